Source: an optimization exercise on an open RTL-to-GDS flow (aim: a short achievable clock period and few clock cycles). Production flows keep margins and buffers that such runs may drop. In this exercise RTL edits were held to simulation tests only and were not proved equivalent to the original. The runs stand in the order in which they began. Some may have run side by side, so a run need not build on the results above it, and the first need not be the original design. Some runs may be left out. An edit can pass the tests and still lose a function that they never use. No activity file was given, so power comes from the tool's default toggle rates.

==> flow/design.v <==
`timescale 1ns/10ps
package riscv_pkg;
    localparam int xlen       = 32;
    localparam int reg_addr_w = 5;
    localparam int num_regs   = 32;
    localparam int num_src    = 2;
    localparam logic [xlen-1:0] pc_reset = '0;
    localparam logic [6:0] op_reg   = 7'b0110011;
    localparam logic [6:0] op_imm   = 7'b0010011;
    localparam logic [6:0] op_load  = 7'b0000011;
    localparam logic [6:0] op_store = 7'b0100011;
    localparam logic [6:0] op_lui   = 7'b0110111;
    typedef logic [xlen-1:0]       word_t;
    typedef logic [reg_addr_w-1:0] reg_idx_t;
    typedef enum logic [3:0] {
        alu_add    = 4'd0,
        alu_sub    = 4'd1,
        alu_and    = 4'd2,
        alu_or     = 4'd3,
        alu_xor    = 4'd4,
        alu_sll    = 4'd5,
        alu_srl    = 4'd6,
        alu_sra    = 4'd7,
        alu_slt    = 4'd8,
        alu_sltu   = 4'd9,
        alu_pass_b = 4'd10
    } alu_op_e;
    typedef struct packed {
        logic     ex_mem_write;
        reg_idx_t ex_mem_rd;
        word_t    ex_mem_value;
        logic     wb_write;
        reg_idx_t wb_rd;
        word_t    wb_value;
    } bypass_t;
    typedef struct packed {
        reg_idx_t [num_src-1:0] rs;
        word_t    [num_src-1:0] rs_data;
        word_t                  imm;
        reg_idx_t               rd;
        alu_op_e                alu_op;
        logic                   alu_src_imm;
        logic                   reg_write;
        logic                   mem_read;
        logic                   mem_write;
        logic                   mem_to_reg;
    } id_ex_t;
endpackage
`timescale 1ns/10ps
module fetch_stage (
    input  logic              clk,
    input  logic              rst,
    input  logic              stall,
    output riscv_pkg::word_t  imem_addr,
    input  riscv_pkg::word_t  imem_data,
    output riscv_pkg::word_t  if_id_instr
);
    riscv_pkg::word_t pc;
    assign imem_addr = pc;
    always_ff @(posedge clk or posedge rst) begin
        if (rst) begin
            pc <= riscv_pkg::pc_reset;
        end else if (!stall) begin
            pc <= pc + riscv_pkg::word_t'(4);
        end
    end
    always_ff @(posedge clk or posedge rst) begin
        if (rst) begin
            if_id_instr <= '0;
        end else if (!stall) begin
            if_id_instr <= imem_data;
        end
    end
endmodule
`timescale 1ns/10ps
module reg_file (
    input  logic                                           clk,
    input  logic                                           rst,
    input  riscv_pkg::reg_idx_t [riscv_pkg::num_src-1:0]   raddr,
    output riscv_pkg::word_t    [riscv_pkg::num_src-1:0]   rdata,
    input  riscv_pkg::bypass_t                             byp
);
    riscv_pkg::word_t regs [riscv_pkg::num_regs];
    always_ff @(posedge clk or posedge rst) begin
        if (rst) begin
            for (int r = 0; r < riscv_pkg::num_regs; r++) begin
                regs[r] <= '0;
            end
        end else if (byp.wb_write && (byp.wb_rd != '0)) begin
            regs[byp.wb_rd] <= byp.wb_value;
        end
    end
    always_comb begin
        for (int p = 0; p < riscv_pkg::num_src; p++) begin
            if (byp.wb_write && (byp.wb_rd != '0) && (byp.wb_rd == raddr[p])) begin
                rdata[p] = byp.wb_value;
            end else begin
                rdata[p] = regs[raddr[p]];
            end
        end
    end
endmodule
`timescale 1ns/10ps
module operand_bypass (
    input  riscv_pkg::reg_idx_t  src_idx,
    input  riscv_pkg::word_t     reg_value,
    input  riscv_pkg::bypass_t   byp,
    output riscv_pkg::word_t     operand
);
    logic hit_ex_mem;
    logic hit_wb;
    assign hit_ex_mem = byp.ex_mem_write && (src_idx != '0) && (byp.ex_mem_rd == src_idx);
    assign hit_wb     = byp.wb_write && (src_idx != '0) && (byp.wb_rd == src_idx);
    always_comb begin
        if (hit_ex_mem) begin
            operand = byp.ex_mem_value;
        end else if (hit_wb) begin
            operand = byp.wb_value;
        end else begin
            operand = reg_value;
        end
    end
endmodule
`timescale 1ns/10ps
module decode_stage (
    input  logic               clk,
    input  logic               rst,
    input  riscv_pkg::word_t   if_id_instr,
    output logic               stall,
    output riscv_pkg::id_ex_t  id_ex,
    input  riscv_pkg::bypass_t byp
);
    logic [6:0]             opcode;
    logic [2:0]             funct3;
    logic [6:0]             funct7;
    riscv_pkg::word_t                  imm_i;
    riscv_pkg::word_t                  imm_s;
    riscv_pkg::word_t                  imm_u;
    riscv_pkg::id_ex_t                 dec;
    riscv_pkg::word_t [riscv_pkg::num_src-1:0]    src_data;
    function automatic riscv_pkg::alu_op_e alu_decode(input logic [2:0] f3, input logic alt);
        riscv_pkg::alu_op_e op;
        case (f3)
            3'b000:  op = alt ? riscv_pkg::alu_sub : riscv_pkg::alu_add;
            3'b001:  op = riscv_pkg::alu_sll;
            3'b010:  op = riscv_pkg::alu_slt;
            3'b011:  op = riscv_pkg::alu_sltu;
            3'b100:  op = riscv_pkg::alu_xor;
            3'b101:  op = alt ? riscv_pkg::alu_sra : riscv_pkg::alu_srl;
            3'b110:  op = riscv_pkg::alu_or;
            default: op = riscv_pkg::alu_and;
        endcase
        alu_decode = op;
    endfunction
    assign opcode = if_id_instr[6:0];
    assign funct3 = if_id_instr[14:12];
    assign funct7 = if_id_instr[31:25];
    assign imm_i = {{20{if_id_instr[31]}}, if_id_instr[31:20]};
    assign imm_s = {{20{if_id_instr[31]}}, if_id_instr[31:25], if_id_instr[11:7]};
    assign imm_u = {if_id_instr[31:12], 12'b0};
    always_comb begin
        dec    = '0;
        dec.rd = if_id_instr[11:7];
        case (opcode)
            riscv_pkg::op_reg: begin
                dec.rs[0]     = if_id_instr[19:15];
                dec.rs[1]     = if_id_instr[24:20];
                dec.reg_write = 1'b1;
                dec.alu_op    = alu_decode(funct3, funct7[5]);
            end
            riscv_pkg::op_imm: begin
                dec.rs[0]       = if_id_instr[19:15];
                dec.imm         = imm_i;
                dec.alu_src_imm = 1'b1;
                dec.reg_write   = 1'b1;
                dec.alu_op      = alu_decode(funct3, (funct3 == 3'b101) && funct7[5]);
            end
            riscv_pkg::op_load: begin
                dec.rs[0]       = if_id_instr[19:15];
                dec.imm         = imm_i;
                dec.alu_src_imm = 1'b1;
                dec.reg_write   = 1'b1;
                dec.mem_read    = 1'b1;
                dec.mem_to_reg  = 1'b1;
            end
            riscv_pkg::op_store: begin
                dec.rs[0]       = if_id_instr[19:15];
                dec.rs[1]       = if_id_instr[24:20];
                dec.imm         = imm_s;
                dec.alu_src_imm = 1'b1;
                dec.mem_write   = 1'b1;
            end
            riscv_pkg::op_lui: begin
                dec.imm         = imm_u;
                dec.alu_src_imm = 1'b1;
                dec.reg_write   = 1'b1;
                dec.alu_op      = riscv_pkg::alu_pass_b;
            end
            default: dec.rd = '0;
        endcase
    end
    reg_file i_reg_file (
        .clk   (clk),
        .rst   (rst),
        .raddr (dec.rs),
        .rdata (src_data),
        .byp   (byp)
    );
    assign stall = id_ex.mem_read && (id_ex.rd != '0) &&
                   ((id_ex.rd == dec.rs[0]) || (id_ex.rd == dec.rs[1]));
    always_ff @(posedge clk or posedge rst) begin
        if (rst) begin
            id_ex <= '0;
        end else if (stall) begin
            id_ex <= '0;
        end else begin
            id_ex         <= dec;
            id_ex.rs_data <= src_data;
        end
    end
endmodule
`timescale 1ns/10ps
module execute_stage (
    input  logic                                        clk,
    input  logic                                        rst,
    input  riscv_pkg::id_ex_t                           id_ex,
    input  riscv_pkg::word_t [riscv_pkg::num_src-1:0]   operand,
    output logic                                        ex_mem_write,
    output riscv_pkg::reg_idx_t                         ex_mem_rd,
    output riscv_pkg::word_t                            ex_mem_value,
    output riscv_pkg::word_t                            ex_mem_store_data,
    output logic                                        ex_mem_read,
    output logic                                        ex_mem_store,
    output logic                                        ex_mem_to_reg
);
    riscv_pkg::word_t       op_a;
    riscv_pkg::word_t       op_b;
    riscv_pkg::word_t       alu_result;
    logic [4:0]  shamt;
    assign op_a  = operand[0];
    assign op_b  = id_ex.alu_src_imm ? id_ex.imm : operand[1];
    assign shamt = op_b[4:0];
    always_comb begin
        case (id_ex.alu_op)
            riscv_pkg::alu_add:    alu_result = op_a + op_b;
            riscv_pkg::alu_sub:    alu_result = op_a - op_b;
            riscv_pkg::alu_and:    alu_result = op_a & op_b;
            riscv_pkg::alu_or:     alu_result = op_a | op_b;
            riscv_pkg::alu_xor:    alu_result = op_a ^ op_b;
            riscv_pkg::alu_sll:    alu_result = op_a << shamt;
            riscv_pkg::alu_srl:    alu_result = op_a >> shamt;
            riscv_pkg::alu_sra:    alu_result = riscv_pkg::word_t'($signed(op_a) >>> shamt);
            riscv_pkg::alu_slt:    alu_result = riscv_pkg::word_t'($signed(op_a) < $signed(op_b));
            riscv_pkg::alu_sltu:   alu_result = riscv_pkg::word_t'(op_a < op_b);
            riscv_pkg::alu_pass_b: alu_result = op_b;
            default:    alu_result = '0;
        endcase
    end
    always_ff @(posedge clk or posedge rst) begin
        if (rst) begin
            ex_mem_write  <= 1'b0;
            ex_mem_read   <= 1'b0;
            ex_mem_store  <= 1'b0;
            ex_mem_to_reg <= 1'b0;
        end else begin
            ex_mem_write  <= id_ex.reg_write;
            ex_mem_read   <= id_ex.mem_read;
            ex_mem_store  <= id_ex.mem_write;
            ex_mem_to_reg <= id_ex.mem_to_reg;
        end
    end
    always_ff @(posedge clk) begin
        ex_mem_rd         <= id_ex.rd;
        ex_mem_value      <= alu_result;
        ex_mem_store_data <= operand[1];
    end
endmodule
`timescale 1ns/10ps
module mem_wb_stage (
    input  logic                 clk,
    input  logic                 rst,
    input  logic                 ex_mem_write,
    input  riscv_pkg::reg_idx_t  ex_mem_rd,
    input  riscv_pkg::word_t     ex_mem_value,
    input  riscv_pkg::word_t     ex_mem_store_data,
    input  logic                 ex_mem_read,
    input  logic                 ex_mem_store,
    input  logic                 ex_mem_to_reg,
    output logic                 dmem_read,
    output logic                 dmem_write,
    output riscv_pkg::word_t     dmem_addr,
    output riscv_pkg::word_t     dmem_wdata,
    input  riscv_pkg::word_t     dmem_rdata,
    output riscv_pkg::bypass_t   byp
);
    logic      mem_wb_write;
    logic      mem_wb_to_reg;
    riscv_pkg::reg_idx_t  mem_wb_rd;
    riscv_pkg::word_t     mem_wb_alu;
    riscv_pkg::word_t     mem_wb_load;
    assign dmem_read  = ex_mem_read;
    assign dmem_write = ex_mem_store;
    assign dmem_addr  = ex_mem_value;
    assign dmem_wdata = ex_mem_store_data;
    always_ff @(posedge clk or posedge rst) begin
        if (rst) begin
            mem_wb_write  <= 1'b0;
            mem_wb_to_reg <= 1'b0;
        end else begin
            mem_wb_write  <= ex_mem_write;
            mem_wb_to_reg <= ex_mem_to_reg;
        end
    end
    always_ff @(posedge clk) begin
        mem_wb_rd   <= ex_mem_rd;
        mem_wb_alu  <= ex_mem_value;
        mem_wb_load <= dmem_rdata;
    end
    assign byp.ex_mem_write = ex_mem_write && !ex_mem_to_reg;
    assign byp.ex_mem_rd    = ex_mem_rd;
    assign byp.ex_mem_value = ex_mem_value;
    assign byp.wb_write = mem_wb_write;
    assign byp.wb_rd    = mem_wb_rd;
    assign byp.wb_value = mem_wb_to_reg ? mem_wb_load : mem_wb_alu;
endmodule
`timescale 1ns/10ps
module riscv_core (
    input  logic              clk,
    input  logic              rst,
    output riscv_pkg::word_t  imem_addr,
    input  riscv_pkg::word_t  imem_data,
    output logic              dmem_read,
    output logic              dmem_write,
    output riscv_pkg::word_t  dmem_addr,
    output riscv_pkg::word_t  dmem_wdata,
    input  riscv_pkg::word_t  dmem_rdata
);
    logic                 stall;
    riscv_pkg::word_t                if_id_instr;
    riscv_pkg::id_ex_t               id_ex;
    riscv_pkg::word_t [riscv_pkg::num_src-1:0]  operand;
    logic                 ex_mem_write;
    riscv_pkg::reg_idx_t             ex_mem_rd;
    riscv_pkg::word_t                ex_mem_value;
    riscv_pkg::word_t                ex_mem_store_data;
    logic                 ex_mem_read;
    logic                 ex_mem_store;
    logic                 ex_mem_to_reg;
    riscv_pkg::bypass_t              byp;
    fetch_stage i_fetch (
        .clk         (clk),
        .rst         (rst),
        .stall       (stall),
        .imem_addr   (imem_addr),
        .imem_data   (imem_data),
        .if_id_instr (if_id_instr)
    );
    decode_stage i_decode (
        .clk         (clk),
        .rst         (rst),
        .if_id_instr (if_id_instr),
        .stall       (stall),
        .id_ex       (id_ex),
        .byp         (byp)
    );
    for (genvar i = 0; i < riscv_pkg::num_src; i++) begin : g_src
        operand_bypass i_bypass (
            .src_idx   (id_ex.rs[i]),
            .reg_value (id_ex.rs_data[i]),
            .byp       (byp),
            .operand   (operand[i])
        );
    end
    execute_stage i_execute (
        .clk               (clk),
        .rst               (rst),
        .id_ex             (id_ex),
        .operand           (operand),
        .ex_mem_write      (ex_mem_write),
        .ex_mem_rd         (ex_mem_rd),
        .ex_mem_value      (ex_mem_value),
        .ex_mem_store_data (ex_mem_store_data),
        .ex_mem_read       (ex_mem_read),
        .ex_mem_store      (ex_mem_store),
        .ex_mem_to_reg     (ex_mem_to_reg)
    );
    mem_wb_stage i_mem_wb (
        .clk               (clk),
        .rst               (rst),
        .ex_mem_write      (ex_mem_write),
        .ex_mem_rd         (ex_mem_rd),
        .ex_mem_value      (ex_mem_value),
        .ex_mem_store_data (ex_mem_store_data),
        .ex_mem_read       (ex_mem_read),
        .ex_mem_store      (ex_mem_store),
        .ex_mem_to_reg     (ex_mem_to_reg),
        .dmem_read         (dmem_read),
        .dmem_write        (dmem_write),
        .dmem_addr         (dmem_addr),
        .dmem_wdata        (dmem_wdata),
        .dmem_rdata        (dmem_rdata),
        .byp               (byp)
    );
endmodule
==> flow/run.sh <==
#!/bin/bash
# synth_recipe.tcl (not shown) runs the flow's synth.tcl, then flattens the netlist and writes it again
# the make line also repeats each setting of config.mk as NAME=value (left out here)
make -C /OpenROAD-flow-scripts/flow DESIGN_CONFIG=/design/flow/config.mk WORK_HOME=/design/flow/orfs CLKGATE_MAP_FILE= SYNTH_SCRIPT=/design/flow/synth_recipe.tcl finish
==> flow/config.mk <==
export PLATFORM = sky130hd
export DESIGN_NAME = riscv_core
export DESIGN_NICKNAME = riscv_core
export VERILOG_FILES = /design/flow/design.v
export SDC_FILE = /design/flow/constraint.sdc
export NUM_CORES = 4
export LEC_CHECK = 0
export CAP_MARGIN = 20
export CORE_MARGIN = 2
export CORE_UTILIZATION = 40
export SLEW_MARGIN = 20
==> flow/constraint.sdc <==
create_clock -name core_clock -period 6.0 [get_ports {clk}]
set_input_delay 1.2000 -clock core_clock [delete_from_list [all_inputs] [get_ports {clk}]]
set_output_delay 1.2000 -clock core_clock [all_outputs]
set_load 0.01 [all_outputs]
==> qor.txt, run 1 <==
run status: no timing/DRC/antenna violations
I/O pin count: 164
cell taking the most area after synthesis: dfrtp_1
max-capacitance violation count: 0
VDD IR-drop max: 275 uV
max FFs per register: 1024
share of layout cells above drive strength 1: 11.3%
CP startpoint: i_decode.id_ex[110]
Pwr Density: 249 mW/mm^2
Critical Path Sink Type: register
RSZ-0062 raised after global routing: false
Post-Route Skew: 0.0523 ns
Setup crit start kind: register
detailed-route wire length per cell: 33.3 um
predominant post-synthesis flop cell: dfrtp_1
Global Route Usage Sum: 37.0%
Design Area, Final: 0.0797 sq mm
Die ar.: 0.176 sq mm
Final TNS setup: 0 ns
first-pass GRT wire length: 471000 um
Synth area leaders: dfrtp_1 44%, a21oi_1 6.1%, a22oi_1 5.1%
most frequent cells in the layout: 1209 x dfrtp_1, 840 x a21oi_1, 757 x nor2_1
vias in the first global route: 63300
Biggest register: i_decode.i_reg_file.regs
HP Class: reg -> reg
I/O Buffers: 161
Clock Pin Slew Worst Setup and Hold Paths: 0.06 ns
Yosys top cell area share: 43.8%
final net count: 7718
Ys Warns: 7
sequential fraction of the synthesis area: 47.8%
DRT iter0 DRCs: 10100
syn avg cell area: 9.06 sq um
Layout area overhead: 15.3%
fillcell total: 16400
routability congestion estimate: 1.04
Setup Viol. Count Final: 0
largest net degree at the start of global routing: 166
FMAX: 176 MHz
CP Data Required Time: 6.74 ns
Seq cells post-synth: 1348
max-slew violations: 0
Overflow after GRT: 0
worst-path fanout max: 38
length of the first detailed-routing pass in iterations: 7
slew margin rel.: 21.5%
CP arrival: 6.42 ns
RR Startpoint: i_decode.id_ex[110]
CTS buffer count: 152
remaining antenna violation count after routing: 0
Syn Std Cell Area: 0.0691 sq mm
# DRC: 0
Unique masters post-synth: 104
DRT Wirelength: 332000 um
H-Tree Level Count: 4
largest registers: i_decode.i_reg_file.regs (1024), i_decode.id_ex (119)
Inst Count DP: 9701
Worst-Skew Late Latency: 0.87 ns
Period minus WS final: 5.69 ns
initial antenna violation count: 20
Core Region: 0.172 sq mm
Worst Min Path Start: i_decode.id_ex[3]
Clock Path Buffers: 3
drt via density: 6.73
worst setup path class: reg -> reg
Worst-Margin Slew: 1.18 ns
Design Power: 19.9 mW
total clock sinks: 1348
fraction of registers with async set or reset after synthesis: 89.8%
post-CTS setup buffer count: 0
vias post-DR: 67200
FP Rows: 152
placed inst area: 0.0747 sq mm
die extent in x: 420 um
Reg2Reg Setup Slack: 0.31 ns
non-filler cells, final: 9986
Final period util: 94.8%
static leakage power: 33.5 nW
endpoints failing hold: 0
Die Y: 420 um
Post-Syn Instances: 7634
Detail Placement HPWL: 221000 um
CTS root buf: clkbuf_16
CTS tree: built
commonest non-fill, non-tap cell in the layout: dfrtp_1
Starting Density: 40.3%
number of synthesized flops with an enable pin: 0
Post-Route Utilization: 46.4%
## power by group
part | total (mW) | leakage [nW] | switching [mW] | internal [mW]
combinational | 1.09 | 13.1 | 0.749 | 0.344
sequential | 9.27 | 17.9 | 0.116 | 9.16
clock | 9.50 | 2.46 | 4.15 | 5.34
total | 19.9 | 33.5 | 5.02 | 14.8
## cells in the mapped netlist (all sizes together), types with 43 or more instances
cell type	instances
xnor2	49
nor2	836
and3	49
nand3	83
clkbuf	641
nor3	120
dfxtp	138
o211ai	43
a21oi	846
buf	120
dfrtp	1210
a221oi	275
ha	105
mux2	54
inv	104
a22oi	468
nand2	701
mux2i	119
a22o	253
o21ai	645
nand4	203
## repair_timing
| item | 4_1_cts | 5_1_grt |
|---|---|---|
| setup endpoints to repair | 0 | 5 |
| gates resized for setup | 0 | 5 |
| hold buffers | 0 | 0 |
## layer usage
layer | vias up | part of all wire [%] | global-route usage [%]
met5 | - | 0.12 | 1.22
met4 | 20 | 8.4 | 25.0
met3 | 1517 | 13 | 13.3
met2 | 5079 | 42 | 53.4
met1 | 32700 | 37 | 46.1
li1 | 27900 | - | -
## final timing paths
kind | to | cells past startpoint
max | i_execute.ex_mem_value[0] | 21
min | i_execute.ex_mem_write | 0
max reg2reg | i_execute.ex_mem_value[0] | 21
min reg2reg | i_execute.ex_mem_write | 0
max in group asynchronous | i_decode.i_reg_file.regs[22][2] | 4
min in group asynchronous | i_decode.i_reg_file.regs[9][21] | 2
## cells by family (layout without fill, tap and decap cells)
logic type | count (synthesis) | count (layout) | synth area share [%]
compound gates | 2895 | 2895 | 27.6
xor+xnor | 66 | 66 | 0.836
fa+ha+maj | 107 | 107 | 1.96
buf+inv | 866 | 898 | 5.12
flops | 1348 | 1348 | 47.8
mux | 179 | 179 | 2.80
other cells | 1 | 11 | 0.00542
simple gates | 2172 | 2172 | 13.9
## layout make-up
type	instances	area (sq um)	area share [%]
Inverter	105	402	0.504
Timing Repair Buffer	517	4720	5.92
Clock buffer	220	4420	5.55
Antenna cell	9	22.5	0.0282
Clock inverter	56	559	0.701
Multi-Input combinational cell	5421	33700	42.2
Tap cell	2310	2890	3.62
Sequential cell	1348	33000	41.4
## through the flow
step           hold WS [ns]  worst slack (ns)
2_1_floorplan         0.331            -11.92
3_3_place_gp          0.337             0.337
3_5_place_dp          0.337             0.262
4_1_cts               0.351             0.255
5_1_grt               0.359            0.0380
6_report              0.349             0.313
## worst max-delay path, cell delays in order (launching register included)
cell and delay [ns]:
dfrtp_1 0.43, xor2_1 0.19, nor4_4 0.29, and3_4 0.23, buf_4 0.54, nand2_1 0.14
o31ai_2 0.19, inv_1 0.15, ha_1 0.28, fa_1 0.48, nand2b_1 0.18, a21oi_1 0.21
o211ai_1 0.22, a21o_1 0.28, a21oi_1 0.38, a21oi_1 0.26, o21ai_0 0.28, nor2_1 0.11
a21oi_1 0.16, buf_4 0.15, a2111oi_0 0.11, a2111o_1 0.34
Testbench counts, summed over its fixed seeds: cycles 12,428.
==> inputs of run 2 (changes only) <==
==> flow/design.v (replaced) <==
`timescale 1ns/10ps
package riscv_pkg;
    localparam int xlen       = 32;
    localparam int reg_addr_w = 5;
    localparam int num_regs   = 32;
    localparam logic [6:0] op_reg   = 7'b0110011;
    localparam logic [6:0] op_imm   = 7'b0010011;
    localparam logic [6:0] op_load  = 7'b0000011;
    localparam logic [6:0] op_store = 7'b0100011;
    localparam logic [6:0] op_lui   = 7'b0110111;
    typedef logic [xlen-1:0]       word_t;
    typedef logic [reg_addr_w-1:0] reg_idx_t;
    localparam int sel_add  = 0;    
    localparam int sel_sub  = 1;
    localparam int sel_slt  = 2;
    localparam int sel_sltu = 3;
    localparam int sel_xor  = 4;
    localparam int sel_or   = 5;
    localparam int sel_and  = 6;
    localparam int sel_sll  = 7;
    localparam int sel_sr   = 8;    
    localparam int num_sel  = 9;
endpackage
`timescale 1ns/10ps
module fetch_stage (
    input  logic                          clk,
    input  logic                          rst,
    input  logic                          stall,
    output riscv_pkg::word_t              imem_addr,
    input  riscv_pkg::word_t              imem_data,
    output riscv_pkg::reg_idx_t           d_rs1,
    output riscv_pkg::reg_idx_t           d_rs2,
    output logic [riscv_pkg::num_regs-1:1] d_rs1_oh,
    output logic [riscv_pkg::num_regs-1:1] d_rs2_oh,
    output riscv_pkg::reg_idx_t           d_rd,
    output logic                          d_use_rs1,
    output logic                          d_use_rs2,
    output logic                          d_use_imm,
    output riscv_pkg::word_t              d_imm,
    output logic                          d_reg_write,
    output logic                          d_load,
    output logic                          d_store,
    output logic                          d_sub,
    output logic                          d_arith,
    output logic [riscv_pkg::num_sel-1:0] d_sel
);
    logic [29:0] pc;
    assign imem_addr = {pc, 2'b00};
    always_ff @(posedge clk or posedge rst) begin
        if (rst) begin
            pc <= '0;
        end else if (!stall) begin
            pc <= pc + 30'd1;
        end
    end
    logic [6:0] opcode;
    logic [2:0] f3;
    logic       is_reg, is_imm, is_load, is_store, is_lui, is_alu;
    logic       alt;
    riscv_pkg::word_t imm;
    logic [riscv_pkg::num_sel-1:0] sel;
    assign opcode   = imem_data[6:0];
    assign f3       = imem_data[14:12];
    assign is_reg   = (opcode == riscv_pkg::op_reg);
    assign is_imm   = (opcode == riscv_pkg::op_imm);
    assign is_load  = (opcode == riscv_pkg::op_load);
    assign is_store = (opcode == riscv_pkg::op_store);
    assign is_lui   = (opcode == riscv_pkg::op_lui);
    assign is_alu   = is_reg || is_imm;
    assign alt      = imem_data[30] && (is_reg || (f3 == 3'b101));
    always_comb begin
        if (is_lui)        imm = {imem_data[31:12], 12'b0};
        else if (is_store) imm = {{20{imem_data[31]}}, imem_data[31:25], imem_data[11:7]};
        else               imm = {{20{imem_data[31]}}, imem_data[31:20]};
    end
    always_comb begin
        sel = '0;
        if (is_alu) begin
            case (f3)
                3'b000: if (alt) sel[riscv_pkg::sel_sub] = 1'b1;
                        else     sel[riscv_pkg::sel_add] = 1'b1;
                3'b001: sel[riscv_pkg::sel_sll]  = 1'b1;
                3'b010: sel[riscv_pkg::sel_slt]  = 1'b1;
                3'b011: sel[riscv_pkg::sel_sltu] = 1'b1;
                3'b100: sel[riscv_pkg::sel_xor]  = 1'b1;
                3'b101: sel[riscv_pkg::sel_sr]   = 1'b1;
                3'b110: sel[riscv_pkg::sel_or]   = 1'b1;
                default: sel[riscv_pkg::sel_and] = 1'b1;
            endcase
        end else begin
            sel[riscv_pkg::sel_add] = 1'b1;
        end
    end
    riscv_pkg::reg_idx_t rs1, rs2;
    logic [riscv_pkg::num_regs-1:1] rs1_oh, rs2_oh;
    assign rs1 = (is_alu || is_load || is_store) ? imem_data[19:15] : 5'd0;
    assign rs2 = (is_reg || is_store) ? imem_data[24:20] : 5'd0;
    always_comb begin
        for (int r = 1; r < riscv_pkg::num_regs; r++) begin
            rs1_oh[r] = (rs1 == 5'(r));
            rs2_oh[r] = (rs2 == 5'(r));
        end
    end
    always_ff @(posedge clk or posedge rst) begin
        if (rst) begin
            d_reg_write <= 1'b0;
            d_load      <= 1'b0;
            d_store     <= 1'b0;
        end else if (!stall) begin
            d_reg_write <= (is_alu || is_lui || is_load) && (imem_data[11:7] != '0);
            d_load      <= is_load;
            d_store     <= is_store;
        end
    end
    always_ff @(posedge clk) begin
        if (!stall) begin
            d_use_rs1 <= is_alu || is_load || is_store;
            d_use_rs2 <= is_reg || is_store;
            d_rs1     <= rs1;
            d_rs2     <= rs2;
            d_rs1_oh  <= rs1_oh;
            d_rs2_oh  <= rs2_oh;
            d_rd      <= imem_data[11:7];
            d_use_imm <= !is_reg;
            d_imm     <= imm;
            d_sub     <= is_reg ? (f3 == 3'b000 ? alt : (f3 == 3'b010 || f3 == 3'b011))
                                : (is_imm && (f3 == 3'b010 || f3 == 3'b011));
            d_arith   <= alt;
            d_sel     <= sel;
        end
    end
endmodule
`timescale 1ns/10ps
module reg_file (
    input  logic                 clk,
    input  logic                 rst,
    input  logic [riscv_pkg::num_regs-1:1] rsel1,
    input  logic [riscv_pkg::num_regs-1:1] rsel2,
    output riscv_pkg::word_t     rdata1,
    output riscv_pkg::word_t     rdata2,
    input  logic                 we,
    input  riscv_pkg::reg_idx_t  waddr,
    input  riscv_pkg::word_t     wdata
);
    riscv_pkg::word_t regs [1:riscv_pkg::num_regs-1];
    always_ff @(posedge clk or posedge rst) begin
        if (rst) begin
            for (int r = 1; r < riscv_pkg::num_regs; r++) begin
                regs[r] <= '0;
            end
        end else if (we) begin
            regs[waddr] <= wdata;
        end
    end
    always_comb begin
        rdata1 = '0;
        rdata2 = '0;
        for (int r = 1; r < riscv_pkg::num_regs; r++) begin
            rdata1 = rdata1 | ({riscv_pkg::xlen{rsel1[r]}} & regs[r]);
            rdata2 = rdata2 | ({riscv_pkg::xlen{rsel2[r]}} & regs[r]);
        end
    end
endmodule
`timescale 1ns/10ps
module operand_bypass (
    input  riscv_pkg::reg_idx_t  src_idx,
    input  riscv_pkg::word_t     reg_value,
    input  logic                 wb_write,
    input  riscv_pkg::reg_idx_t  wb_rd,
    input  riscv_pkg::word_t     wb_value,
    output riscv_pkg::word_t     operand
);
    assign operand = (wb_write && (wb_rd == src_idx)) ? wb_value : reg_value;
endmodule
`timescale 1ns/10ps
module decode_stage (
    input  logic                          clk,
    input  logic                          rst,
    input  riscv_pkg::reg_idx_t           d_rs1,
    input  riscv_pkg::reg_idx_t           d_rs2,
    input  logic [riscv_pkg::num_regs-1:1] d_rs1_oh,
    input  logic [riscv_pkg::num_regs-1:1] d_rs2_oh,
    input  riscv_pkg::reg_idx_t           d_rd,
    input  logic                          d_use_rs1,
    input  logic                          d_use_rs2,
    input  logic                          d_use_imm,
    input  riscv_pkg::word_t              d_imm,
    input  logic                          d_reg_write,
    input  logic                          d_load,
    input  logic                          d_store,
    input  logic                          d_sub,
    input  logic                          d_arith,
    input  logic [riscv_pkg::num_sel-1:0] d_sel,
    input  logic                          wb_write,
    input  riscv_pkg::reg_idx_t           wb_rd,
    input  riscv_pkg::word_t              wb_value,
    input  logic                          y_reg_write,
    input  riscv_pkg::reg_idx_t           y_rd,
    output logic                          stall,
    output riscv_pkg::word_t              x_a,
    output riscv_pkg::word_t              x_b,
    output riscv_pkg::word_t              x_s,
    output logic                          x_a_fwd_p,
    output logic                          x_a_fwd_n,
    output logic                          x_a_reg,
    output logic                          x_b_fwd,
    output logic                          x_b_reg,
    output logic                          x_fwd_s,
    output logic                          x_fwd_s2,
    output riscv_pkg::reg_idx_t           x_rd,
    output logic                          x_reg_write,
    output logic                          x_load,
    output logic                          x_store,
    output logic                          x_sub,
    output logic                          x_arith,
    output logic [riscv_pkg::num_sel-1:0] x_sel
);
    riscv_pkg::word_t rf1, rf2;
    riscv_pkg::word_t src1, src2;
    logic             hit1, hit2;
    reg_file i_reg_file (
        .clk    (clk),
        .rst    (rst),
        .rsel1  (d_rs1_oh),
        .rsel2  (d_rs2_oh),
        .rdata1 (rf1),
        .rdata2 (rf2),
        .we     (wb_write),
        .waddr  (wb_rd),
        .wdata  (wb_value)
    );
    operand_bypass i_byp1 (
        .src_idx   (d_rs1),
        .reg_value (rf1),
        .wb_write  (wb_write),
        .wb_rd     (wb_rd),
        .wb_value  (wb_value),
        .operand   (src1)
    );
    operand_bypass i_byp2 (
        .src_idx   (d_rs2),
        .reg_value (rf2),
        .wb_write  (wb_write),
        .wb_rd     (wb_rd),
        .wb_value  (wb_value),
        .operand   (src2)
    );
    logic hit1_x, hit2_x, hit1_y, hit2_y;
    assign hit1_x = x_reg_write && (x_rd == d_rs1);
    assign hit2_x = x_reg_write && (x_rd == d_rs2);
    assign hit1_y = y_reg_write && (y_rd == d_rs1);
    assign hit2_y = y_reg_write && (y_rd == d_rs2);
    assign stall = hit1_x || (hit2_x && !d_use_imm);
    always_ff @(posedge clk or posedge rst) begin
        if (rst) begin
            x_reg_write <= 1'b0;
            x_load      <= 1'b0;
            x_store     <= 1'b0;
        end else begin
            x_reg_write <= d_reg_write && !stall;
            x_load      <= d_load && !stall;
            x_store     <= d_store && !stall;
        end
    end
    always_ff @(posedge clk) begin
        x_a       <= d_sub ? ~src1 : src1;
        x_b       <= d_use_imm ? d_imm : src2;
        x_s       <= src2;
        x_a_fwd_p <= hit1_y && !d_sub;
        x_a_fwd_n <= hit1_y && d_sub;
        x_a_reg   <= !hit1_y;
        x_b_fwd   <= hit2_y && !d_use_imm;
        x_b_reg   <= !(hit2_y && !d_use_imm);
        x_fwd_s   <= hit2_y && !hit2_x;
        x_fwd_s2  <= hit2_x;
        x_rd      <= d_rd;
        x_sub     <= d_sub;
        x_arith   <= d_arith;
        x_sel     <= d_sel;
    end
endmodule
`timescale 1ns/10ps
module execute_stage (
    input  logic                          clk,
    input  logic                          rst,
    input  riscv_pkg::word_t              x_a,
    input  riscv_pkg::word_t              x_b,
    input  riscv_pkg::word_t              x_s,
    input  logic                          x_a_fwd_p,
    input  logic                          x_a_fwd_n,
    input  logic                          x_a_reg,
    input  logic                          x_b_fwd,
    input  logic                          x_b_reg,
    input  logic                          x_fwd_s,
    input  logic                          x_fwd_s2,
    input  riscv_pkg::reg_idx_t           x_rd,
    input  logic                          x_reg_write,
    input  logic                          x_load,
    input  logic                          x_store,
    input  logic                          x_arith,
    input  logic [riscv_pkg::num_sel-1:0] x_sel,
    input  riscv_pkg::word_t              wb_value,
    output logic                          y_reg_write,
    output riscv_pkg::reg_idx_t           y_rd,
    output riscv_pkg::word_t              m_res,
    output riscv_pkg::word_t              m_addr,
    output riscv_pkg::word_t              m_sdata,
    output riscv_pkg::reg_idx_t           m_rd,
    output logic                          m_reg_write,
    output logic                          m_load_sel,
    output logic                          m_read,
    output logic                          m_write
);
    riscv_pkg::word_t a, b, s;
    riscv_pkg::word_t p, g;
    riscv_pkg::word_t gg [0:2];
    riscv_pkg::word_t pp [0:2];
    riscv_pkg::word_t sll1, sr1;
    logic [4:0]       shamt;
    riscv_pkg::word_t other;
    assign a = ({32{x_a_fwd_p}} & wb_value) | ({32{x_a_fwd_n}} & ~wb_value) | ({32{x_a_reg}} & x_a);
    assign b = ({32{x_b_fwd}} & wb_value) | ({32{x_b_reg}} & x_b);
    assign s = x_fwd_s ? wb_value : x_s;
    assign p = a ^ b;
    assign g = a & b;
    assign gg[0] = g;
    assign pp[0] = p;
    for (genvar l = 0; l < 2; l++) begin : g_lvl1
        for (genvar i = 0; i < 32; i++) begin : g_bit
            if (i >= (1 << l)) begin : g_op
                assign gg[l+1][i] = gg[l][i] | (pp[l][i] & gg[l][i - (1 << l)]);
                assign pp[l+1][i] = pp[l][i] & pp[l][i - (1 << l)];
            end else begin : g_pass
                assign gg[l+1][i] = gg[l][i];
                assign pp[l+1][i] = pp[l][i];
            end
        end
    end
    assign shamt = b[4:0];
    assign sll1 = a << shamt[1:0];
    assign sr1  = riscv_pkg::word_t'($signed({x_arith & a[31], a}) >>> shamt[1:0]);
    assign other = ({32{x_sel[riscv_pkg::sel_xor]}} & p)
                 | ({32{x_sel[riscv_pkg::sel_or]}}  & (a | b))
                 | ({32{x_sel[riscv_pkg::sel_and]}} & g);
    riscv_pkg::word_t y_p, y_g, y_t, y_other, y_s;
    riscv_pkg::word_t y_sll, y_sr;
    logic [4:2]       y_shamt;
    logic             y_sel_sll, y_sel_sr, y_sign;
    logic             y_a31, y_b31;
    logic             y_add, y_sub, y_slt, y_sltu;
    logic             y_load, y_store, y_fwd_s;
    always_ff @(posedge clk or posedge rst) begin
        if (rst) begin
            y_reg_write <= 1'b0;
            y_load      <= 1'b0;
            y_store     <= 1'b0;
        end else begin
            y_reg_write <= x_reg_write;
            y_load      <= x_load;
            y_store     <= x_store;
        end
    end
    always_ff @(posedge clk) begin
        y_p     <= p;
        y_g     <= gg[2];
        y_t     <= pp[2];
        y_sll   <= sll1;
        y_sr    <= sr1;
        y_shamt <= shamt[4:2];
        y_sign  <= x_arith & a[31];
        y_sel_sll <= x_sel[riscv_pkg::sel_sll];
        y_sel_sr  <= x_sel[riscv_pkg::sel_sr];
        y_other <= other;
        y_s     <= s;
        y_fwd_s <= x_fwd_s2;
        y_a31   <= a[31];
        y_b31   <= b[31];
        y_add   <= x_sel[riscv_pkg::sel_add];
        y_sub   <= x_sel[riscv_pkg::sel_sub];
        y_slt   <= x_sel[riscv_pkg::sel_slt];
        y_sltu  <= x_sel[riscv_pkg::sel_sltu];
        y_rd    <= x_rd;
    end
    riscv_pkg::word_t gg3, pp3, gg4, pp4, gg5;
    riscv_pkg::word_t sll, sr;
    riscv_pkg::word_t sum;
    logic             lt_s, lt_u;
    riscv_pkg::word_t result;
    for (genvar i = 0; i < 32; i++) begin : g_lvl2
        if (i >= 4) begin : g_op3
            assign gg3[i] = y_g[i] | (y_t[i] & y_g[i - 4]);
            assign pp3[i] = y_t[i] & y_t[i - 4];
        end else begin : g_pass3
            assign gg3[i] = y_g[i];
            assign pp3[i] = y_t[i];
        end
        if (i >= 8) begin : g_op4
            assign gg4[i] = gg3[i] | (pp3[i] & gg3[i - 8]);
            assign pp4[i] = pp3[i] & pp3[i - 8];
        end else begin : g_pass4
            assign gg4[i] = gg3[i];
            assign pp4[i] = pp3[i];
        end
        if (i >= 16) begin : g_op5
            assign gg5[i] = gg4[i] | (pp4[i] & gg4[i - 16]);
        end else begin : g_pass5
            assign gg5[i] = gg4[i];
        end
    end
    assign sum  = y_p ^ {gg5[30:0], 1'b0};
    assign lt_u = gg5[31];
    assign lt_s = (y_a31 == y_b31) ? !y_a31 : !sum[31];
    assign sll = y_sll << {y_shamt, 2'b00};
    assign sr  = riscv_pkg::word_t'($signed({y_sign, y_sr}) >>> {y_shamt, 2'b00});
    always_comb begin
        result = ({32{y_add}} & sum)
               | ({32{y_sub}} & ~sum)
               | ({32{y_sel_sll}} & sll)
               | ({32{y_sel_sr}}  & sr)
               | y_other;
        result[0] = result[0] | (y_slt & lt_s) | (y_sltu & lt_u);
    end
    always_ff @(posedge clk or posedge rst) begin
        if (rst) begin
            m_reg_write <= 1'b0;
            m_read      <= 1'b0;
            m_write     <= 1'b0;
        end else begin
            m_reg_write <= y_reg_write;
            m_read      <= y_load;
            m_write     <= y_store;
        end
    end
    always_ff @(posedge clk) begin
        m_res      <= result;
        m_rd       <= y_rd;
        m_load_sel <= y_load;
        m_addr     <= sum;
    end
    always_ff @(posedge clk) begin
        if (y_store) begin
            m_sdata <= y_fwd_s ? wb_value : y_s;
        end
    end
endmodule
`timescale 1ns/10ps
module mem_wb_stage (
    input  riscv_pkg::word_t     m_res,
    input  riscv_pkg::word_t     m_addr,
    input  riscv_pkg::word_t     m_sdata,
    input  logic                 m_load_sel,
    input  logic                 m_read,
    input  logic                 m_write,
    output logic                 dmem_read,
    output logic                 dmem_write,
    output riscv_pkg::word_t     dmem_addr,
    output riscv_pkg::word_t     dmem_wdata,
    input  riscv_pkg::word_t     dmem_rdata,
    output riscv_pkg::word_t     wb_value
);
    assign dmem_read  = m_read;
    assign dmem_write = m_write;
    assign dmem_addr  = m_addr;
    assign dmem_wdata = m_sdata;
    assign wb_value = m_load_sel ? dmem_rdata : m_res;
endmodule
`timescale 1ns/10ps
module riscv_core (
    input  logic              clk,
    input  logic              rst,
    output riscv_pkg::word_t  imem_addr,
    input  riscv_pkg::word_t  imem_data,
    output logic              dmem_read,
    output logic              dmem_write,
    output riscv_pkg::word_t  dmem_addr,
    output riscv_pkg::word_t  dmem_wdata,
    input  riscv_pkg::word_t  dmem_rdata
);
    logic                          stall;
    riscv_pkg::reg_idx_t           d_rs1, d_rs2, d_rd;
    logic [riscv_pkg::num_regs-1:1] d_rs1_oh, d_rs2_oh;
    logic                          d_use_rs1, d_use_rs2, d_use_imm;
    riscv_pkg::word_t              d_imm;
    logic                          d_reg_write, d_load, d_store, d_sub, d_arith;
    logic [riscv_pkg::num_sel-1:0] d_sel;
    riscv_pkg::word_t              x_a, x_b, x_s;
    logic                          x_a_fwd_p, x_a_fwd_n, x_a_reg, x_b_fwd, x_b_reg, x_fwd_s, x_fwd_s2;
    logic                          y_reg_write;
    riscv_pkg::reg_idx_t           y_rd;
    riscv_pkg::reg_idx_t           x_rd;
    logic                          x_reg_write, x_load, x_store, x_sub, x_arith;
    logic [riscv_pkg::num_sel-1:0] x_sel;
    riscv_pkg::word_t              m_res, m_addr, m_sdata;
    riscv_pkg::reg_idx_t           m_rd;
    logic                          m_reg_write, m_load_sel, m_read, m_write;
    riscv_pkg::word_t              wb_value;
    fetch_stage i_fetch (
        .clk         (clk),
        .rst         (rst),
        .stall       (stall),
        .imem_addr   (imem_addr),
        .imem_data   (imem_data),
        .d_rs1       (d_rs1),
        .d_rs2       (d_rs2),
        .d_rs1_oh    (d_rs1_oh),
        .d_rs2_oh    (d_rs2_oh),
        .d_rd        (d_rd),
        .d_use_rs1   (d_use_rs1),
        .d_use_rs2   (d_use_rs2),
        .d_use_imm   (d_use_imm),
        .d_imm       (d_imm),
        .d_reg_write (d_reg_write),
        .d_load      (d_load),
        .d_store     (d_store),
        .d_sub       (d_sub),
        .d_arith     (d_arith),
        .d_sel       (d_sel)
    );
    decode_stage i_decode (
        .clk         (clk),
        .rst         (rst),
        .d_rs1       (d_rs1),
        .d_rs2       (d_rs2),
        .d_rs1_oh    (d_rs1_oh),
        .d_rs2_oh    (d_rs2_oh),
        .d_rd        (d_rd),
        .d_use_rs1   (d_use_rs1),
        .d_use_rs2   (d_use_rs2),
        .d_use_imm   (d_use_imm),
        .d_imm       (d_imm),
        .d_reg_write (d_reg_write),
        .d_load      (d_load),
        .d_store     (d_store),
        .d_sub       (d_sub),
        .d_arith     (d_arith),
        .d_sel       (d_sel),
        .wb_write    (m_reg_write),
        .wb_rd       (m_rd),
        .wb_value    (wb_value),
        .y_reg_write (y_reg_write),
        .y_rd        (y_rd),
        .stall       (stall),
        .x_a         (x_a),
        .x_b         (x_b),
        .x_s         (x_s),
        .x_a_fwd_p   (x_a_fwd_p),
        .x_a_fwd_n   (x_a_fwd_n),
        .x_a_reg     (x_a_reg),
        .x_b_fwd     (x_b_fwd),
        .x_b_reg     (x_b_reg),
        .x_fwd_s     (x_fwd_s),
        .x_fwd_s2    (x_fwd_s2),
        .x_rd        (x_rd),
        .x_reg_write (x_reg_write),
        .x_load      (x_load),
        .x_store     (x_store),
        .x_sub       (x_sub),
        .x_arith     (x_arith),
        .x_sel       (x_sel)
    );
    execute_stage i_execute (
        .clk         (clk),
        .rst         (rst),
        .x_a         (x_a),
        .x_b         (x_b),
        .x_s         (x_s),
        .x_a_fwd_p   (x_a_fwd_p),
        .x_a_fwd_n   (x_a_fwd_n),
        .x_a_reg     (x_a_reg),
        .x_b_fwd     (x_b_fwd),
        .x_b_reg     (x_b_reg),
        .x_fwd_s     (x_fwd_s),
        .x_fwd_s2    (x_fwd_s2),
        .x_rd        (x_rd),
        .x_reg_write (x_reg_write),
        .x_load      (x_load),
        .x_store     (x_store),
        .x_arith     (x_arith),
        .x_sel       (x_sel),
        .wb_value    (wb_value),
        .y_reg_write (y_reg_write),
        .y_rd        (y_rd),
        .m_res       (m_res),
        .m_addr      (m_addr),
        .m_sdata     (m_sdata),
        .m_rd        (m_rd),
        .m_reg_write (m_reg_write),
        .m_load_sel  (m_load_sel),
        .m_read      (m_read),
        .m_write     (m_write)
    );
    mem_wb_stage i_mem_wb (
        .m_res       (m_res),
        .m_addr      (m_addr),
        .m_sdata     (m_sdata),
        .m_load_sel  (m_load_sel),
        .m_read      (m_read),
        .m_write     (m_write),
        .dmem_read   (dmem_read),
        .dmem_write  (dmem_write),
        .dmem_addr   (dmem_addr),
        .dmem_wdata  (dmem_wdata),
        .dmem_rdata  (dmem_rdata),
        .wb_value    (wb_value)
    );
endmodule
--- a/flow/config.mk
+++ b/flow/config.mk
@@ -5,7 +5,10 @@
 export SDC_FILE = /design/flow/constraint.sdc
 export NUM_CORES = 4
 export LEC_CHECK = 0
+export ABC_CLOCK_PERIOD_IN_PS = 2500
 export CAP_MARGIN = 20
 export CORE_MARGIN = 2
 export CORE_UTILIZATION = 40
+export GPL_TIMING_DRIVEN = 1
+export SETUP_SLACK_MARGIN = 3.5
 export SLEW_MARGIN = 20
==> qor.txt, run 2 <==
most frequent cells after synthesis: 1034 x dfrtp_1, 892 x nor2_1, 876 x a21oi_1, 554 x clkbuf_1, 526 x nand2_1
Post-Route Utilization: 49.4%
CP startpoint: i_fetch.d_rs1_oh[15]
Global Route Usage Sum: 38.8%
routability congestion estimate: 1.01
first-pass GRT wire length: 495000 um
initial antenna violation count: 31
largest net degree at the start of global routing: 150
Unique masters post-synth: 64
CTS buffer count: 169
RSZ-0062 raised after global routing: true
CTS tree: built
H-Tree Level Count: 4
max FFs per register: 992
total clock sinks: 1613
Worst Min Path Start: i_decode.x_sel[7]
slew margin rel.: 15.0%
vias post-DR: 68800
number of synthesized flops with an enable pin: 153
Post-Route Skew: 0.0424 ns
Clock Path Buffers: 3
fraction of registers with async set or reset after synthesis: 64.1%
sequential fraction of the synthesis area: 54.8%
Setup crit start kind: register
CTS root buf: clkbuf_16
Yosys top cell area share: 36.4%
Setup Viol. Count Final: 0
Ys Warns: 7
Worst-Skew Late Latency: 0.88 ns
max-slew violations: 0
drt via density: 6.98
worst-path fanout max: 14
syn avg cell area: 9.94 sq um
final net count: 7491
I/O Buffers: 161
worst setup path class: reg -> reg
Worst-Margin Slew: 1.25 ns
run status: no timing/DRC/antenna violations
predominant post-synthesis flop cell: dfrtp_1
Fin Hold WS: 0.326 ns
static leakage power: 34.7 nW
CP Data Required Time: 6.72 ns
most frequent cells in the layout: 1027 x dfrtp_1, 874 x nor2_1, 824 x a21oi_1
Post-Syn Instances: 7158
Core Region: 0.176 sq mm
DRT iter0 DRCs: 12400
Die ar.: 0.181 sq mm
FP Rows: 154
fillcell total: 15900
Final period util: 46.5%
Starting Density: 40.3%
HP Class: reg -> reg
I/O pin count: 164
Die Y: 426 um
Seq cells post-synth: 1613
CP arrival: 3.51 ns
Period minus WS final: 2.79 ns
Layout area overhead: 22.5%
RR Startpoint: i_fetch.d_rs1_oh[15]
Clock Pin Slew Worst Setup and Hold Paths: 0.06 ns
Final TNS setup: 0 ns
Pwr Density: 301 mW/mm^2
remaining antenna violation count after routing: 0
share of layout cells above drive strength 1: 17.7%
die extent in x: 426 um
VDD IR-drop max: 237 uV
most frequent cell after synthesis: dfrtp_1
Critical Path Sink Type: register
Overflow after GRT: 0
length of the first detailed-routing pass in iterations: 13
detailed-route wire length per cell: 37.3 um
# DRC: 0
vias in the first global route: 62300
Syn Std Cell Area: 0.0711 sq mm
cell taking the most area after synthesis: dfrtp_1
Detail Placement HPWL: 204000 um
commonest non-fill, non-tap cell in the layout: dfrtp_1
Synth area leaders: dfrtp_1 36%, dfxtp_1 12%, edfxtp_1 6.5%
endpoints failing hold: 0
max-capacitance violation count: 0
DRT Wirelength: 368000 um
FMAX: 359 MHz
-- run 2: kinds of logic (layout without fill, tap and decap cells) --
group                      Yosys count  after routing  share of synthesized area, %
AOI/OAI and AO/OA                 2521           2523                          23.5
and+or+nand+nor                   1887           1899                          11.4
DFF                               1613           1613                          54.8
buffers and inverters              712           1021                          3.87
muxes                              236            247                          3.70
xor gates and xnor gates           122            122                          1.50
adders and majority gates           66             66                          1.16
other                                1             36                       0.00527
-- run 2: layer usage --
metal	vias up	track usage, %	wire (um)
li1	26900	-	-
met1	33200	50.4	133000
met2	6683	50.2	138000
met3	2026	18.8	62200
met4	40	25.5	33800
met5	-	2.28	960
-- run 2: timing repair --
action / in CTS / in global routing
resized for setup: 801 / 328
pin swaps: 49 / 72
hold buffers: 0 / 0
gates cloned: 31 / 14
setup buffers: 135 / 99
setup endpoints to repair: 1419 / 605
-- run 2: cell type report --
type / instances / area [sq um] / area share [%]
Sequential cell: 1613 / 39100 / 44.9
Multi-Input combinational cell: 4859 / 32300 / 37.1
Timing Repair Buffer: 631 / 6610 / 7.59
Clock buffer: 246 / 5000 / 5.75
Tap cell: 2340 / 2930 / 3.36
Clock inverter: 59 / 751 / 0.862
Inverter: 84 / 342 / 0.392
Antenna cell: 34 / 85.1 / 0.0977
Timing Repair inverter: 1 / 5.00 / 0.00575
-- run 2: critical path: stages, from the launching register on --
cell and delay (ns):
edfxtp_1 0.56, buf_4 0.37, a22o_1 0.23, a221oi_1 0.24, nand4_1 0.23, nor3_4 0.72
a21oi_1 0.13, xnor2_1 0.16
-- run 2: path summary, 6_finish.rpt --
path | to | slack (ns) | cells past startpoint
worst min-delay path | i_execute.y_sel_sll | 0.33 | 0
min in group asynchronous | i_decode.i_reg_file.regs[17][21] | 1.32 | 3
worst max register to register | i_decode.x_a[11] | 3.21 | 7
max in group asynchronous | i_decode.i_reg_file.regs[21][2] | 3.79 | 3
worst max-delay path | i_decode.x_a[11] | 3.21 | 7
worst min register to register | i_execute.y_sel_sll | 0.33 | 0
-- run 2: power by group --
part	internal (mW)	switching [mW]
sequential	11.5	0.527
clock	6.33	4.74
combinational	1.06	2.03
total	18.9	7.29
-- run 2: metrics by stage --
step | setup slack, ns | std cells | cell area [sq um] | power [mW]
floorplan | -9.45 | 7159 | 71200 | 13.5
global placement | 2.03 | 9245 | 75700 | 14.6
detailed placement | 2.04 | 9246 | 75700 | 14.7
CTS | 3.33 | 9717 | 84500 | 25.8
global route | 3.27 | 9838 | 87000 | 26.8
finish | 3.21 | 9867 | 87100 | 26.2
Testbench counts for the RTL of run 2, summed over its fixed seeds: cycles 13,073.
==> inputs of run 3 (changes only) <==
--- a/flow/design.v
+++ b/flow/design.v
@@ -30,8 +30,10 @@
     input  riscv_pkg::word_t              imem_data,
     output riscv_pkg::reg_idx_t           d_rs1,
     output riscv_pkg::reg_idx_t           d_rs2,
-    output logic [riscv_pkg::num_regs-1:1] d_rs1_oh,
-    output logic [riscv_pkg::num_regs-1:1] d_rs2_oh,
+    output logic [riscv_pkg::num_regs-1:1] d_rs1_oh_lo,
+    output logic [riscv_pkg::num_regs-1:1] d_rs2_oh_lo,
+    output logic [riscv_pkg::num_regs-1:1] d_rs1_oh_hi,
+    output logic [riscv_pkg::num_regs-1:1] d_rs2_oh_hi,
     output riscv_pkg::reg_idx_t           d_rd,
     output logic                          d_use_rs1,
     output logic                          d_use_rs2,
@@ -106,7 +108,11 @@
             d_reg_write <= 1'b0;
             d_load      <= 1'b0;
             d_store     <= 1'b0;
+            d_rs1_oh_hi <= '0;
+            d_rs2_oh_hi <= '0;
         end else if (!stall) begin
+            d_rs1_oh_hi <= rs1_oh;
+            d_rs2_oh_hi <= rs2_oh;
             d_reg_write <= (is_alu || is_lui || is_load) && (imem_data[11:7] != '0);
             d_load      <= is_load;
             d_store     <= is_store;
@@ -118,8 +124,8 @@
             d_use_rs2 <= is_reg || is_store;
             d_rs1     <= rs1;
             d_rs2     <= rs2;
-            d_rs1_oh  <= rs1_oh;
-            d_rs2_oh  <= rs2_oh;
+            d_rs1_oh_lo <= rs1_oh;
+            d_rs2_oh_lo <= rs2_oh;
             d_rd      <= imem_data[11:7];
             d_use_imm <= !is_reg;
             d_imm     <= imm;
@@ -134,8 +140,10 @@
 module reg_file (
     input  logic                 clk,
     input  logic                 rst,
-    input  logic [riscv_pkg::num_regs-1:1] rsel1,
-    input  logic [riscv_pkg::num_regs-1:1] rsel2,
+    input  logic [riscv_pkg::num_regs-1:1] rsel1_lo,
+    input  logic [riscv_pkg::num_regs-1:1] rsel2_lo,
+    input  logic [riscv_pkg::num_regs-1:1] rsel1_hi,
+    input  logic [riscv_pkg::num_regs-1:1] rsel2_hi,
     output riscv_pkg::word_t     rdata1,
     output riscv_pkg::word_t     rdata2,
     input  logic                 we,
@@ -156,8 +164,8 @@
         rdata1 = '0;
         rdata2 = '0;
         for (int r = 1; r < riscv_pkg::num_regs; r++) begin
-            rdata1 = rdata1 | ({riscv_pkg::xlen{rsel1[r]}} & regs[r]);
-            rdata2 = rdata2 | ({riscv_pkg::xlen{rsel2[r]}} & regs[r]);
+            rdata1 = rdata1 | ({{16{rsel1_hi[r]}}, {16{rsel1_lo[r]}}} & regs[r]);
+            rdata2 = rdata2 | ({{16{rsel2_hi[r]}}, {16{rsel2_lo[r]}}} & regs[r]);
         end
     end
 endmodule
@@ -178,8 +186,10 @@
     input  logic                          rst,
     input  riscv_pkg::reg_idx_t           d_rs1,
     input  riscv_pkg::reg_idx_t           d_rs2,
-    input  logic [riscv_pkg::num_regs-1:1] d_rs1_oh,
-    input  logic [riscv_pkg::num_regs-1:1] d_rs2_oh,
+    input  logic [riscv_pkg::num_regs-1:1] d_rs1_oh_lo,
+    input  logic [riscv_pkg::num_regs-1:1] d_rs2_oh_lo,
+    input  logic [riscv_pkg::num_regs-1:1] d_rs1_oh_hi,
+    input  logic [riscv_pkg::num_regs-1:1] d_rs2_oh_hi,
     input  riscv_pkg::reg_idx_t           d_rd,
     input  logic                          d_use_rs1,
     input  logic                          d_use_rs2,
@@ -221,8 +231,10 @@
     reg_file i_reg_file (
         .clk    (clk),
         .rst    (rst),
-        .rsel1  (d_rs1_oh),
-        .rsel2  (d_rs2_oh),
+        .rsel1_lo (d_rs1_oh_lo),
+        .rsel2_lo (d_rs2_oh_lo),
+        .rsel1_hi (d_rs1_oh_hi),
+        .rsel2_hi (d_rs2_oh_hi),
         .rdata1 (rf1),
         .rdata2 (rf2),
         .we     (wb_write),
@@ -313,8 +325,8 @@
 );
     riscv_pkg::word_t a, b, s;
     riscv_pkg::word_t p, g;
-    riscv_pkg::word_t gg [0:2];
-    riscv_pkg::word_t pp [0:2];
+    riscv_pkg::word_t gg [0:1];
+    riscv_pkg::word_t pp [0:1];
     riscv_pkg::word_t sll1, sr1;
     logic [4:0]       shamt;
     riscv_pkg::word_t other;
@@ -325,7 +337,7 @@
     assign g = a & b;
     assign gg[0] = g;
     assign pp[0] = p;
-    for (genvar l = 0; l < 2; l++) begin : g_lvl1
+    for (genvar l = 0; l < 1; l++) begin : g_lvl1
         for (genvar i = 0; i < 32; i++) begin : g_bit
             if (i >= (1 << l)) begin : g_op
                 assign gg[l+1][i] = gg[l][i] | (pp[l][i] & gg[l][i - (1 << l)]);
@@ -342,12 +354,13 @@
     assign other = ({32{x_sel[riscv_pkg::sel_xor]}} & p)
                  | ({32{x_sel[riscv_pkg::sel_or]}}  & (a | b))
                  | ({32{x_sel[riscv_pkg::sel_and]}} & g);
-    riscv_pkg::word_t y_p, y_g, y_t, y_other, y_s;
+    riscv_pkg::word_t y_p, y_pq, y_g, y_t, y_other, y_s;
+    logic             y_addsub;
     riscv_pkg::word_t y_sll, y_sr;
     logic [4:2]       y_shamt;
     logic             y_sel_sll, y_sel_sr, y_sign;
     logic             y_a31, y_b31;
-    logic             y_add, y_sub, y_slt, y_sltu;
+    logic             y_slt, y_sltu;
     logic             y_load, y_store, y_fwd_s;
     always_ff @(posedge clk or posedge rst) begin
         if (rst) begin
@@ -362,8 +375,10 @@
     end
     always_ff @(posedge clk) begin
         y_p     <= p;
-        y_g     <= gg[2];
-        y_t     <= pp[2];
+        y_pq    <= p ^ {32{x_sel[riscv_pkg::sel_sub]}};
+        y_addsub <= x_sel[riscv_pkg::sel_add] | x_sel[riscv_pkg::sel_sub];
+        y_g     <= gg[1];
+        y_t     <= pp[1];
         y_sll   <= sll1;
         y_sr    <= sr1;
         y_shamt <= shamt[4:2];
@@ -375,24 +390,29 @@
         y_fwd_s <= x_fwd_s2;
         y_a31   <= a[31];
         y_b31   <= b[31];
-        y_add   <= x_sel[riscv_pkg::sel_add];
-        y_sub   <= x_sel[riscv_pkg::sel_sub];
         y_slt   <= x_sel[riscv_pkg::sel_slt];
         y_sltu  <= x_sel[riscv_pkg::sel_sltu];
         y_rd    <= x_rd;
     end
-    riscv_pkg::word_t gg3, pp3, gg4, pp4, gg5;
+    riscv_pkg::word_t gg2, pp2, gg3, pp3, gg4, pp4, gg5;
     riscv_pkg::word_t sll, sr;
     riscv_pkg::word_t sum;
     logic             lt_s, lt_u;
     riscv_pkg::word_t result;
     for (genvar i = 0; i < 32; i++) begin : g_lvl2
+        if (i >= 2) begin : g_op2
+            assign gg2[i] = y_g[i] | (y_t[i] & y_g[i - 2]);
+            assign pp2[i] = y_t[i] & y_t[i - 2];
+        end else begin : g_pass2
+            assign gg2[i] = y_g[i];
+            assign pp2[i] = y_t[i];
+        end
         if (i >= 4) begin : g_op3
-            assign gg3[i] = y_g[i] | (y_t[i] & y_g[i - 4]);
-            assign pp3[i] = y_t[i] & y_t[i - 4];
+            assign gg3[i] = gg2[i] | (pp2[i] & gg2[i - 4]);
+            assign pp3[i] = pp2[i] & pp2[i - 4];
         end else begin : g_pass3
-            assign gg3[i] = y_g[i];
-            assign pp3[i] = y_t[i];
+            assign gg3[i] = gg2[i];
+            assign pp3[i] = pp2[i];
         end
         if (i >= 8) begin : g_op4
             assign gg4[i] = gg3[i] | (pp3[i] & gg3[i - 8]);
@@ -413,8 +433,7 @@
     assign sll = y_sll << {y_shamt, 2'b00};
     assign sr  = riscv_pkg::word_t'($signed({y_sign, y_sr}) >>> {y_shamt, 2'b00});
     always_comb begin
-        result = ({32{y_add}} & sum)
-               | ({32{y_sub}} & ~sum)
+        result = ({32{y_addsub}} & (y_pq ^ {gg5[30:0], 1'b0}))
                | ({32{y_sel_sll}} & sll)
                | ({32{y_sel_sr}}  & sr)
                | y_other;
@@ -438,9 +457,7 @@
         m_addr     <= sum;
     end
     always_ff @(posedge clk) begin
-        if (y_store) begin
-            m_sdata <= y_fwd_s ? wb_value : y_s;
-        end
+        m_sdata <= y_fwd_s ? wb_value : y_s;
     end
 endmodule
 `timescale 1ns/10ps
@@ -478,7 +495,7 @@
 );
     logic                          stall;
     riscv_pkg::reg_idx_t           d_rs1, d_rs2, d_rd;
-    logic [riscv_pkg::num_regs-1:1] d_rs1_oh, d_rs2_oh;
+    logic [riscv_pkg::num_regs-1:1] d_rs1_oh_lo, d_rs2_oh_lo, d_rs1_oh_hi, d_rs2_oh_hi;
     logic                          d_use_rs1, d_use_rs2, d_use_imm;
     riscv_pkg::word_t              d_imm;
     logic                          d_reg_write, d_load, d_store, d_sub, d_arith;
@@ -502,8 +519,10 @@
         .imem_data   (imem_data),
         .d_rs1       (d_rs1),
         .d_rs2       (d_rs2),
-        .d_rs1_oh    (d_rs1_oh),
-        .d_rs2_oh    (d_rs2_oh),
+        .d_rs1_oh_lo (d_rs1_oh_lo),
+        .d_rs2_oh_lo (d_rs2_oh_lo),
+        .d_rs1_oh_hi (d_rs1_oh_hi),
+        .d_rs2_oh_hi (d_rs2_oh_hi),
         .d_rd        (d_rd),
         .d_use_rs1   (d_use_rs1),
         .d_use_rs2   (d_use_rs2),
@@ -521,8 +540,10 @@
         .rst         (rst),
         .d_rs1       (d_rs1),
         .d_rs2       (d_rs2),
-        .d_rs1_oh    (d_rs1_oh),
-        .d_rs2_oh    (d_rs2_oh),
+        .d_rs1_oh_lo (d_rs1_oh_lo),
+        .d_rs2_oh_lo (d_rs2_oh_lo),
+        .d_rs1_oh_hi (d_rs1_oh_hi),
+        .d_rs2_oh_hi (d_rs2_oh_hi),
         .d_rd        (d_rd),
         .d_use_rs1   (d_use_rs1),
         .d_use_rs2   (d_use_rs2),
==> qor.txt, run 3 <==
run status: no timing/DRC/antenna violations
Synth area leaders: dfrtp_1 37%, dfxtp_1 13%, a221oi_1 5.8%
FP Rows: 158
syn avg cell area: 10.1 sq um
Starting Density: 40.2%
DRT Wirelength: 362000 um
remaining antenna violation count after routing: 0
Yosys top cell area share: 36.9%
static leakage power: 36.8 nW
worst setup path class: reg -> reg
Clock Pin Slew Worst Setup and Hold Paths: 0.07 ns
Die ar.: 0.189 sq mm
# DRC: 0
Global Route Usage Sum: 36.6%
Core Region: 0.185 sq mm
Critical Path Sink Type: register
share of layout cells above drive strength 1: 18.4%
Setup crit start kind: register
max-slew violations: 0
VDD IR-drop max: 332 uV
Worst-Skew Late Latency: 0.88 ns
sequential fraction of the synthesis area: 55.0%
predominant post-synthesis flop cell: dfrtp_1
Detail Placement HPWL: 207000 um
drt via density: 6.76
first-pass GRT wire length: 497000 um
Post-Place Worst Slack: 1.82 ns
I/O pin count: 164
Post-Route Skew: 0.0689 ns
CTS tree: built
final worst slack: 3.28 ns
CTS buffer count: 180
Syn Std Cell Area: 0.0743 sq mm
HP Class: reg -> reg
detailed-route wire length per cell: 35.7 um
Reg2Reg Setup Slack: 3.28 ns
Unique masters post-synth: 72
CTS root buf: clkbuf_16
Setup Viol. Count Final: 0
most frequent cell after synthesis: dfrtp_1
Endpoint, Worst Hold: i_decode.x_sel[2]
final net count: 7637
DRT iter0 DRCs: 11400
r2r worst-path depth: 11
Final TNS setup: 0 ns
Overflow after GRT: 0
RSZ-0062 raised after global routing: true
slew margin rel.: 20.1%
Final period util: 45.3%
I/O Buffers: 161
most frequent cells after synthesis: 1096 x dfrtp_1, 839 x nor2_1, 832 x a21oi_1, 611 x clkbuf_1, 537 x nand2_1
Seq cells post-synth: 1708
fraction of registers with async set or reset after synthesis: 64.2%
vias in the first global route: 64400
vias post-DR: 68700
total clock sinks: 1708
endpoints failing hold: 0
Period minus WS final: 2.72 ns
Pwr Density: 300 mW/mm^2
CP arrival: 3.46 ns
Ys Warns: 7
RR Startpoint: i_fetch.d_rs2[1]
Worst-Margin Slew: 1.18 ns
most frequent cells in the layout: 1090 x dfrtp_1, 814 x nor2_1, 785 x a21oi_1
initial antenna violation count: 18
length of the first detailed-routing pass in iterations: 12
max FFs per register: 992
CP Data Required Time: 6.74 ns
Post-Syn Instances: 7353
largest net degree at the start of global routing: 108
FMAX: 368 MHz
cell taking the most area after synthesis: dfrtp_1
Design Power: 26.9 mW
max-capacitance violation count: 0
Hold Path Depth: 0
Worst R2R End: i_decode.x_b[4]
Clock Path Buffers: 3
Die Y: 435 um
Worst Min Path Start: i_fetch.d_sel[2]
commonest non-fill, non-tap cell in the layout: dfrtp_1
Layout area overhead: 20.9%
routability congestion estimate: 0.967
H-Tree Level Count: 4
worst-path fanout max: 6
number of synthesized flops with an enable pin: 121
die extent in x: 435 um
run 3: timing repair:
action,CTS,global route
pin swaps,28,36
hold buffers,0,0
setup buffers,133,93
cloned,18,11
gates resized for setup,724,247
setup endpoints to repair,1653,792
run 3: logic make-up (layout without fill, tap and decap cells):
group           count (synthesis)  in the layout  synth area share [%]
compound gates               2539           2540                  23.3
other cells                     1             22               0.00505
flops                        1708           1708                  55.0
simple gates                 1802           1810                  10.4
buf+inv                       783           1075                  4.06
fa+ha+maj                      66             66                  1.11
xor+xnor                      176            176                  2.07
mux                           278            285                  4.08
run 3: worst max-delay path by stage:
stage | slack (ns) | startpoint | cells after the start | endpoint
after floorplan | -10.32 | rst | 1 | i_decode.i_reg_file.regs[10][0]
after global placement | 1.55 | imem_data[6] | 7 | i_fetch.d_rs2_oh_hi[16]
after detailed placement | 1.82 | dmem_rdata[16] | 8 | i_execute.y_other[16]
after CTS | 3.13 | i_execute.m_reg_write | 6 | i_decode.i_reg_file.regs[13][2]
after global routing | 3.36 | i_fetch.d_rs2[3] | 10 | i_decode.x_b[3]
final | 3.28 | i_fetch.d_rs2[1] | 11 | i_decode.x_b[4]
run 3: layer usage:
metal | global-route usage [%] | wire length [um]
met4 | 26.1 | 34000
met5 | 0.277 | 321
met2 | 50.8 | 144000
met1 | 45.8 | 129000
met3 | 15.3 | 54500
run 3: per-stage QoR:
stage	cells	util, %	hold slack [ns]	cell area, sq um
global route	10100	48.5	0.329	89800
finish	10200	48.6	0.316	89900
CTS	10000	47.4	0.326	87700
detailed placement	9547	42.8	0.314	79100
floorplan	7354	-	0.310	74300
global placement	9542	42.7	0.312	79000
run 3: power breakdown:
part	internal [mW]	switching, mW
combinational	0.973	1.73
sequential	12.1	0.491
clock	6.56	5.06
total	19.6	7.29
run 3: area by class of cell:
type | count | area (sq um)
clock buffers | 260 | 5240
repair buffers | 650 | 6420
well taps | 2480 | 3100
diodes | 20 | 50.0
flip-flops and latches | 1708 | 41000
clock inverters | 79 | 902
multi-input cells | 4879 | 32800
fillers | 16900 | 95200
inverters | 86 | 353
run 3: critical path, cell delays in order, from the launching register on:
cell and delay [ns]:
edfxtp_1 0.54, buf_6 0.20, xor2_4 0.19, nor4_4 0.07, and3_4 0.17, buf_12 0.13
buf_16 0.16, buf_12 0.16, clkbuf_16 0.18, nor3_4 0.41, a21oi_2 0.07, mux2_4 0.27
Testbench counts for the RTL of run 3, summed over its fixed seeds: cycles 13,073.
==> inputs of run 4 (changes only) <==
--- a/flow/design.v
+++ b/flow/design.v
@@ -205,17 +205,15 @@
     input  riscv_pkg::reg_idx_t           wb_rd,
     input  riscv_pkg::word_t              wb_value,
     input  logic                          y_reg_write,
+    input  logic                          y_load,
     input  riscv_pkg::reg_idx_t           y_rd,
     output logic                          stall,
     output riscv_pkg::word_t              x_a,
     output riscv_pkg::word_t              x_b,
     output riscv_pkg::word_t              x_s,
-    output logic                          x_a_fwd_p,
-    output logic                          x_a_fwd_n,
-    output logic                          x_a_reg,
-    output logic                          x_b_fwd,
-    output logic                          x_b_reg,
-    output logic                          x_fwd_s,
+    output logic [2:0]                    x_a_sel,
+    output logic [2:0]                    x_b_sel,
+    output logic [2:0]                    x_s_sel,
     output logic                          x_fwd_s2,
     output riscv_pkg::reg_idx_t           x_rd,
     output logic                          x_reg_write,
@@ -275,15 +273,12 @@
         end
     end
     always_ff @(posedge clk) begin
-        x_a       <= d_sub ? ~src1 : src1;
+        x_a       <= src1;
         x_b       <= d_use_imm ? d_imm : src2;
         x_s       <= src2;
-        x_a_fwd_p <= hit1_y && !d_sub;
-        x_a_fwd_n <= hit1_y && d_sub;
-        x_a_reg   <= !hit1_y;
-        x_b_fwd   <= hit2_y && !d_use_imm;
-        x_b_reg   <= !(hit2_y && !d_use_imm);
-        x_fwd_s   <= hit2_y && !hit2_x;
+        x_a_sel   <= {!hit1_y, hit1_y && y_load, hit1_y && !y_load};
+        x_b_sel   <= {!(hit2_y && !d_use_imm), hit2_y && !d_use_imm && y_load, hit2_y && !d_use_imm && !y_load};
+        x_s_sel   <= {!(hit2_y && !hit2_x), hit2_y && !hit2_x && y_load, hit2_y && !hit2_x && !y_load};
         x_fwd_s2  <= hit2_x;
         x_rd      <= d_rd;
         x_sub     <= d_sub;
@@ -298,12 +293,10 @@
     input  riscv_pkg::word_t              x_a,
     input  riscv_pkg::word_t              x_b,
     input  riscv_pkg::word_t              x_s,
-    input  logic                          x_a_fwd_p,
-    input  logic                          x_a_fwd_n,
-    input  logic                          x_a_reg,
-    input  logic                          x_b_fwd,
-    input  logic                          x_b_reg,
-    input  logic                          x_fwd_s,
+    input  logic [2:0]                    x_a_sel,
+    input  logic [2:0]                    x_b_sel,
+    input  logic [2:0]                    x_s_sel,
+    input  logic                          x_sub,
     input  logic                          x_fwd_s2,
     input  riscv_pkg::reg_idx_t           x_rd,
     input  logic                          x_reg_write,
@@ -312,7 +305,9 @@
     input  logic                          x_arith,
     input  logic [riscv_pkg::num_sel-1:0] x_sel,
     input  riscv_pkg::word_t              wb_value,
+    input  riscv_pkg::word_t              dmem_rdata,
     output logic                          y_reg_write,
+    output logic                          y_load,
     output riscv_pkg::reg_idx_t           y_rd,
     output riscv_pkg::word_t              m_res,
     output riscv_pkg::word_t              m_addr,
@@ -323,18 +318,19 @@
     output logic                          m_read,
     output logic                          m_write
 );
-    riscv_pkg::word_t a, b, s;
+    riscv_pkg::word_t a, b, s, ax;
     riscv_pkg::word_t p, g;
     riscv_pkg::word_t gg [0:1];
     riscv_pkg::word_t pp [0:1];
     riscv_pkg::word_t sll1, sr1;
     logic [4:0]       shamt;
     riscv_pkg::word_t other;
-    assign a = ({32{x_a_fwd_p}} & wb_value) | ({32{x_a_fwd_n}} & ~wb_value) | ({32{x_a_reg}} & x_a);
-    assign b = ({32{x_b_fwd}} & wb_value) | ({32{x_b_reg}} & x_b);
-    assign s = x_fwd_s ? wb_value : x_s;
-    assign p = a ^ b;
-    assign g = a & b;
+    assign a = ({32{x_a_sel[0]}} & m_res) | ({32{x_a_sel[1]}} & dmem_rdata) | ({32{x_a_sel[2]}} & x_a);
+    assign b = ({32{x_b_sel[0]}} & m_res) | ({32{x_b_sel[1]}} & dmem_rdata) | ({32{x_b_sel[2]}} & x_b);
+    assign s = ({32{x_s_sel[0]}} & m_res) | ({32{x_s_sel[1]}} & dmem_rdata) | ({32{x_s_sel[2]}} & x_s);
+    assign ax = a ^ {32{x_sub}};
+    assign p = ax ^ b;
+    assign g = ax & b;
     assign gg[0] = g;
     assign pp[0] = p;
     for (genvar l = 0; l < 1; l++) begin : g_lvl1
@@ -351,9 +347,9 @@
     assign shamt = b[4:0];
     assign sll1 = a << shamt[1:0];
     assign sr1  = riscv_pkg::word_t'($signed({x_arith & a[31], a}) >>> shamt[1:0]);
-    assign other = ({32{x_sel[riscv_pkg::sel_xor]}} & p)
+    assign other = ({32{x_sel[riscv_pkg::sel_xor]}} & (a ^ b))
                  | ({32{x_sel[riscv_pkg::sel_or]}}  & (a | b))
-                 | ({32{x_sel[riscv_pkg::sel_and]}} & g);
+                 | ({32{x_sel[riscv_pkg::sel_and]}} & (a & b));
     riscv_pkg::word_t y_p, y_pq, y_g, y_t, y_other, y_s;
     logic             y_addsub;
     riscv_pkg::word_t y_sll, y_sr;
@@ -361,7 +357,7 @@
     logic             y_sel_sll, y_sel_sr, y_sign;
     logic             y_a31, y_b31;
     logic             y_slt, y_sltu;
-    logic             y_load, y_store, y_fwd_s;
+    logic             y_store, y_fwd_s;
     always_ff @(posedge clk or posedge rst) begin
         if (rst) begin
             y_reg_write <= 1'b0;
@@ -388,7 +384,7 @@
         y_other <= other;
         y_s     <= s;
         y_fwd_s <= x_fwd_s2;
-        y_a31   <= a[31];
+        y_a31   <= ax[31];
         y_b31   <= b[31];
         y_slt   <= x_sel[riscv_pkg::sel_slt];
         y_sltu  <= x_sel[riscv_pkg::sel_sltu];
@@ -501,8 +497,9 @@
     logic                          d_reg_write, d_load, d_store, d_sub, d_arith;
     logic [riscv_pkg::num_sel-1:0] d_sel;
     riscv_pkg::word_t              x_a, x_b, x_s;
-    logic                          x_a_fwd_p, x_a_fwd_n, x_a_reg, x_b_fwd, x_b_reg, x_fwd_s, x_fwd_s2;
-    logic                          y_reg_write;
+    logic [2:0]                    x_a_sel, x_b_sel, x_s_sel;
+    logic                          x_fwd_s2;
+    logic                          y_reg_write, y_load;
     riscv_pkg::reg_idx_t           y_rd;
     riscv_pkg::reg_idx_t           x_rd;
     logic                          x_reg_write, x_load, x_store, x_sub, x_arith;
@@ -559,17 +556,15 @@
         .wb_rd       (m_rd),
         .wb_value    (wb_value),
         .y_reg_write (y_reg_write),
+        .y_load      (y_load),
         .y_rd        (y_rd),
         .stall       (stall),
         .x_a         (x_a),
         .x_b         (x_b),
         .x_s         (x_s),
-        .x_a_fwd_p   (x_a_fwd_p),
-        .x_a_fwd_n   (x_a_fwd_n),
-        .x_a_reg     (x_a_reg),
-        .x_b_fwd     (x_b_fwd),
-        .x_b_reg     (x_b_reg),
-        .x_fwd_s     (x_fwd_s),
+        .x_a_sel     (x_a_sel),
+        .x_b_sel     (x_b_sel),
+        .x_s_sel     (x_s_sel),
         .x_fwd_s2    (x_fwd_s2),
         .x_rd        (x_rd),
         .x_reg_write (x_reg_write),
@@ -585,21 +580,21 @@
         .x_a         (x_a),
         .x_b         (x_b),
         .x_s         (x_s),
-        .x_a_fwd_p   (x_a_fwd_p),
-        .x_a_fwd_n   (x_a_fwd_n),
-        .x_a_reg     (x_a_reg),
-        .x_b_fwd     (x_b_fwd),
-        .x_b_reg     (x_b_reg),
-        .x_fwd_s     (x_fwd_s),
+        .x_a_sel     (x_a_sel),
+        .x_b_sel     (x_b_sel),
+        .x_s_sel     (x_s_sel),
         .x_fwd_s2    (x_fwd_s2),
         .x_rd        (x_rd),
         .x_reg_write (x_reg_write),
         .x_load      (x_load),
         .x_store     (x_store),
+        .x_sub       (x_sub),
         .x_arith     (x_arith),
         .x_sel       (x_sel),
         .wb_value    (wb_value),
+        .dmem_rdata  (dmem_rdata),
         .y_reg_write (y_reg_write),
+        .y_load      (y_load),
         .y_rd        (y_rd),
         .m_res       (m_res),
         .m_addr      (m_addr),
--- a/flow/config.mk
+++ b/flow/config.mk
@@ -7,8 +7,9 @@
 export LEC_CHECK = 0
 export ABC_CLOCK_PERIOD_IN_PS = 2500
 export CAP_MARGIN = 20
+export CELL_PAD_IN_SITES_DETAIL_PLACEMENT = 1
 export CORE_MARGIN = 2
-export CORE_UTILIZATION = 40
+export CORE_UTILIZATION = 35
 export GPL_TIMING_DRIVEN = 1
 export SETUP_SLACK_MARGIN = 3.5
 export SLEW_MARGIN = 20
==> qor.txt, run 4 <==
vias in the first global route: 71500
run status: no timing/DRC/antenna violations
FP Rows: 169
share of layout cells above drive strength 1: 15.2%
# DRC: 0
total clock sinks: 1712
max-slew violations: 0
vias post-DR: 72500
CP max stage cell: a21oi_1
CP max stage delay: 1.08 ns
remaining antenna violation count after routing: 0
Design Area, Final: 0.0892 sq mm
CP startpoint: dmem_rdata[30]
I/O Buffers: 161
Post-Syn Instances: 7546
H-Tree Level Count: 4
Worst Min Path Start: i_fetch.d_sel[4]
Layout area overhead: 19.3%
placed inst area: 0.0796 sq mm
RR Startpoint: i_fetch.d_rs1_oh_hi[28]
VDD IR-drop max: 369 uV
number of synthesized flops with an enable pin: 121
routability congestion estimate: 0.975
CP Data Required Time: 6.61 ns
Worst-Margin Slew: 1.31 ns
Biggest register: i_decode.i_reg_file.regs
Pwr Density: 301 mW/mm^2
most frequent cells after synthesis: 1096 x dfrtp_1, 831 x nor2_1, 801 x a21oi_1, 693 x nand2_1, 646 x clkbuf_1
Design Power: 26.8 mW
CP arrival: 3.28 ns
I/O pin count: 164
max-capacitance violation count: 0
critical path buffer and inverter count: 2
Post-Route Skew: 0.0625 ns
final worst slack: 3.33 ns
Clock Pin Slew Worst Setup and Hold Paths: 0.06 ns
Setup crit start kind: input pin
Starting Density: 35.2%
Detail Placement HPWL: 218000 um
length of the first detailed-routing pass in iterations: 14
Worst-Skew Late Latency: 0.89 ns
DRT Wirelength: 386000 um
Clock Path Buffers: 3
first-pass GRT wire length: 533000 um
non-filler cells, final: 10600
Overflow after GRT: 0
final net count: 7795
sequential fraction of the synthesis area: 54.8%
switch share: 27.4%
detailed-route wire length per cell: 36.3 um
most frequent cells in the layout: 1083 x dfrtp_1, 805 x nor2_1, 792 x a21oi_1
Die Y: 466 um
Global Route Usage Sum: 34.0%
HP Class: reg -> reg
DRT iter0 DRCs: 12200
Final TNS setup: 0 ns
commonest non-fill, non-tap cell in the layout: dfrtp_1
Synth area leaders: dfrtp_1 37%, dfxtp_1 13%, a21oi_1 5.4%
fillcell total: 23200
fraction of registers with async set or reset after synthesis: 64.0%
Seq cells post-synth: 1712
part of the power in combinational logic: 9.8%
syn avg cell area: 9.90 sq um
initial antenna violation count: 33
worst setup path class: in -> reg
cell internal pwr: 19.5 mW
CP Cell Sequence: clkdlybuf4s50_1 > mux2i_4 > buf_4 > a21oi_1
crit-path leading delay family: compound AO/OA/AOI/OAI gates
CTS buffer count: 178
max FFs per register: 992
FMAX: 374 MHz
Period minus WS final: 2.67 ns
CTS tree: built
drt via density: 6.83
slew margin rel.: 12.6%
Syn Std Cell Area: 0.0747 sq mm
Die ar.: 0.217 sq mm
largest net degree at the start of global routing: 149
Hold Buf Count CTS: 0
Final period util: 44.6%
Core Region: 0.212 sq mm
Unique masters post-synth: 76
Critical Path Sink Type: register
endpoints failing hold: 0
die extent in x: 466 um
net load switching power: 7.34 mW
Post-Place Worst Slack: 2.07 ns
most frequent cell after synthesis: dfrtp_1
Clk pwr share: 42.8%
Inst Count DP: 10000
static leakage power: 36.9 nW
cell taking the most area after synthesis: dfrtp_1
CTS root buf: clkbuf_16
part of the power in registers: 47.4%
worst-path fanout max: 34
Yosys top cell area share: 36.7%
Ys Warns: 7
predominant post-synthesis flop cell: dfrtp_1
RSZ-0062 raised after global routing: true
Setup Viol. Count Final: 0
run 4: cell count changes in the layout (fill, tap and decap cells not counted), moves of 68 or more:
cell	delta
a22oi_1	+227
a22o_1	-126
mux2_2	-80
a222oi_1	+68
a221oi_1	-97
nand2_1	+145
run 4: area by class of cell:
class / count / area (sq um) / share of cell area [%]
antenna: 23 / 57.6 / 0.0645
clock buffer: 267 / 5300 / 5.94
clock inverter: 66 / 691 / 0.775
inverter: 122 / 513 / 0.575
multi-input combinational: 5026 / 32300 / 36.3
sequential: 1712 / 41100 / 46.1
tap: 2821 / 3530 / 3.96
timing repair buffer: 590 / 5620 / 6.30
timing repair inverter: 1 / 8.76 / 0.00982
run 4: power by group through the flow:
stage          Combinational, mW  Clock [mW]  Sequential, mW
6_report                    2.62        11.5            12.7
5_1_grt                     2.75        11.9            12.7
4_1_cts                     2.37        11.5            12.7
3_5_place_dp                2.20           0            12.9
3_3_place_gp                2.13           0            12.9
2_1_floorplan               1.28           0            12.7
run 4: logic make-up after synthesis:
kind of cell             after synthesis  synth area share [%]
buffers and inverters                826                  4.22
multiplexers                         198                  2.83
AO/OA/AOI/OAI                       2592                  23.4
adder cells (fa/ha/maj)               98                  1.64
AND/OR/NAND/NOR                     1946                  11.0
XOR/XNOR                             173                  2.03
other                                  1               0.00502
flip-flops                          1712                  54.8
run 4: routing by layer:
layer | track usage [%] | vias up | part of all wire (%)
met4 | 24.9 | 44 | 9.6
met3 | 16.0 | 2394 | 15
met5 | 1.32 | - | 0.17
met2 | 47.8 | 6238 | 41
li1 | - | 27800 | -
met1 | 40.3 | 36100 | 35
run 4: through the flow:
stage / hold WS [ns] / utilization [%]
finish: 0.326 / 42.0
global route: 0.332 / 42.0
CTS: 0.328 / 41.2
detailed placement: 0.313 / 37.6
global placement: 0.312 / 37.5
floorplan: 0.310 / -
run 4: path summary, 6_finish.rpt:
path,end,slack (ns),cells past startpoint
min in group asynchronous,i_decode.i_reg_file.regs[5][20],1.14,3
max in group asynchronous,i_execute.m_reg_write,3.70,5
min,i_decode.x_sel[4],0.33,0
max,i_execute.m_sdata[30],3.33,4
max reg2reg,i_decode.x_a[31],3.34,5
min reg2reg,i_decode.x_sel[4],0.33,0
run 4: repair_timing:
action,CTS,global route
pin swaps,41,45
resized for setup,652,171
setup endpoints to repair,1503,750
cloned,19,7
setup buffers,102,89
Testbench counts for the RTL of run 4, summed over its fixed seeds: cycles 13,073.

## re-timing with driven ports
How much do the figures lean on ideal ports? The routed layouts below were timed once more, with nothing changed but the port constraints. Step 1: set_driving_cell puts a clkbuf_16 on clk and a buf_2 on each other input, an assumption about the parent block. Step 2 times the ports against the registers' clock, not the clock port: input delays grow and output delays shrink by t, the midpoint of the rising clock arrivals with the driver on. Slacks: ideal ports / drivers / drivers and shift; pairs: ideal ports / drivers.
run | t, ns | setup slack, ns | worst setup path at the end
run 1 | 0.924 | 0.313 / 0.313 / 0.313 | register to register
run 2 | 0.942 | 3.211 / 3.211 / 2.618 | input to register
run 3 | 0.935 | 3.283 / 3.283 / 2.656 | input to register
run 4 | 0.964 | 3.327 / 3.228 / 2.413 | input to register
After both steps every run listed still meets setup and hold. The setup slack of run 4, which loses most, moves by -0.099 ns with the drivers and by -0.914 ns with both steps.
